From an optimization exercise on the open Yosys and OpenROAD flow, aimed at small area and a short achievable clock period; shortcuts taken in it are not production practice. Function was checked by simulation only, so behaviour that the tests miss may differ from the original. Runs are listed by start time; runs that overlapped did not see each other's results, and the first one shown may already differ from the original design. The series may have gaps, and a smaller design here may also do less where the tests do not look. Power figures rest on the tool's default switching activity, not on a simulated workload.

## design/flow/design.v

```verilog
package latsc_pkg;
   typedef enum logic [2:0] {
      RD_LINE  = 3'd1,
      WR_LINE  = 3'd2,
      WR_THRU  = 3'd3,
      WR_FENCE = 3'd4,
      INTR     = 3'd5
   } req_type_e;
   localparam int TYPE_LSB   = 0;
   localparam int TYPE_WIDTH = 3;
   localparam int TID_WIDTH = 16;
   localparam int COUNT_WIDTH = 8;
   localparam int LAT_MIN_RD  = 10;
   localparam int LAT_MAX_RD  = 40;
   localparam int LAT_MIN_WR  = 8;
   localparam int LAT_MAX_WR  = 30;
   localparam int LAT_MIN_WT  = 6;
   localparam int LAT_MAX_WT  = 20;
   localparam int LAT_MIN_INT = 4;
   localparam int LAT_MAX_INT = 12;
   localparam int LAT_UNDEF   = 16;
   typedef enum logic [1:0] {
      SLOT_FREE,
      SLOT_COUNT,
      SLOT_READY
   } slot_state_e;
endpackage
`timescale 1ns/1ps
module sync_fifo #(
   parameter int WIDTH       = 32,
   parameter int DEPTH_LOG2  = 3,
   parameter int FULL_THRESH = 5
) (
   input  logic                clk,
   input  logic                rst,
   input  logic                wr_en_i,
   input  logic [WIDTH-1:0]    data_i,
   input  logic                rd_en_i,
   output logic [WIDTH-1:0]    data_o,
   output logic                valid_o,
   output logic                alm_full_o,
   output logic                empty_o,
   output logic [DEPTH_LOG2:0] count_o,
   output logic                overflow_o,
   output logic                underflow_o
);
   localparam int DEPTH = 2 ** DEPTH_LOG2;
   localparam int CW    = DEPTH_LOG2 + 1;
   logic [WIDTH-1:0]      mem [DEPTH];
   logic [DEPTH_LOG2-1:0] wr_ptr_q;
   logic [DEPTH_LOG2-1:0] rd_ptr_q;
   logic [DEPTH_LOG2:0]   count_q;
   logic                  full;
   logic                  wr_ok;
   logic                  rd_ok;
   assign full       = (count_q == CW'(DEPTH));
   assign empty_o    = (count_q == '0);
   assign alm_full_o = (count_q >= CW'(FULL_THRESH));
   assign count_o    = count_q;
   assign wr_ok      = wr_en_i && !full;
   assign rd_ok      = rd_en_i && !empty_o;
   always_ff @(posedge clk) begin
      if (wr_ok)
         mem[wr_ptr_q] <= data_i;
      data_o <= mem[rd_ptr_q];
   end
   always_ff @(posedge clk) begin
      if (rst) begin
         wr_ptr_q    <= '0;
         rd_ptr_q    <= '0;
         count_q     <= '0;
         valid_o     <= 1'b0;
         overflow_o  <= 1'b0;
         underflow_o <= 1'b0;
      end else begin
         if (wr_ok)
            wr_ptr_q <= wr_ptr_q + 1'b1;
         if (rd_ok)
            rd_ptr_q <= rd_ptr_q + 1'b1;
         case ({wr_ok, rd_ok})
            2'b10:   count_q <= count_q + 1'b1;
            2'b01:   count_q <= count_q - 1'b1;
            default: count_q <= count_q;
         endcase
         valid_o     <= rd_ok;
         overflow_o  <= wr_en_i && full;
         underflow_o <= rd_en_i && empty_o;
      end
   end
endmodule
`timescale 1ns/1ps
module fence_filter #(
   parameter int HDR_WIDTH = 24
) (
   input  logic                 clk,
   input  logic                 rst,
   input  logic [HDR_WIDTH-1:0] head_meta_i,
   input  logic                 head_valid_i,
   input  logic                 head_empty_i,
   input  logic                 q_alm_full_i,
   input  logic                 downstream_empty_i,
   output logic                 pop_o,
   output logic                 push_o
);
   typedef enum logic [1:0] {
      PASS,
      FENCE_WAIT,
      FENCE_DONE
   } fence_state_e;
   fence_state_e state_q;
   logic         head_seen_q;
   logic         head_ok;
   logic         is_fence;
   logic         pass_pop;
   logic         push_q;
   always_ff @(posedge clk) begin
      if (rst)
         head_seen_q <= 1'b0;
      else
         head_seen_q <= !head_empty_i && !pop_o;
   end
   assign head_ok  = head_seen_q && !head_empty_i;
   assign is_fence = head_ok &&
      (head_meta_i[latsc_pkg::TYPE_LSB +: latsc_pkg::TYPE_WIDTH] == latsc_pkg::WR_FENCE);
   assign pass_pop = (state_q == PASS) && head_ok && !is_fence && !q_alm_full_i;
   assign pop_o    = pass_pop || (state_q == FENCE_DONE);
   always_ff @(posedge clk) begin
      if (rst) begin
         state_q <= PASS;
      end else begin
         case (state_q)
            PASS: begin
               if (is_fence)
                  state_q <= FENCE_WAIT;
            end
            FENCE_WAIT: begin
               if (downstream_empty_i)
                  state_q <= FENCE_DONE;
            end
            FENCE_DONE: state_q <= PASS;
            default:    state_q <= PASS;
         endcase
      end
   end
   always_ff @(posedge clk) begin
      if (rst)
         push_q <= 1'b0;
      else
         push_q <= pass_pop;
   end
   assign push_o = push_q && head_valid_i;
endmodule
`timescale 1ns/1ps
module latency_slot_array #(
   parameter int          HDR_WIDTH  = 24,
   parameter int          DATA_WIDTH = 32,
   parameter int          NUM_SLOTS  = 8,
   parameter logic [15:0] LFSR_SEED  = 16'hACE1
) (
   input  logic                                              clk,
   input  logic                                              rst,
   input  logic                                              q_empty_i,
   input  logic                                              q_valid_i,
   input  logic [latsc_pkg::TID_WIDTH+HDR_WIDTH+DATA_WIDTH-1:0] q_word_i,
   output logic                                              q_pop_o,
   input  logic                                              out_alm_full_i,
   output logic                                              out_wr_o,
   output logic [latsc_pkg::TID_WIDTH+HDR_WIDTH+DATA_WIDTH-1:0] out_word_o,
   output logic                                              empty_o,
   output logic [$clog2(NUM_SLOTS+1)-1:0]                    used_o
);
   localparam int W     = latsc_pkg::TID_WIDTH + HDR_WIDTH + DATA_WIDTH;
   localparam int CW    = latsc_pkg::COUNT_WIDTH;
   localparam int IW    = $clog2(NUM_SLOTS);
   localparam int UW    = $clog2(NUM_SLOTS + 1);
   localparam int T_POS = DATA_WIDTH + latsc_pkg::TYPE_LSB;
   logic [1:0]             slot_state_q [NUM_SLOTS];
   logic [W-1:0]           slot_word_q  [NUM_SLOTS];
   logic [CW-1:0]          slot_ctr_q   [NUM_SLOTS];
   logic [15:0]            lfsr_q;
   logic [CW-1:0]          new_delay;
   logic [IW-1:0]          free_idx;
   logic                   free_found;
   logic [IW-1:0]          rdy_idx;
   logic                   rdy_found;
   logic [IW-1:0]          rr_q;
   logic [UW-1:0]          used_cnt;
   logic                   pop_valid_q;
   logic [IW-1:0]          pop_idx_q;
   logic [W-1:0]           pop_word_q;
   function automatic logic [CW-1:0] pick_delay(input logic [latsc_pkg::TYPE_WIDTH-1:0] t,
                                                input logic [15:0] r);
      int lo;
      int hi;
      lo = latsc_pkg::LAT_UNDEF;
      hi = latsc_pkg::LAT_UNDEF;
      case (t)
         latsc_pkg::RD_LINE: begin lo = latsc_pkg::LAT_MIN_RD;  hi = latsc_pkg::LAT_MAX_RD;  end
         latsc_pkg::WR_LINE: begin lo = latsc_pkg::LAT_MIN_WR;  hi = latsc_pkg::LAT_MAX_WR;  end
         latsc_pkg::WR_THRU: begin lo = latsc_pkg::LAT_MIN_WT;  hi = latsc_pkg::LAT_MAX_WT;  end
         latsc_pkg::INTR:    begin lo = latsc_pkg::LAT_MIN_INT; hi = latsc_pkg::LAT_MAX_INT; end
         default:            lo = latsc_pkg::LAT_UNDEF;
      endcase
      pick_delay = CW'(lo + ({16'd0, r} % (hi - lo + 1)));
   endfunction
   always_ff @(posedge clk) begin
      if (rst)
         lfsr_q <= LFSR_SEED;
      else
         lfsr_q <= {1'b0, lfsr_q[15:1]} ^ (lfsr_q[0] ? 16'hB400 : 16'h0000);
   end
   assign new_delay = pick_delay(q_word_i[T_POS +: latsc_pkg::TYPE_WIDTH], lfsr_q);
   always_comb begin
      free_found = 1'b0;
      free_idx   = '0;
      used_cnt   = '0;
      for (int i = NUM_SLOTS - 1; i >= 0; i--) begin
         if (slot_state_q[i] == latsc_pkg::SLOT_FREE) begin
            free_found = 1'b1;
            free_idx   = IW'(i);
         end else begin
            used_cnt = used_cnt + 1'b1;
         end
      end
   end
   always_comb begin
      int idx;
      rdy_found = 1'b0;
      rdy_idx   = rr_q;
      for (int i = 1; i <= NUM_SLOTS; i++) begin
         idx = (32'(rr_q) + i) % NUM_SLOTS;
         if (!rdy_found && slot_state_q[idx] == latsc_pkg::SLOT_READY &&
             !(pop_valid_q && pop_idx_q == IW'(idx))) begin
            rdy_found = 1'b1;
            rdy_idx   = IW'(idx);
         end
      end
   end
   assign q_pop_o  = !q_empty_i && free_found && (used_cnt < UW'(NUM_SLOTS - 1));
   assign out_wr_o = pop_valid_q && !out_alm_full_i;
   always_ff @(posedge clk) begin
      if (rst) begin
         for (int i = 0; i < NUM_SLOTS; i++)
            slot_state_q[i] <= latsc_pkg::SLOT_FREE;
      end else begin
         for (int i = 0; i < NUM_SLOTS; i++) begin
            case (slot_state_q[i])
               latsc_pkg::SLOT_FREE:
                  if (q_valid_i && free_idx == IW'(i))
                     slot_state_q[i] <= latsc_pkg::SLOT_COUNT;
               latsc_pkg::SLOT_COUNT:
                  if (slot_ctr_q[i] == '0)
                     slot_state_q[i] <= latsc_pkg::SLOT_READY;
               latsc_pkg::SLOT_READY:
                  if (out_wr_o && pop_idx_q == IW'(i))
                     slot_state_q[i] <= latsc_pkg::SLOT_FREE;
               default: slot_state_q[i] <= latsc_pkg::SLOT_FREE;
            endcase
         end
      end
   end
   always_ff @(posedge clk) begin
      for (int i = 0; i < NUM_SLOTS; i++) begin
         if (q_valid_i && free_idx == IW'(i) && slot_state_q[i] == latsc_pkg::SLOT_FREE) begin
            slot_word_q[i] <= q_word_i;
            slot_ctr_q[i]  <= new_delay;
         end else if (slot_state_q[i] == latsc_pkg::SLOT_COUNT && slot_ctr_q[i] != '0) begin
            slot_ctr_q[i] <= slot_ctr_q[i] - 1'b1;
         end
      end
   end
   always_ff @(posedge clk) begin
      if (rst) begin
         pop_valid_q <= 1'b0;
         pop_idx_q   <= '0;
         rr_q        <= '0;
      end else if (rdy_found && (!pop_valid_q || out_wr_o)) begin
         pop_valid_q <= 1'b1;
         pop_idx_q   <= rdy_idx;
         rr_q        <= rdy_idx;
      end else if (out_wr_o) begin
         pop_valid_q <= 1'b0;
      end
   end
   always_ff @(posedge clk) begin
      if (rdy_found && (!pop_valid_q || out_wr_o))
         pop_word_q <= slot_word_q[rdy_idx];
   end
   assign out_word_o = pop_word_q;
   assign used_o     = used_cnt;
   assign empty_o    = (used_cnt == '0) && !q_valid_i;
endmodule
`timescale 1ns/1ps
module latency_scoreboard #(
   parameter int          HDR_WIDTH      = 24,
   parameter int          DATA_WIDTH     = 32,
   parameter int          NUM_SLOTS      = 8,
   parameter int          IN_DEPTH_LOG2  = 5,
   parameter int          IN_FULL_THRESH = 24,
   parameter int          Q_DEPTH_LOG2   = 3,
   parameter int          Q_FULL_THRESH  = 5,
   parameter logic [15:0] LFSR_SEED      = 16'hACE1
) (
   input  logic                           clk,
   input  logic                           rst,
   input  logic [HDR_WIDTH-1:0]           meta_i,
   input  logic [DATA_WIDTH-1:0]          data_i,
   input  logic                           write_en_i,
   output logic [HDR_WIDTH-1:0]           meta_o,
   output logic [DATA_WIDTH-1:0]          data_o,
   output logic [latsc_pkg::TID_WIDTH-1:0] tid_o,
   output logic                           valid_o,
   input  logic                           read_en_i,
   output logic                           empty_o,
   output logic                           full_o,
   output logic                           overflow_o,
   output logic                           underflow_o,
   output logic [31:0]                    count_o
);
   localparam int TW = latsc_pkg::TID_WIDTH;
   localparam int W  = TW + HDR_WIDTH + DATA_WIDTH;
   localparam int UW = $clog2(NUM_SLOTS + 1);
   logic [TW-1:0]             tid_q;
   logic                      wr_accept;
   logic [W-1:0]              in_word;
   logic                      in_valid, in_empty, in_ovf, in_unf, in_pop;
   logic [IN_DEPTH_LOG2:0]    in_count;
   logic [W-1:0]              q_word;
   logic                      q_push, q_pop, q_valid, q_alm_full, q_empty, q_ovf, q_unf;
   logic [Q_DEPTH_LOG2:0]     q_count;
   logic [W-1:0]              out_word_in;
   logic                      out_wr, out_alm_full, out_empty, out_ovf, out_unf;
   logic                      slot_empty;
   logic [UW-1:0]             slot_used;
   logic [Q_DEPTH_LOG2:0]     out_count;
   assign wr_accept = write_en_i && (in_count < (IN_DEPTH_LOG2 + 1)'(2 ** IN_DEPTH_LOG2));
   always_ff @(posedge clk) begin
      if (rst)
         tid_q <= '0;
      else if (wr_accept)
         tid_q <= tid_q + 1'b1;
   end
   sync_fifo #(.WIDTH(W), .DEPTH_LOG2(IN_DEPTH_LOG2), .FULL_THRESH(IN_FULL_THRESH)) in_fifo (
      .clk(clk), .rst(rst),
      .wr_en_i(write_en_i), .data_i({tid_q, meta_i, data_i}), .rd_en_i(in_pop),
      .data_o(in_word), .valid_o(in_valid), .alm_full_o(full_o), .empty_o(in_empty),
      .count_o(in_count), .overflow_o(in_ovf), .underflow_o(in_unf)
   );
   fence_filter #(.HDR_WIDTH(HDR_WIDTH)) u_fence_filter (
      .clk(clk), .rst(rst),
      .head_meta_i(in_word[DATA_WIDTH +: HDR_WIDTH]),
      .head_valid_i(in_valid),
      .head_empty_i(in_empty),
      .q_alm_full_i(q_alm_full),
      .downstream_empty_i(q_empty && slot_empty && out_empty),
      .pop_o(in_pop),
      .push_o(q_push)
   );
   sync_fifo #(.WIDTH(W), .DEPTH_LOG2(Q_DEPTH_LOG2), .FULL_THRESH(Q_FULL_THRESH)) req_fifo (
      .clk(clk), .rst(rst),
      .wr_en_i(q_push), .data_i(in_word), .rd_en_i(q_pop),
      .data_o(q_word), .valid_o(q_valid), .alm_full_o(q_alm_full), .empty_o(q_empty),
      .count_o(q_count), .overflow_o(q_ovf), .underflow_o(q_unf)
   );
   latency_slot_array #(
      .HDR_WIDTH(HDR_WIDTH), .DATA_WIDTH(DATA_WIDTH),
      .NUM_SLOTS(NUM_SLOTS), .LFSR_SEED(LFSR_SEED)
   ) u_slots (
      .clk(clk), .rst(rst),
      .q_empty_i(q_empty), .q_valid_i(q_valid), .q_word_i(q_word), .q_pop_o(q_pop),
      .out_alm_full_i(out_alm_full), .out_wr_o(out_wr), .out_word_o(out_word_in),
      .empty_o(slot_empty), .used_o(slot_used)
   );
   sync_fifo #(.WIDTH(W), .DEPTH_LOG2(Q_DEPTH_LOG2), .FULL_THRESH(Q_FULL_THRESH)) out_fifo (
      .clk(clk), .rst(rst),
      .wr_en_i(out_wr), .data_i(out_word_in), .rd_en_i(read_en_i),
      .data_o({tid_o, meta_o, data_o}), .valid_o(valid_o), .alm_full_o(out_alm_full),
      .empty_o(out_empty), .count_o(out_count), .overflow_o(out_ovf), .underflow_o(out_unf)
   );
   assign empty_o     = out_empty;
   assign overflow_o  = in_ovf || q_ovf || out_ovf;
   assign underflow_o = in_unf || q_unf || out_unf;
   assign count_o     = 32'(in_count) + 32'(q_count) + 32'(slot_used) + 32'(out_count);
endmodule
```

## design/flow/run.sh

```bash
#!/bin/bash
# synth_recipe.tcl (not shown) runs the flow's synth.tcl, then flattens the netlist and writes it again
# the make line also repeats each setting of config.mk as NAME=value (left out here)
make -C /OpenROAD-flow-scripts/flow DESIGN_CONFIG=/design/flow/config.mk WORK_HOME=/design/flow/orfs CLKGATE_MAP_FILE= SYNTH_SCRIPT=/design/flow/synth_recipe.tcl finish
```

## design/flow/config.mk

```make
export PLATFORM = sky130hd
export DESIGN_NAME = latency_scoreboard
export DESIGN_NICKNAME = latency_scoreboard
export VERILOG_FILES = /design/flow/design.v
export SDC_FILE = /design/flow/constraint.sdc
export NUM_CORES = 4
export LEC_CHECK = 0
export CAP_MARGIN = 20
export CORE_MARGIN = 2
export CORE_UTILIZATION = 40
export PLACE_DENSITY = 0.6
export SLEW_MARGIN = 20
```

## design/flow/constraint.sdc

```tcl
create_clock -name core_clock -period 50.0 [get_ports {clk}]
set_input_delay 10.0000 -clock core_clock [delete_from_list [all_inputs] [get_ports {clk}]]
set_output_delay 10.0000 -clock core_clock [all_outputs]
set_load 0.01 [all_outputs]
```

==> results.py, run 1 <==
metrics = {
    "yosys": {
        "avgSynthCellArea_um2": 17.4,
        "yosysTopAreaCellShare_pct": 66.0,
        "synth-compound-area-share_pct": 5.53,
        "synthSimpleGateAreaFrac_pct": 4.53,
        "synth_edf_count": 4168,
        "ys_seq_elements": 4485,
        "netlist_area_um2": 190000,
        "synthCells": 10900,
        "yosysSeqAreaShare_pct": 69.3,
        "synthArstFlopShare_pct": 0,
        "ys_warn_count": 8,
        "synth_xor_area_share_pct": 1.77,
        "synthTopCellsByArea": "edfxtp_1, mux4_2, dfxtp_1",
        "synth_comb_area_leader": "multiplexers",
        "yosys.area_share.adder_pct": 3.03,
        "muxShareOfSynthArea_pct": 14.3,
        "synth.distinct_cells": 98,
        "synthFlopType": "edfxtp_1",
        "yosys.area.top_type": "edfxtp_1",
    },
    "setup_path": {
        "crit_required_ns": 50.67,
        "cp_slowest_cell": "o31ai_1",
        "cp.arrival_ns": 47.80,
        "crit_top_cell": "ha_1",
        "r2r-start": "req_fifo.data_o[33]",
        "start_kind": "register",
        "crit_type": "reg2reg",
        "reg2reg_to": "u_slots.slot_ctr_q[6][7]",
        "cp_max_fo": 32,
        "reg2reg_setup_slack_ns": 2.87,
        "cpPeakStageDelay_ns": 0.97,
        "r2r_cells": 154,
        "cp-end-kind": "register",
    },
    "floorplan": {
        "num_rows": 252,
        "initial_core_util_pct": 40.2,
        "fp.dieW_um": 693,
        "die_y_um": 693,
        "core_um2": 472000,
        "io_pins": 169,
        "die-area_um2": 480000,
    },
    "clock_tree": {
        "cts_tree": "done",
        "clk_path_buf_depth": 4,
        "htreeDepth": 5,
        "cts_resized": 0,
        "clk_pin_slew_ns": 0.06,
        "cts.sinks": 4485,
        "numCtsBuffers": 447,
        "post_cts_buffers": 0,
        "cts_root_buf": "clkbuf_16",
        "cts_hold_buf": 0,
        "clk_latency_ns": 1.03,
    },
    "timing": {
        "worst-slew-pin-transition_ns": 1.12,
        "max_freq_mhz": 21.2,
        "hold_viol": 0,
        "slew_violations": 0,
        "relSlewSlack_pct": 24.4,
        "fin_crit_ns": 47.13,
        "clock_skew_ns": 0.0970,
        "rsz0062_at_grt": "false",
        "post-route-period-util_pct": 94.3,
        "setup_viol": 0,
        "fin_setup_tns_ns": 0,
    },
    "placed_design": {
        "gp_congestion": 0.883,
        "post-dp-hpwl_um": 285000,
        "io_buffers": 143,
    },
    "routing": {
        "drc": 0,
        "drt-total-wl_um": 483000,
        "drt-initial-drc-count": 10800,
        "viasPerCell": 5.63,
        "vias": 102000,
        "wl_per_cell_um": 26.6,
        "dr.pass1.iters": 8,
        "antenna_left": 0,
    },
    "cells_and_area": {
        "drive_gt1_share_pct": 19.4,
        "final_nets": 12000,
        "area_growth_pct": 13.2,
    },
    "global_routing": {
        "grt_pass1_wl_um": 700000,
        "track_usage_pct": 19.7,
        "grt_max_degree": 133,
        "antenna_found_initial": 84,
        "grt-ovfl-total": 0,
        "first_global_vias": 103000,
    },
    "min_path": {
        "hp-start": "in_fifo.valid_o",
        "hold_end": "req_fifo.overflow_o",
        "holdCritPathClass": "reg2reg",
        "whs_path_depth": 2,
    },
    "job": {
        "cap_violations": 0,
    },
    "status": {
        "run_status": "no timing/DRC/antenna violations",
    },
}
==> registers in the layout, summed over array words and instances (netlist names), 6 cells and up <==
register / cells
u_slots.lfsr_q: 16
in_fifo.mem: 2304
req_fifo.data_o: 72
tid_q: 16
in_fifo.data_o: 72
u_slots.slot_ctr_q: 64
u_slots.slot_state_q: 16
u_slots.pop_word_q: 72
req_fifo.mem: 576
out_fifo.mem: 576
in_fifo.count_q: 6
out_fifo.data_o: 72
u_slots.slot_word_q: 576
==> per-layer routing <==
layer	vias up	wire, um	GRT usage (%)
met4	56	12000	5.00
met2	3465	230000	32.1
met1	53200	204000	27.0
met5	-	368	0
met3	786	36500	4.00
li1	44900	-	-
==> logic make-up after synthesis <==
family | Yosys count
flops | 4485
other cells | 2
fa+ha+maj | 451
compound gates | 1584
simple gates | 1875
xor+xnor | 384
mux | 1413
buf+inv | 738
==> how the worst max path moves through the flow <==
stage                              from                       end  slack (ns)  cells past startpoint
CTS                 req_fifo.data_o[33]  u_slots.slot_ctr_q[6][7]        2.71                    152
global placement    req_fifo.data_o[33]  u_slots.slot_ctr_q[7][7]        3.31                    153
detailed placement  req_fifo.data_o[33]  u_slots.slot_ctr_q[4][7]        2.96                    148
finish              req_fifo.data_o[33]  u_slots.slot_ctr_q[6][7]        2.87                    154
global route        req_fifo.data_o[33]  u_slots.slot_ctr_q[6][7]       0.005                    153
floorplan           req_fifo.data_o[33]  u_slots.slot_ctr_q[2][7]       10.13                    174
==> layout by cell type, fill, tap and decap left out, types with 50 or more instances in the layout <==
cell type | netlist | routed
nand3_1 | 175 | 175
clkbuf_1 | 337 | 125
inv_1 | 229 | 226
clkinv_2 | 0 | 83
nor3_1 | 111 | 103
clkinv_1 | 0 | 79
nor2_1 | 511 | 467
conb_1 | 2 | 313
mux4_2 | 1010 | 1010
clkbuf_16 | 0 | 454
buf_4 | 26 | 208
o21bai_1 | 50 | 50
a31oi_1 | 55 | 54
ha_1 | 436 | 436
dfxtp_1 | 317 | 295
edfxtp_1 | 4168 | 4168
xnor2_1 | 216 | 213
a21oi_1 | 406 | 403
mux2_2 | 260 | 260
nand4_1 | 62 | 62
xor2_1 | 168 | 166
clkdlybuf4s50_1 | 0 | 138
o21a_1 | 55 | 54
o21ai_0 | 320 | 317
a21o_1 | 139 | 138
nand2_1 | 671 | 670
mux2i_1 | 143 | 143
a211oi_1 | 57 | 56
==> final cells by class <==
type	count	area, um^2
tap	6223	7790
sequential	4485	132000
antenna	32	80.1
inverter	229	866
clock buffer	609	12200
multi-input combinational	6020	57000
clock inverter	230	2140
timing repair buffer	355	3050
fill	39800	257000
==> synthesized netlist by cell type, drive strengths merged, types with 45 or more instances <==
library cell	count
mux2	260
ha	436
o22ai	49
buf	171
clkbuf	338
a21oi	408
mux2i	143
edfxtp	4168
a31oi	55
a21o	139
mux4	1010
xnor2	216
inv	229
dfxtp	317
nand2	671
o21a	55
o21ai	328
nand4	63
nor2b	48
xor2	168
a211oi	59
nand2b	45
nand3	175
nor2	513
nor3	114
o21bai	50
==> per-stage QoR <==
step / hold WS (ns) / area (um^2) / util, % / instances / setup WS [ns]
global route: 0.487 / 215000 / 45.5 / 18200 / 0.00455
finish: 0.465 / 215000 / 45.5 / 18200 / 2.87
floorplan: 0.424 / 191000 / - / 11200 / 10.13
CTS: 0.478 / 215000 / 45.5 / 18200 / 2.71
detailed placement: 0.462 / 200000 / 42.5 / 17300 / 2.96
global placement: 0.458 / 200000 / 42.4 / 17300 / 3.31
==> worst max-delay path: cells and delay by family, from the launching register on <==
kind	cells	cell delay, ns
adders and majority gates	19	6.60
xor gates and xnor gates	3	0.60
and+or+nand+nor	38	9.49
muxes	1	0.32
buffers and inverters	17	4.05
DFF	1	0.63
AOI/OAI and AO/OA	76	24.94
Power of run 1 is left out: the tool's default activity adds up to more than one toggle a clock period on the data nets, which glitch-free logic cannot reach.
==> inputs of run 2 (changes only) <==
==> design/flow/design.v (replaced) <==
package latsc_pkg;
   typedef enum logic [2:0] {
      RD_LINE  = 3'd1,
      WR_LINE  = 3'd2,
      WR_THRU  = 3'd3,
      WR_FENCE = 3'd4,
      INTR     = 3'd5
   } req_type_e;
   localparam int TYPE_LSB   = 0;
   localparam int TYPE_WIDTH = 3;
   localparam int TID_WIDTH = 16;
   localparam int COUNT_WIDTH = 8;
   localparam int LAT_MIN_RD  = 10;
   localparam int LAT_MAX_RD  = 40;
   localparam int LAT_MIN_WR  = 8;
   localparam int LAT_MAX_WR  = 30;
   localparam int LAT_MIN_WT  = 6;
   localparam int LAT_MAX_WT  = 20;
   localparam int LAT_MIN_INT = 4;
   localparam int LAT_MAX_INT = 12;
   localparam int LAT_UNDEF   = 16;
   typedef enum logic [1:0] {
      SLOT_FREE,
      SLOT_COUNT,
      SLOT_READY
   } slot_state_e;
endpackage
`timescale 1ns/1ps
module latency_scoreboard #(
   parameter int          HDR_WIDTH      = 24,
   parameter int          DATA_WIDTH     = 32,
   parameter int          NUM_SLOTS      = 8,
   parameter int          IN_DEPTH_LOG2  = 5,
   parameter int          IN_FULL_THRESH = 24,
   parameter int          Q_DEPTH_LOG2   = 3,
   parameter int          Q_FULL_THRESH  = 5,
   parameter logic [15:0] LFSR_SEED      = 16'hACE1
) (
   input  logic                           clk,
   input  logic                           rst,
   input  logic [HDR_WIDTH-1:0]           meta_i,
   input  logic [DATA_WIDTH-1:0]          data_i,
   input  logic                           write_en_i,
   output logic [HDR_WIDTH-1:0]           meta_o,
   output logic [DATA_WIDTH-1:0]          data_o,
   output logic [latsc_pkg::TID_WIDTH-1:0] tid_o,
   output logic                           valid_o,
   input  logic                           read_en_i,
   output logic                           empty_o,
   output logic                           full_o,
   output logic                           overflow_o,
   output logic                           underflow_o,
   output logic [31:0]                    count_o
);
   localparam int DW = HDR_WIDTH + DATA_WIDTH;   
   localparam int TL = 7;                        
   localparam int SW = DW + TL;                  
   localparam int MD = 37;                       
   localparam int OD = 5;                        
   localparam int TP = DATA_WIDTH;               
   localparam logic [1:0] S_FREE  = 2'd0;
   localparam logic [1:0] S_COUNT = 2'd1;
   localparam logic [1:0] S_READY = 2'd2;
   localparam logic [1:0] F_PASS = 2'd0;
   localparam logic [1:0] F_WAIT = 2'd1;
   localparam logic [1:0] F_DONE = 2'd2;
   logic [15:0]         tid_q;
   logic [5:0]          in_cnt_q;
   logic                in_full, in_empty, wr_ok;
   logic                st_we_q;
   logic [DW-1:0]       st_data_q;
   logic [5:0]          wp_q, rp_q, sp_q;
   logic [TL-1:0]       sp_tid_q;
   logic [MD*DW-1:0]    mem_q;
   assign in_full  = in_cnt_q[5];
   assign in_empty = (in_cnt_q == 6'd0);
   assign wr_ok    = write_en_i && !in_full;
   always_ff @(posedge clk) begin
      st_data_q <= {meta_i, data_i};
      if (rst) st_we_q <= 1'b0;
      else     st_we_q <= wr_ok;
   end
   always_ff @(posedge clk) begin
      for (int i = 0; i < MD; i++)
         if (st_we_q && wp_q == 6'(i))
            mem_q[i*DW +: DW] <= st_data_q;
   end
   logic [2:0]    head_type;
   logic [DW-1:0] sp_word;
   always_comb begin
      head_type = '0;
      sp_word   = '0;
      for (int i = 0; i < MD; i++) begin
         head_type = head_type | ({3{rp_q == 6'(i)}} & mem_q[i*DW+TP +: 3]);
         sp_word   = sp_word   | ({DW{sp_q == 6'(i)}} & mem_q[i*DW +: DW]);
      end
   end
   logic [1:0] fst_q;
   logic       head_seen_q, push_q;
   logic       is_fence, pass_pop, fence_pop, in_pop;
   logic [2:0] q_cnt_q;
   logic       q_afull, q_empty, q_pop, q_valid_q;
   assign is_fence  = head_seen_q && (head_type == 3'd4);
   assign pass_pop  = (fst_q == F_PASS) && head_seen_q && !is_fence && !q_afull;
   assign fence_pop = (fst_q == F_DONE);
   assign in_pop    = pass_pop || fence_pop;
   assign q_afull = (q_cnt_q >= 3'd5);
   assign q_empty = (q_cnt_q == 3'd0);
   logic [1:0]    sst_q  [NUM_SLOTS];
   logic [5:0]    sctr_q [NUM_SLOTS];
   logic [SW-1:0] sword_q[NUM_SLOTS];
   logic [15:0]   lfsr_q;
   logic [2:0]    free_idx;
   logic          free_found;
   logic [3:0]    used;
   logic [2:0]    rdy_idx;
   logic          rdy_found;
   logic [2:0]    rr_q;
   logic          pop_valid_q;
   logic [2:0]    pop_idx_q;
   logic          out_wr;
   logic [2:0]    o_cnt_q;
   logic          o_afull, o_empty, rd_ok;
   assign o_afull = (o_cnt_q >= 3'd5);
   assign o_empty = (o_cnt_q == 3'd0);
   assign rd_ok   = read_en_i && !o_empty;
   always_comb begin
      free_found = 1'b0;
      free_idx   = '0;
      used       = '0;
      for (int i = NUM_SLOTS - 1; i >= 0; i--) begin
         if (sst_q[i] == S_FREE) begin
            free_found = 1'b1;
            free_idx   = 3'(i);
         end else begin
            used = used + 1'b1;
         end
      end
   end
   always_comb begin
      logic [2:0] idx;
      rdy_found = 1'b0;
      rdy_idx   = rr_q;
      for (int i = 1; i <= NUM_SLOTS; i++) begin
         idx = rr_q + 3'(i);
         if (!rdy_found && sst_q[idx] == S_READY && !(pop_valid_q && pop_idx_q == idx)) begin
            rdy_found = 1'b1;
            rdy_idx   = idx;
         end
      end
   end
   assign q_pop  = !q_empty && (used < 4'd7);
   assign out_wr = pop_valid_q && !o_afull;
   logic [6:0] m31_a;
   logic [5:0] m31_b;
   logic [4:0] m31;
   logic [5:0] m15_a;
   logic [4:0] m15_b;
   logic [3:0] m15;
   logic [7:0] m9_a;
   logic [6:0] m9_b;
   logic [3:0] m9;
   logic [9:0] m23_a;
   logic [8:0] m23_b;
   logic [7:0] m23_c;
   logic [4:0] m23;
   logic [5:0] new_delay;
   always_comb begin
      m31_a = 7'(lfsr_q[4:0]) + 7'(lfsr_q[9:5]) + 7'(lfsr_q[14:10]) + 7'(lfsr_q[15]);
      m31_b = 6'(m31_a[4:0]) + 6'(m31_a[6:5]);
      m31   = (m31_b >= 6'd31) ? 5'(m31_b - 6'd31) : m31_b[4:0];
      m15_a = 6'(lfsr_q[3:0]) + 6'(lfsr_q[7:4]) + 6'(lfsr_q[11:8]) + 6'(lfsr_q[15:12]);
      m15_b = 5'(m15_a[3:0]) + 5'(m15_a[5:4]);
      m15   = (m15_b >= 5'd15) ? 4'(m15_b - 5'd15) : m15_b[3:0];
      m9_a  = 8'(lfsr_q[5:0]) + 8'(lfsr_q[11:6]) + 8'(lfsr_q[15:12]);
      m9_b  = 7'(m9_a[5:0]) + 7'(m9_a[7:6]);
      m9    = 4'(m9_b % 7'd9);
      m23_a = 10'(lfsr_q[7:0]) + 10'(lfsr_q[15:8]) * 10'd3;
      m23_b = 9'(m23_a[7:0]) + 9'(m23_a[9:8]) * 9'd3;
      m23_c = 8'(9'(m23_b[7:0]) + 9'(m23_b[8]) * 9'd3);
      m23   = 5'(m23_c % 8'd23);
      case (sp_word[TP +: 3])
         3'd1:    new_delay = 6'd10 + 6'(m31);
         3'd2:    new_delay = 6'd8  + 6'(m23);
         3'd3:    new_delay = 6'd6  + 6'(m15);
         3'd5:    new_delay = 6'd4  + 6'(m9);
         default: new_delay = 6'd16;
      endcase
   end
   always_ff @(posedge clk) begin
      if (rst)
         lfsr_q <= LFSR_SEED;
      else
         lfsr_q <= {1'b0, lfsr_q[15:1]} ^ (lfsr_q[0] ? 16'hB400 : 16'h0000);
   end
   always_ff @(posedge clk) begin
      for (int i = 0; i < NUM_SLOTS; i++) begin
         if (rst) begin
            sst_q[i] <= S_FREE;
         end else begin
            case (sst_q[i])
               S_FREE:
                  if (q_valid_q && free_idx == 3'(i))
                     sst_q[i] <= S_COUNT;
               S_COUNT:
                  if (sctr_q[i] == '0)
                     sst_q[i] <= S_READY;
               S_READY:
                  if (out_wr && pop_idx_q == 3'(i))
                     sst_q[i] <= S_FREE;
               default: sst_q[i] <= S_FREE;
            endcase
         end
      end
   end
   always_ff @(posedge clk) begin
      for (int i = 0; i < NUM_SLOTS; i++) begin
         if (q_valid_q && free_idx == 3'(i) && sst_q[i] == S_FREE) begin
            sword_q[i] <= {sp_tid_q, sp_word};
            sctr_q[i]  <= new_delay;
         end else if (sst_q[i] == S_COUNT && sctr_q[i] != '0) begin
            sctr_q[i] <= sctr_q[i] - 1'b1;
         end
      end
   end
   always_ff @(posedge clk) begin
      if (rst) begin
         pop_valid_q <= 1'b0;
         pop_idx_q   <= '0;
         rr_q        <= '0;
      end else if (rdy_found && (!pop_valid_q || out_wr)) begin
         pop_valid_q <= 1'b1;
         pop_idx_q   <= rdy_idx;
         rr_q        <= rdy_idx;
      end else if (out_wr) begin
         pop_valid_q <= 1'b0;
      end
   end
   function automatic logic [5:0] inc_md(input logic [5:0] p);
      inc_md = (p == 6'(MD - 1)) ? 6'd0 : p + 6'd1;
   endfunction
   always_ff @(posedge clk) begin
      if (rst) begin
         tid_q       <= '0;
         in_cnt_q    <= '0;
         wp_q        <= '0;
         rp_q        <= '0;
         sp_q        <= '0;
         sp_tid_q    <= '0;
         fst_q       <= F_PASS;
         head_seen_q <= 1'b0;
         push_q      <= 1'b0;
         q_cnt_q     <= '0;
         q_valid_q   <= 1'b0;
      end else begin
         if (wr_ok)
            tid_q <= tid_q + 1'b1;
         case ({wr_ok, in_pop})
            2'b10:   in_cnt_q <= in_cnt_q + 1'b1;
            2'b01:   in_cnt_q <= in_cnt_q - 1'b1;
            default: in_cnt_q <= in_cnt_q;
         endcase
         if (st_we_q)
            wp_q <= inc_md(wp_q);
         if (in_pop)
            rp_q <= inc_md(rp_q);
         if (q_valid_q || fence_pop) begin
            sp_q     <= inc_md(sp_q);
            sp_tid_q <= sp_tid_q + 1'b1;
         end
         case (fst_q)
            F_PASS:  if (is_fence) fst_q <= F_WAIT;
            F_WAIT:  if (q_empty && !q_valid_q && used == '0 && o_empty) fst_q <= F_DONE;
            default: fst_q <= F_PASS;
         endcase
         head_seen_q <= !in_empty && !in_pop;
         push_q      <= pass_pop;
         case ({push_q, q_pop})
            2'b10:   q_cnt_q <= q_cnt_q + 1'b1;
            2'b01:   q_cnt_q <= q_cnt_q - 1'b1;
            default: q_cnt_q <= q_cnt_q;
         endcase
         q_valid_q <= q_pop;
      end
   end
   logic [OD*SW-1:0]      omem_q;
   logic [2:0]            owp_q, orp_q;
   logic [SW-1:0]         pop_word;
   logic [SW-1:0]         head_word;
   logic [TL-1:0]         head_tl;
   logic [5:0]            cnt_q;
   logic [5:0]            cnt_base;
   logic                  empty_q, full_q;
   logic [5:0]            in_cnt_base;
   always_comb begin
      pop_word = '0;
      for (int i = 0; i < NUM_SLOTS; i++)
         pop_word = pop_word | ({SW{pop_idx_q == 3'(i)}} & sword_q[i]);
      head_word = '0;
      for (int i = 0; i < OD; i++)
         head_word = head_word | ({SW{orp_q == 3'(i)}} & omem_q[i*SW +: SW]);
   end
   always_ff @(posedge clk) begin
      for (int i = 0; i < OD; i++)
         if (out_wr && owp_q == 3'(i))
            omem_q[i*SW +: SW] <= pop_word;
   end
   assign head_tl = head_word[DW +: TL];
   always_ff @(posedge clk) begin
      {meta_o, data_o} <= head_word[DW-1:0];
      tid_o            <= {tid_q[15:TL] - 9'(head_tl > tid_q[TL-1:0]), head_tl};
   end
   assign cnt_base    = cnt_q + 6'(push_q) + 6'(q_valid_q) - 6'(in_pop) - 6'(q_pop);
   assign in_cnt_base = in_cnt_q - 6'(in_pop);
   always_ff @(posedge clk) begin
      if (rst) begin
         owp_q       <= '0;
         orp_q       <= '0;
         o_cnt_q     <= '0;
         valid_o     <= 1'b0;
         overflow_o  <= 1'b0;
         underflow_o <= 1'b0;
         empty_q     <= 1'b1;
         full_q      <= 1'b0;
         cnt_q       <= '0;
      end else begin
         if (out_wr)
            owp_q <= (owp_q == 3'(OD - 1)) ? 3'd0 : owp_q + 3'd1;
         if (rd_ok)
            orp_q <= (orp_q == 3'(OD - 1)) ? 3'd0 : orp_q + 3'd1;
         case ({out_wr, rd_ok})
            2'b10:   o_cnt_q <= o_cnt_q + 1'b1;
            2'b01:   o_cnt_q <= o_cnt_q - 1'b1;
            default: o_cnt_q <= o_cnt_q;
         endcase
         case ({out_wr, rd_ok})
            2'b10:   empty_q <= 1'b0;
            2'b01:   empty_q <= (o_cnt_q == 3'd1);
            default: empty_q <= o_empty;
         endcase
         full_q      <= wr_ok ? (in_cnt_base >= 6'd23) : (in_cnt_base >= 6'd24);
         valid_o     <= rd_ok;
         overflow_o  <= write_en_i && in_full;
         underflow_o <= read_en_i && o_empty;
         case ({wr_ok, rd_ok})
            2'b10:   cnt_q <= cnt_base + 6'd1;
            2'b01:   cnt_q <= cnt_base - 6'd1;
            default: cnt_q <= cnt_base;
         endcase
      end
   end
   assign empty_o = empty_q;
   assign full_o  = full_q;
   assign count_o = 32'(cnt_q);
endmodule
==> run 2 against run 1 <==
  * Register-to-register slack improved by 35 ns
  * Final area decreased by 36%
  * Clock skew increased by 0.0055 ns
  * Non-clock buffer count decreased by 55
  * Fmax increased to 3.8 times the previous value
  * Global-route usage increased by 5.2 points
  * Sequential share of layout area increased by 6.5 points
  * Via count decreased by 29%
  * Routed wire length decreased by 20%
  * Final cell count decreased by 37%
  * Flip-flop and latch count decreased by 1306
  * Critical endpoint is now cnt_q[5]
==> results.py, run 2 <==
metrics = {
    "timing": {
        "hold_viol": 0,
        "post-route-period-util_pct": 24.7,
        "fin_crit_ns": 12.36,
        "rsz0062_at_grt": "false",
        "max_freq_mhz": 80.9,
        "slew_violations": 0,
        "worst-slew-pin-transition_ns": 1.20,
        "fin_setup_tns_ns": 0,
        "relSlewSlack_pct": 20.2,
        "setup_viol": 0,
        "clock_skew_ns": 0.103,
    },
    "global_routing": {
        "grt_pass1_wl_um": 537000,
        "antenna_found_initial": 15,
        "first_global_vias": 69400,
        "track_usage_pct": 24.8,
        "grt_max_degree": 82,
        "grt-ovfl-total": 0,
    },
    "cells_and_area": {
        "drive_gt1_share_pct": 11.1,
        "layout_commonest_cell": "edfxtp_1",
        "reg_top3": "mem_q x2072, sword_q x504, omem_q x315",
        "nFillCells": 25300,
        "area_growth_pct": 14.4,
        "top_register": "mem_q",
        "multi_input_area_um2": 25400,
        "largest_register_ffs": 2072,
        "final_nets": 7546,
        "final_cell_mix": "edfxtp_1, a22oi_1, clkbuf_16",
        "utilization_pct": 45.9,
        "seq_area_um2": 93100,
    },
    "clock_tree": {
        "cts.sinks": 3179,
        "cts_resized": 0,
        "clk_latency_ns": 0.94,
        "cts_root_buf": "clkbuf_16",
        "cts_hold_buf": 0,
        "numCtsBuffers": 333,
        "clk_pin_slew_ns": 0.05,
        "htreeDepth": 5,
        "post_cts_buffers": 0,
        "cts_tree": "done",
        "clk_path_buf_depth": 4,
    },
    "routing": {
        "drc": 0,
        "wl_per_cell_um": 33.6,
        "dr.pass1.iters": 9,
        "vias": 72900,
        "antenna_left": 0,
        "viasPerCell": 6.32,
        "drt-total-wl_um": 388000,
        "drt-initial-drc-count": 12700,
    },
    "yosys": {
        "ys_warn_count": 4,
        "synthCells": 7061,
        "synth_edf_count": 2939,
        "yosysMostFrequentCell": "edfxtp_1",
        "synthArstFlopShare_pct": 0,
        "netlist_area_um2": 120000,
        "netlist_top_cells_count": "edfxtp_1, a22oi_1, clkbuf_1",
        "synth.distinct_cells": 95,
        "synthFlopType": "edfxtp_1",
        "yosysSeqAreaShare_pct": 77.5,
        "avgSynthCellArea_um2": 17.0,
        "yosys.area.top_type": "edfxtp_1",
        "synthTopCellsByArea": "edfxtp_1, a22oi_1, dfxtp_1",
        "ys_seq_elements": 3179,
        "yosysTopAreaCellShare_pct": 73.5,
    },
    "setup_path": {
        "start_kind": "input pin",
        "cp_max_fo": 7,
        "cp-end-kind": "register",
        "crit_required_ns": 50.78,
        "cp.arrival_ns": 13.15,
        "crit_type": "in2reg",
    },
    "floorplan": {
        "fp.dieW_um": 552,
        "num_rows": 201,
        "initial_core_util_pct": 40.1,
        "io_pins": 169,
        "die-area_um2": 305000,
        "core_um2": 299000,
        "die_y_um": 552,
    },
    "placed_design": {
        "post-dp-hpwl_um": 201000,
        "gp_congestion": 0.875,
        "io_buffers": 142,
    },
    "job": {
        "cap_violations": 0,
    },
    "power": {
        "peakVddDrop_mv": 0.0583,
        "p_leak_nw": 44.2,
        "power_density_nw_per_um2": 52.7,
    },
    "status": {
        "run_status": "no timing/DRC/antenna violations",
    },
    "min_path": {
        "holdCritPathClass": "reg2reg",
    },
}
## run 2: kinds of logic (layout without fill, tap and decap cells)
kind of cell	Yosys count	in the layout	share of synthesized area [%]
flops	3179	3179	77.5
compound gates	1770	1770	11.6
simple gates	1107	1107	4.69
buf+inv	542	1021	1.78
fa+ha+maj	187	187	2.19
xor+xnor	153	153	1.20
mux	122	122	1.05
other cells	1	33	0.00312
## run 2: per-layer routing
layer / wire (um) / global-route usage, % / up-vias / part of all wire, %
li1: - / - / 29500 / -
met1: 149000 / 34.1 / 37500 / 38
met2: 178000 / 39.3 / 5115 / 46
met3: 48400 / 5.67 / 768 / 12
met4: 13000 / 7.65 / 6 / 3.4
met5: 29 / 0 / - / 0.0075
## run 2: final timing paths
path,start,end,slack (ns),cells after the start
hold / removal,omem_q[158],meta_o[0],0.45,2
hold reg to reg,omem_q[158],meta_o[0],0.45,2
setup / recovery,write_en_i,cnt_q[5],37.64,13
setup reg to reg,lfsr_q[9],sctr_q[5][4],38.36,48
## run 2: final cells by class
| class | instances | share of cell area, % |
|---|---|---|
| Sequential cell | 3179 | 67.8 |
| Multi-Input combinational cell | 3365 | 18.5 |
| Clock buffer | 440 | 6.64 |
| Tap cell | 3958 | 3.60 |
| Timing Repair Buffer | 300 | 2.00 |
| Clock inverter | 161 | 1.17 |
| Inverter | 120 | 0.336 |
| Antenna cell | 7 | 0.0127 |
## run 2: through the flow
stage | hold slack (ns) | cell area (um^2) | instances | total power [W] | setup WS (ns)
after global routing | 0.474 | 137000 | 11500 | 0.00752 | 37.25
after floorplan | 0.418 | 120000 | 7086 | 0.00426 | 37.73
after detailed placement | 0.443 | 127000 | 10900 | 0.00483 | 36.75
after CTS | 0.458 | 137000 | 11500 | 0.00725 | 37.66
final | 0.450 | 137000 | 11500 | 0.00724 | 37.64
after global placement | 0.434 | 127000 | 10900 | 0.00479 | 36.61
## run 2: worst max-delay path: stages
cell and delay (ns):
clkdlybuf4s50_1 0.53, nor2b_1 0.45, inv_1 0.19, ha_1 0.33, ha_1 0.29, nor2b_1 0.13, o21ai_0 0.16, nand2b_1 0.11
a21o_1 0.19, a21oi_1 0.18, xnor2_1 0.10, or3_1 0.34, a21oi_1 0.14
## run 2: report_power, final
group,internal (W),switching [W]
sequential,0.00315,0.0000641
clock,0.00140,0.00105
combinational,0.000557,0.00103
total,0.00510,0.00214
==> inputs of run 3 (changes only) <==
--- a/design/flow/design.v
+++ b/design/flow/design.v
@@ -28,2 +28,36 @@
 `timescale 1ns/1ps
+module latsc_sel2 #(
+   parameter int          W = 1,
+   parameter logic [W-1:0] R = '0
+) (
+   input  logic         rst,
+   input  logic         s,
+   input  logic [W-1:0] a1,
+   input  logic [W-1:0] a0,
+   output logic [W-1:0] y
+);
+   assign y = rst ? R : (s ? a1 : a0);
+endmodule
+module latsc_sel3 #(
+   parameter int W = 1
+) (
+   input  logic         rst,
+   input  logic         up,
+   input  logic         dn,
+   input  logic [W-1:0] a_up,
+   input  logic [W-1:0] a_0,
+   input  logic [W-1:0] a_dn,
+   output logic [W-1:0] y
+);
+   always_comb begin
+      if (rst)
+         y = '0;
+      else case ({up, dn})
+         2'b10:   y = a_up;
+         2'b01:   y = a_dn;
+         default: y = a_0;
+      endcase
+   end
+endmodule
+`timescale 1ns/1ps
 module latency_scoreboard #(
@@ -69,4 +103,2 @@
    logic                in_full, in_empty, wr_ok;
-   logic                st_we_q;
-   logic [DW-1:0]       st_data_q;
    logic [5:0]          wp_q, rp_q, sp_q;
@@ -78,10 +110,5 @@
    always_ff @(posedge clk) begin
-      st_data_q <= {meta_i, data_i};
-      if (rst) st_we_q <= 1'b0;
-      else     st_we_q <= wr_ok;
-   end
-   always_ff @(posedge clk) begin
       for (int i = 0; i < MD; i++)
-         if (st_we_q && wp_q == 6'(i))
-            mem_q[i*DW +: DW] <= st_data_q;
+         if (!in_full && wp_q == 6'(i))
+            mem_q[i*DW +: DW] <= {meta_i, data_i};
    end
@@ -153,35 +180,51 @@
    assign out_wr = pop_valid_q && !o_afull;
-   logic [6:0] m31_a;
-   logic [5:0] m31_b;
-   logic [4:0] m31;
-   logic [5:0] m15_a;
-   logic [4:0] m15_b;
-   logic [3:0] m15;
-   logic [7:0] m9_a;
-   logic [6:0] m9_b;
-   logic [3:0] m9;
-   logic [9:0] m23_a;
-   logic [8:0] m23_b;
-   logic [7:0] m23_c;
-   logic [4:0] m23;
-   logic [5:0] new_delay;
+   logic [15:0] lfsr_nx;
+   logic [6:0]  m31_a;
+   logic [5:0]  m31_b;
+   logic [4:0]  m31;
+   logic [5:0]  m15_a;
+   logic [4:0]  m15_b;
+   logic [3:0]  m15;
+   logic [5:0]  m9_a;
+   logic [3:0]  m9;
+   logic [6:0]  m23_a;
+   logic [5:0]  m23_b;
+   logic [4:0]  m23;
+   logic [5:0]  dly_rd_q, dly_wr_q, dly_wt_q, dly_int_q;
+   logic [5:0]  new_delay;
+   assign lfsr_nx = {1'b0, lfsr_q[15:1]} ^ (lfsr_q[0] ? 16'hB400 : 16'h0000);
    always_comb begin
-      m31_a = 7'(lfsr_q[4:0]) + 7'(lfsr_q[9:5]) + 7'(lfsr_q[14:10]) + 7'(lfsr_q[15]);
+      m31_a = 7'(lfsr_nx[4:0]) + 7'(lfsr_nx[9:5]) + 7'(lfsr_nx[14:10]) + 7'(lfsr_nx[15]);
       m31_b = 6'(m31_a[4:0]) + 6'(m31_a[6:5]);
       m31   = (m31_b >= 6'd31) ? 5'(m31_b - 6'd31) : m31_b[4:0];
-      m15_a = 6'(lfsr_q[3:0]) + 6'(lfsr_q[7:4]) + 6'(lfsr_q[11:8]) + 6'(lfsr_q[15:12]);
+      m15_a = 6'(lfsr_nx[3:0]) + 6'(lfsr_nx[7:4]) + 6'(lfsr_nx[11:8]) + 6'(lfsr_nx[15:12]);
       m15_b = 5'(m15_a[3:0]) + 5'(m15_a[5:4]);
       m15   = (m15_b >= 5'd15) ? 4'(m15_b - 5'd15) : m15_b[3:0];
-      m9_a  = 8'(lfsr_q[5:0]) + 8'(lfsr_q[11:6]) + 8'(lfsr_q[15:12]);
-      m9_b  = 7'(m9_a[5:0]) + 7'(m9_a[7:6]);
-      m9    = 4'(m9_b % 7'd9);
-      m23_a = 10'(lfsr_q[7:0]) + 10'(lfsr_q[15:8]) * 10'd3;
-      m23_b = 9'(m23_a[7:0]) + 9'(m23_a[9:8]) * 9'd3;
-      m23_c = 8'(9'(m23_b[7:0]) + 9'(m23_b[8]) * 9'd3);
-      m23   = 5'(m23_c % 8'd23);
+      m9_a  = 6'd18 + 6'(lfsr_nx[2:0]) + 6'(lfsr_nx[8:6]) + 6'(lfsr_nx[14:12])
+            - 6'(lfsr_nx[5:3]) - 6'(lfsr_nx[11:9]) - 6'(lfsr_nx[15]);
+      if      (m9_a >= 6'd36) m9 = 4'(m9_a - 6'd36);
+      else if (m9_a >= 6'd27) m9 = 4'(m9_a - 6'd27);
+      else if (m9_a >= 6'd18) m9 = 4'(m9_a - 6'd18);
+      else if (m9_a >= 6'd9)  m9 = 4'(m9_a - 6'd9);
+      else                    m9 = m9_a[3:0];
+      m23_a = 7'(lfsr_nx[4:0]) + 7'(lfsr_nx[15:11]) + 7'(lfsr_nx[10:8]) * 7'd3
+            + 7'(lfsr_nx[6:5]) * 7'd9 + (lfsr_nx[7] ? 7'd13 : 7'd0);
+      m23_b = 6'(m23_a[4:0]) + 6'(m23_a[6:5]) * 6'd9;
+      if      (m23_b >= 6'd46) m23 = 5'(m23_b - 6'd46);
+      else if (m23_b >= 6'd23) m23 = 5'(m23_b - 6'd23);
+      else                     m23 = m23_b[4:0];
+   end
+   always_ff @(posedge clk) begin
+      lfsr_q    <= rst ? LFSR_SEED : lfsr_nx;
+      dly_rd_q  <= 6'd10 + 6'(m31);
+      dly_wr_q  <= 6'd8  + 6'(m23);
+      dly_wt_q  <= 6'd6  + 6'(m15);
+      dly_int_q <= 6'd4  + 6'(m9);
+   end
+   always_comb begin
       case (sp_word[TP +: 3])
-         3'd1:    new_delay = 6'd10 + 6'(m31);
-         3'd2:    new_delay = 6'd8  + 6'(m23);
-         3'd3:    new_delay = 6'd6  + 6'(m15);
-         3'd5:    new_delay = 6'd4  + 6'(m9);
+         3'd1:    new_delay = dly_rd_q;
+         3'd2:    new_delay = dly_wr_q;
+         3'd3:    new_delay = dly_wt_q;
+         3'd5:    new_delay = dly_int_q;
          default: new_delay = 6'd16;
@@ -190,8 +233,2 @@
    always_ff @(posedge clk) begin
-      if (rst)
-         lfsr_q <= LFSR_SEED;
-      else
-         lfsr_q <= {1'b0, lfsr_q[15:1]} ^ (lfsr_q[0] ? 16'hB400 : 16'h0000);
-   end
-   always_ff @(posedge clk) begin
       for (int i = 0; i < NUM_SLOTS; i++) begin
@@ -244,3 +281,2 @@
          tid_q       <= '0;
-         in_cnt_q    <= '0;
          wp_q        <= '0;
@@ -257,8 +293,3 @@
             tid_q <= tid_q + 1'b1;
-         case ({wr_ok, in_pop})
-            2'b10:   in_cnt_q <= in_cnt_q + 1'b1;
-            2'b01:   in_cnt_q <= in_cnt_q - 1'b1;
-            default: in_cnt_q <= in_cnt_q;
-         endcase
-         if (st_we_q)
+         if (wr_ok)
             wp_q <= inc_md(wp_q);
@@ -314,2 +345,25 @@
    assign in_cnt_base = in_cnt_q - 6'(in_pop);
+   logic [2:0] o_base;
+   logic [5:0] in_cnt_nx, cnt_nx;
+   logic [2:0] o_cnt_nx;
+   logic       empty_nx, full_nx;
+   assign o_base = o_cnt_q + 3'(out_wr);
+   latsc_sel2 #(.W(6), .R(6'd0)) u_in_cnt_nx (
+      .rst(rst), .s(wr_ok), .a1(in_cnt_base + 6'd1), .a0(in_cnt_base), .y(in_cnt_nx));
+   latsc_sel2 #(.W(1), .R(1'b0)) u_full_nx (
+      .rst(rst), .s(wr_ok), .a1(in_cnt_base >= 6'd23), .a0(in_cnt_base >= 6'd24), .y(full_nx));
+   latsc_sel2 #(.W(3), .R(3'd0)) u_o_cnt_nx (
+      .rst(rst), .s(rd_ok), .a1(o_base - 3'd1), .a0(o_base), .y(o_cnt_nx));
+   latsc_sel2 #(.W(1), .R(1'b1)) u_empty_nx (
+      .rst(rst), .s(rd_ok), .a1(o_base == 3'd1), .a0(o_base == 3'd0), .y(empty_nx));
+   latsc_sel3 #(.W(6)) u_cnt_nx (
+      .rst(rst), .up(wr_ok), .dn(rd_ok),
+      .a_up(cnt_base + 6'd1), .a_0(cnt_base), .a_dn(cnt_base - 6'd1), .y(cnt_nx));
+   always_ff @(posedge clk) begin
+      in_cnt_q <= in_cnt_nx;
+      full_q   <= full_nx;
+      o_cnt_q  <= o_cnt_nx;
+      empty_q  <= empty_nx;
+      cnt_q    <= cnt_nx;
+   end
    always_ff @(posedge clk) begin
@@ -318,3 +372,2 @@
          orp_q       <= '0;
-         o_cnt_q     <= '0;
          valid_o     <= 1'b0;
@@ -322,5 +375,2 @@
          underflow_o <= 1'b0;
-         empty_q     <= 1'b1;
-         full_q      <= 1'b0;
-         cnt_q       <= '0;
       end else begin
@@ -330,13 +380,2 @@
             orp_q <= (orp_q == 3'(OD - 1)) ? 3'd0 : orp_q + 3'd1;
-         case ({out_wr, rd_ok})
-            2'b10:   o_cnt_q <= o_cnt_q + 1'b1;
-            2'b01:   o_cnt_q <= o_cnt_q - 1'b1;
-            default: o_cnt_q <= o_cnt_q;
-         endcase
-         case ({out_wr, rd_ok})
-            2'b10:   empty_q <= 1'b0;
-            2'b01:   empty_q <= (o_cnt_q == 3'd1);
-            default: empty_q <= o_empty;
-         endcase
-         full_q      <= wr_ok ? (in_cnt_base >= 6'd23) : (in_cnt_base >= 6'd24);
          valid_o     <= rd_ok;
@@ -344,7 +383,2 @@
          underflow_o <= read_en_i && o_empty;
-         case ({wr_ok, rd_ok})
-            2'b10:   cnt_q <= cnt_base + 6'd1;
-            2'b01:   cnt_q <= cnt_base - 6'd1;
-            default: cnt_q <= cnt_base;
-         endcase
       end
--- a/design/flow/config.mk
+++ b/design/flow/config.mk
@@ -12 +12,3 @@
 export SLEW_MARGIN = 20
+export SYNTH_HIERARCHICAL = 1
+export SYNTH_MINIMUM_KEEP_SIZE = 0
==> run 3 against run 2 <==
  * Worst setup slack improved by 0.53 ns
  * First-iteration DRC count fell by 7.6%
  * Utilization fell by 0.098 points
  * Clock skew fell by 0.020 ns
  * Critical path depth fell by 12
  * Clock-buffer cell count fell by 42
  * Final cell count rose by 0.43%
  * Global-route usage rose by 0.54 points
  * Combinational power fell by 18%
  * Fmax rose by 4.5%
  * Synthesized cell count rose by 0.89%
==> results.py, run 3 <==
metrics = {
    "timing": {
        "max_freq_mhz": 84.5,
        "post-route-period-util_pct": 23.7,
        "rsz0062_at_grt": "false",
        "setup_viol": 0,
        "fin_setup_tns_ns": 0,
        "layout_setup_ws_ns": 38.17,
        "slew_violations": 0,
        "clock_skew_ns": 0.0829,
        "worst-slew-pin-transition_ns": 1.24,
        "fin_crit_ns": 11.83,
        "relSlewSlack_pct": 17.2,
        "hold_viol": 0,
    },
    "setup_path": {
        "cp.arrival_ns": 1.83,
        "cp_num_buf_inv": 1,
        "cp-end-kind": "primary output",
        "critical-path-top-delay-family": "buffers and inverters",
        "start_kind": "register",
        "cpPeakStageDelay_ns": 0.62,
        "crit_required_ns": 40.00,
        "cp_max_fo": 3,
        "crit_type": "reg2out",
        "cp_slowest_cell": "clkdlybuf4s50_1",
        "path_cells": "clkdlybuf4s50_1",
    },
    "yosys": {
        "synth.distinct_cells": 90,
        "synthArstFlopShare_pct": 0,
        "yosysSeqAreaShare_pct": 77.3,
        "netlist_area_um2": 120000,
        "ys_warn_count": 11,
        "netlist_top_cells_count": "edfxtp_1, a22oi_1, clkbuf_1",
        "synthCells": 7124,
        "ys_seq_elements": 3144,
        "avgSynthCellArea_um2": 16.8,
        "yosysTopAreaCellShare_pct": 73.8,
        "yosys.area.top_type": "edfxtp_1",
        "synth_edf_count": 2939,
        "synthTopCellsByArea": "edfxtp_1, a22oi_1, dfxtp_1",
        "yosysMostFrequentCell": "edfxtp_1",
        "synthFlopType": "edfxtp_1",
    },
    "cells_and_area": {
        "largest_register_ffs": 2072,
        "top_register": "mem_q",
        "nFillCells": 25200,
        "drive_gt1_share_pct": 11.1,
        "final_cell_mix": "edfxtp_1, a22oi_1, clkbuf_16",
        "area_growth_pct": 13.9,
        "seq_area_um2": 92400,
        "layout_commonest_cell": "edfxtp_1",
        "reg_top3": "mem_q x2072, sword_q x504, omem_q x315",
        "multi_input_area_um2": 25600,
        "final_nets": 7640,
    },
    "placed_design": {
        "post-dp-hpwl_um": 204000,
        "dp_slack_ns": 37.67,
        "gp_congestion": 0.895,
        "io_buffers": 142,
    },
    "clock_tree": {
        "clk_path_buf_depth": 4,
        "numCtsBuffers": 317,
        "cts_root_buf": "clkbuf_16",
        "cts_resized": 0,
        "htreeDepth": 5,
        "clk_pin_slew_ns": 0.05,
        "post_cts_buffers": 0,
        "cts_tree": "done",
        "cts.sinks": 3144,
        "clk_latency_ns": 0.90,
        "cts_hold_buf": 0,
    },
    "routing": {
        "wl_per_cell_um": 34.0,
        "dr.pass1.iters": 7,
        "antenna_left": 0,
        "drt-total-wl_um": 394000,
        "top_layer": "met5",
        "vias": 73200,
        "met1_length_um": 149000,
        "wl_met3_um": 48700,
        "viasPerCell": 6.32,
        "wl_met2_um": 180000,
        "drc": 0,
        "drt-initial-drc-count": 11700,
    },
    "power": {
        "peakVddDrop_mv": 0.0375,
        "pwr-share-comb_pct": 19.2,
        "pwr-share-seq_pct": 46.6,
        "swShare_pct": 28.2,
        "intPower_w": 0.00490,
        "power_density_nw_per_um2": 50.1,
        "switching_power_w": 0.00192,
        "pwr-share-clk_pct": 34.3,
        "p_leak_nw": 43.4,
    },
    "floorplan": {
        "fp.dieW_um": 551,
        "die_y_um": 551,
        "initial_core_util_pct": 40.2,
        "core_um2": 297000,
        "num_rows": 200,
        "io_pins": 169,
        "die-area_um2": 303000,
    },
    "global_routing": {
        "antenna_found_initial": 45,
        "first_global_vias": 69100,
        "track_usage_pct": 25.4,
        "grt-ovfl-total": 0,
        "grt_pass1_wl_um": 542000,
        "grt_max_degree": 65,
    },
    "min_path": {
        "holdCritPathClass": "reg2reg",
    },
    "status": {
        "run_status": "no timing/DRC/antenna violations",
    },
    "job": {
        "cap_violations": 0,
    },
}
run 3: cell types whose count changed after synthesis, moves of 29 or more:
cell       delta
inv_1        +39
a21oi_1      -37
o2111ai_1    +33
a22o_1       -30
a221o_1      -59
nor4_1       +29
a221oi_1     -31
dfxtp_1      -35
nor2_1       -32
a22oi_1     +194
buf_1        -39
a222oi_1    -129
nand3_1     +105
run 3: routing by layer:
layer,GRT usage [%],up-vias
met5,0,-
met4,9.82,28
met3,5.00,993
met2,39.7,5020
met1,34.9,37700
li1,-,29500
run 3: cells by family (layout without fill, tap and decap cells):
kind of cell	Yosys count	after routing	synth area share, %
AOI/OAI and AO/OA	1714	1714	10.9
and+or+nand+nor	1228	1228	5.32
xor gates and xnor gates	142	142	1.08
adders and majority gates	198	198	2.33
muxes	134	134	1.18
other	1	45	0.00314
DFF	3144	3144	77.3
buffers and inverters	563	1036	1.89
run 3: final cells by class:
class                           count  area share (%)
Antenna cell                       19          0.0349
Sequential cell                  3144            67.8
Multi-Input combinational cell   3442            18.8
Inverter                          158           0.439
Clock inverter                    160            1.22
Clock buffer                      398            6.18
Timing Repair Buffer              320            1.90
Tap cell                         3939            3.62
run 3: worst paths after layout:
kind | start | endpoint | slack (ns) | depth (start not counted)
worst max-delay path | cnt_q[4] | count_o[4] | 38.17 | 1
worst min-delay path | omem_q[95] | meta_o[0] | 0.46 | 2
worst max register to register | sst_q[6][0] | cnt_q[5] | 42.37 | 31
worst min register to register | omem_q[95] | meta_o[0] | 0.46 | 2
run 3: metrics by stage:
step / cell area [um^2] / instances / hold slack (ns) / util (%) / power (W)
finish: 136000 / 11600 / 0.456 / 45.8 / 0.00682
floorplan: 120000 / 7149 / 0.418 / - / 0.00399
global placement: 126000 / 11000 / 0.429 / 42.5 / 0.00448
detailed placement: 126000 / 11000 / 0.438 / 42.5 / 0.00452
CTS: 136000 / 11600 / 0.454 / 45.9 / 0.00682
global route: 136000 / 11600 / 0.494 / 45.8 / 0.00706
run 3: power by group through the flow:
stage	clock (W)	combinational, W	sequential (W)
floorplan	0	0.000758	0.00323
global placement	0	0.00126	0.00323
detailed placement	0	0.00129	0.00323
CTS	0.00235	0.00129	0.00318
global route	0.00245	0.00142	0.00319
finish	0.00234	0.00131	0.00318
==> inputs of run 4 (changes only) <==
--- a/design/flow/config.mk
+++ b/design/flow/config.mk
@@ -9,4 +9,6 @@
 export CORE_MARGIN = 2
-export CORE_UTILIZATION = 40
-export PLACE_DENSITY = 0.6
+export CORE_UTILIZATION = 55
+export CTS_CLUSTER_DIAMETER = 100
+export CTS_CLUSTER_SIZE = 25
+export PLACE_DENSITY = 0.7
 export SLEW_MARGIN = 20
==> run 4 against run 3 <==
  * Still clean
  * Die area fell by 27%
  * Critical path depth did not move
  * Flip-flop and latch count did not move
  * Global-route usage rose by 7.7 points
  * Utilization rose by 14 points
  * Sequential power barely moved
  * Clock skew fell by 0.041 ns
  * Worst setup slack improved by 0.053 ns
  * Total power fell by 15%
  * Area after synthesis did not move
  * Fmax rose by 0.45%
  * First-iteration DRC count rose by 11%
  * Largest cell class unchanged
==> results.py, run 4 <==
metrics = {
    "setup_path": {
        "start_kind": "register",
        "crit_type": "reg2out",
        "cp.arrival_ns": 1.78,
        "critical-path-top-delay-family": "buffers and inverters",
        "crit_start": "cnt_q[4]",
        "cp_num_buf_inv": 1,
        "crit_required_ns": 40.00,
        "cpPeakStageDelay_ns": 0.55,
        "path_cells": "clkdlybuf4s50_1",
        "r2r-start": "sst_q[6][0]",
        "cp-end-kind": "primary output",
        "cp_slowest_cell": "clkdlybuf4s50_1",
        "cp_max_fo": 3,
    },
    "placed_design": {
        "gp_congestion": 0.944,
        "post-dp-hpwl_um": 199000,
        "io_buffers": 142,
    },
    "yosys": {
        "synthArstFlopShare_pct": 0,
        "yosysMostFrequentCell": "edfxtp_1",
        "ys_seq_elements": 3144,
        "synth-compound-area-share_pct": 10.9,
        "avgSynthCellArea_um2": 16.8,
        "netlist_top_cells_count": "edfxtp_1, a22oi_1, clkbuf_1",
        "synthCells": 7124,
        "yosysSeqAreaShare_pct": 77.3,
        "ys_warn_count": 11,
        "synth_comb_area_leader": "compound AO/OA/AOI/OAI gates",
        "yosys.area.top_type": "edfxtp_1",
        "synthSimpleGateAreaFrac_pct": 5.32,
        "synthFlopType": "edfxtp_1",
        "yosys.area_share.adder_pct": 2.33,
        "synth.distinct_cells": 90,
        "synth_xor_area_share_pct": 1.08,
        "synth_edf_count": 2939,
        "synthTopCellsByArea": "edfxtp_1, a22oi_1, dfxtp_1",
        "muxShareOfSynthArea_pct": 1.18,
        "netlist_area_um2": 120000,
        "yosysTopAreaCellShare_pct": 73.8,
    },
    "cells_and_area": {
        "reg_top3": "mem_q x2072, sword_q x504, omem_q x315",
        "utilization_pct": 59.5,
        "final_cell_mix": "edfxtp_1, a22oi_1, nand3_1",
        "final_nets": 7467,
        "drive_gt1_share_pct": 7.89,
        "largest_register_ffs": 2072,
        "top_register": "mem_q",
        "layout_commonest_cell": "edfxtp_1",
        "area_growth_pct": 7.84,
    },
    "routing": {
        "drt-total-wl_um": 373000,
        "drt-initial-drc-count": 13000,
        "drc": 0,
        "viasPerCell": 7.10,
        "vias": 72000,
        "dr.pass1.iters": 7,
        "wl_per_cell_um": 36.8,
        "antenna_left": 0,
    },
    "min_path": {
        "holdCritPathClass": "reg2reg",
        "hp-start": "omem_q[66]",
    },
    "floorplan": {
        "die-area_um2": 221000,
        "fp.dieW_um": 470,
        "num_rows": 171,
        "core_um2": 217000,
        "die_y_um": 470,
        "initial_core_util_pct": 55.2,
        "io_pins": 169,
    },
    "timing": {
        "fin_setup_tns_ns": 0,
        "hold_viol": 0,
        "fin_crit_ns": 11.78,
        "max_freq_mhz": 84.9,
        "post-route-period-util_pct": 23.6,
        "rsz0062_at_grt": "false",
        "slew_violations": 0,
        "clock_skew_ns": 0.0416,
        "relSlewSlack_pct": 20.0,
        "setup_viol": 0,
        "worst-slew-pin-transition_ns": 1.20,
    },
    "job": {
        "cap_violations": 0,
    },
    "global_routing": {
        "grt_pass1_wl_um": 515000,
        "grt-ovfl-total": 0,
        "antenna_found_initial": 36,
        "grt_max_degree": 73,
        "track_usage_pct": 33.1,
        "first_global_vias": 67500,
    },
    "status": {
        "run_status": "no timing/DRC/antenna violations",
    },
    "clock_tree": {
        "clk_pin_slew_ns": 0.09,
        "htreeDepth": 4,
        "clk_path_buf_depth": 3,
        "cts_tree": "done",
        "cts_resized": 0,
        "cts.sinks": 3144,
        "cts_hold_buf": 0,
        "cts_root_buf": "clkbuf_16",
        "clk_latency_ns": 0.87,
        "numCtsBuffers": 147,
        "post_cts_buffers": 0,
    },
    "power": {
        "peakVddDrop_mv": 0.0497,
        "power_density_nw_per_um2": 45.3,
        "p_leak_nw": 40.5,
    },
}
run 4: cell families (layout without fill, tap and decap cells):
kind of cell / Yosys count / in the layout
other: 1 / 47
AO/OA/AOI/OAI: 1714 / 1714
multiplexers: 134 / 134
flip-flops: 3144 / 3144
AND/OR/NAND/NOR: 1228 / 1228
adder cells (fa/ha/maj): 198 / 198
XOR/XNOR: 142 / 142
buffers and inverters: 563 / 676
run 4: layer usage:
metal / vias up / wire length [um] / global-route usage, %
li1: 28900 / - / -
met3: 1075 / 51200 / 7.13
met2: 5759 / 171000 / 51.8
met1: 36200 / 131000 / 44.4
met5: - / 70 / 0
met4: 12 / 20300 / 15.9
run 4: path summary, 6_finish.rpt:
kind                      to  cells after the start  slack [ns]
setup / recovery  count_o[4]                      1       38.22
hold / removal     data_o[3]                      2        0.45
setup reg to reg    cnt_q[5]                     31       42.18
hold reg to reg    data_o[3]                      2        0.45
run 4: per-stage QoR:
| step | area (um^2) | std cells | power [W] | worst slack, ns | hold slack (ns) |
|---|---|---|---|---|---|
| after detailed placement | 125000 | 9914 | 0.00451 | 37.85 | 0.427 |
| after CTS | 129000 | 10100 | 0.00581 | 38.16 | 0.449 |
| after global placement | 125000 | 9914 | 0.00446 | 37.89 | 0.433 |
| after global routing | 129000 | 10100 | 0.00603 | 38.14 | 0.483 |
| final | 129000 | 10100 | 0.00583 | 38.22 | 0.450 |
| after floorplan | 120000 | 7149 | 0.00399 | 38.45 | 0.418 |
run 4: final cells by class:
cell class	count	area (um^2)
sequential	3144	92400
fill	15800	87600
multi-input combinational	3442	25600
clock buffer	180	3910
tap	2854	3570
timing repair buffer	317	2610
inverter	158	598
clock inverter	21	251
antenna	21	52.6
run 4: power breakdown:
part	switching, W	internal [W]
Combinational	0.000884	0.000420
Sequential	0.0000441	0.00313
Clock	0.000794	0.000564
==> inputs of run 5 (changes only) <==
--- a/design/flow/design.v
+++ b/design/flow/design.v
@@ -92,3 +92,3 @@
    localparam int MD = 37;                       
-   localparam int OD = 5;                        
+   localparam int OD = 4;                        
    localparam int TP = DATA_WIDTH;               
@@ -257,4 +257,4 @@
             sctr_q[i]  <= new_delay;
-         end else if (sst_q[i] == S_COUNT && sctr_q[i] != '0) begin
-            sctr_q[i] <= sctr_q[i] - 1'b1;
+         end else begin
+            sctr_q[i]  <= sctr_q[i] - 1'b1;
          end
@@ -317,3 +317,6 @@
    logic [OD*SW-1:0]      omem_q;
-   logic [2:0]            owp_q, orp_q;
+   logic [1:0]            owp_q, orp_q;
+   logic                  r_live_q;
+   logic [2:0]            m_cnt;
+   logic                  r_load;
    logic [SW-1:0]         pop_word;
@@ -331,3 +334,3 @@
       for (int i = 0; i < OD; i++)
-         head_word = head_word | ({SW{orp_q == 3'(i)}} & omem_q[i*SW +: SW]);
+         head_word = head_word | ({SW{orp_q == 2'(i)}} & omem_q[i*SW +: SW]);
    end
@@ -335,3 +338,3 @@
       for (int i = 0; i < OD; i++)
-         if (out_wr && owp_q == 3'(i))
+         if (out_wr && owp_q == 2'(i))
             omem_q[i*SW +: SW] <= pop_word;
@@ -339,5 +342,9 @@
    assign head_tl = head_word[DW +: TL];
+   assign m_cnt  = o_cnt_q - 3'(r_live_q);
+   assign r_load = !r_live_q && (m_cnt != 3'd0);
    always_ff @(posedge clk) begin
-      {meta_o, data_o} <= head_word[DW-1:0];
-      tid_o            <= {tid_q[15:TL] - 9'(head_tl > tid_q[TL-1:0]), head_tl};
+      if (r_load) begin
+         {meta_o, data_o} <= head_word[DW-1:0];
+         tid_o            <= {tid_q[15:TL] - 9'(head_tl > tid_q[TL-1:0]), head_tl};
+      end
    end
@@ -372,2 +379,3 @@
          orp_q       <= '0;
+         r_live_q    <= 1'b0;
          valid_o     <= 1'b0;
@@ -377,5 +385,6 @@
          if (out_wr)
-            owp_q <= (owp_q == 3'(OD - 1)) ? 3'd0 : owp_q + 3'd1;
-         if (rd_ok)
-            orp_q <= (orp_q == 3'(OD - 1)) ? 3'd0 : orp_q + 3'd1;
+            owp_q <= owp_q + 2'd1;
+         if (r_load)
+            orp_q <= orp_q + 2'd1;
+         r_live_q <= !rd_ok && (r_live_q || m_cnt != 3'd0);
          valid_o     <= rd_ok;
==> design/flow/flow/run.sh (new file) <==
#!/bin/bash
# Layout flow: the standard ORFS flow (standard.sh, all stages from the
# standard synthesis to finish), with one change: the port buffers that
# buffer_ports inserts at placement are sky130_fd_sc_hd__buf_4 instead of the
# default cell, so the fixed I/O delays are not lengthened by slow buffers.
# ORFS writes each step's log under orfs/logs; make's own output goes to
# flow_make.log in the work folder.
set -euo pipefail
cd "$(dirname "$0")/.."
export BUFFER_PORTS_ARGS="-buffer_cell sky130_fd_sc_hd__buf_4"
bash standard.sh finish > flow_make.log 2>&1
==> design/flow/standard.sh (new file) <==
#!/bin/bash
# synth_recipe.tcl (not shown) runs the flow's synth.tcl, then flattens the netlist and writes it again
# the make line also repeats each setting of config.mk as NAME=value (left out here)
make -C /OpenROAD-flow-scripts/flow DESIGN_CONFIG=/design/flow/config.mk WORK_HOME=/design/flow/orfs CLKGATE_MAP_FILE= SYNTH_SCRIPT=/design/flow/synth_recipe.tcl "${@:-finish}"
removed: design/flow/run.sh
==> run 5 against run 4 <==
  * Critical path depth unchanged
  * Clock skew up 0.0028 ns
  * Critical endpoint is now count_o[2]
  * Non-clock buffer count down 22
  * Still clean on timing, DRC and antenna
  * Via count down 2.1%
  * Final cell count down 2.3%
  * Clock power about the same
  * Worst setup slack better by 0.31 ns
  * Largest cell class unchanged
==> results.py, run 5 <==
metrics = {
    "timing": {
        "fin_setup_tns_ns": 0,
        "clock_skew_ns": 0.0444,
        "slew_violations": 0,
        "max_freq_mhz": 87.2,
        "relSlewSlack_pct": 19.0,
        "fin_crit_ns": 11.47,
        "rsz0062_at_grt": "false",
        "hold_viol": 0,
        "post-route-period-util_pct": 22.9,
        "setup_viol": 0,
        "worst-slew-pin-transition_ns": 1.22,
        "layout_setup_ws_ns": 38.53,
    },
    "floorplan": {
        "io_pins": 169,
        "initial_core_util_pct": 55.3,
        "core_um2": 212000,
        "die-area_um2": 217000,
        "die_y_um": 466,
        "num_rows": 169,
        "fp.dieW_um": 466,
    },
    "min_path": {
        "hold_end": "sctr_q[4][0]",
        "holdCritPathClass": "reg2reg",
        "whs_path_depth": 1,
        "hp-start": "sctr_q[4][0]",
    },
    "job": {
        "cap_violations": 0,
    },
    "yosys": {
        "ys_seq_elements": 3080,
        "synth_edf_count": 2900,
        "netlist_top_cells_count": "edfxtp_1, a22oi_1, nand2_1",
        "ys_warn_count": 11,
        "synthCells": 6973,
        "synthTopCellsByArea": "edfxtp_1, a22oi_1, dfxtp_1",
        "yosysMostFrequentCell": "edfxtp_1",
        "synth.distinct_cells": 90,
        "synthFlopType": "edfxtp_1",
        "yosys.area.top_type": "edfxtp_1",
        "synthArstFlopShare_pct": 0,
        "avgSynthCellArea_um2": 16.8,
        "yosysSeqAreaShare_pct": 77.3,
        "yosysTopAreaCellShare_pct": 74.2,
        "netlist_area_um2": 117000,
    },
    "setup_path": {
        "cp-end-kind": "primary output",
        "cp_max_fo": 4,
        "r2r_cells": 30,
        "r2r-start": "sst_q[7][1]",
        "cp_num_buf_inv": 1,
        "crit_type": "reg2out",
        "critical-path-top-delay-family": "flip-flops",
        "start_kind": "register",
        "path_cells": "buf_4",
        "reg2reg_to": "cnt_q[4]",
        "cp_slowest_cell": "dfxtp_1",
        "crit_required_ns": 40.00,
        "cp.arrival_ns": 1.47,
        "reg2reg_setup_slack_ns": 42.41,
        "cpPeakStageDelay_ns": 0.46,
    },
    "clock_tree": {
        "clk_latency_ns": 0.87,
        "cts_tree": "done",
        "cts_root_buf": "clkbuf_16",
        "cts_hold_buf": 0,
        "cts.sinks": 3080,
        "numCtsBuffers": 145,
        "cts_resized": 0,
        "clk_path_buf_depth": 3,
        "post_cts_buffers": 0,
        "htreeDepth": 4,
        "clk_pin_slew_ns": 0.10,
    },
    "routing": {
        "drc": 0,
        "drt-initial-drc-count": 13300,
        "dr.pass1.iters": 28,
        "antenna_left": 0,
        "drt-total-wl_um": 357000,
        "viasPerCell": 7.12,
        "vias": 70500,
        "wl_per_cell_um": 36.0,
    },
    "cells_and_area": {
        "utilization_pct": 59.4,
        "layout_commonest_cell": "edfxtp_1",
        "postLayoutCellArea_um2": 126000,
        "top_register": "mem_q",
        "area_growth_pct": 7.46,
        "final_cell_mix": "edfxtp_1, a22oi_1, nand2_1",
        "largest_register_ffs": 2072,
        "drive_gt1_share_pct": 8.66,
        "final_nets": 7286,
        "nFillCells": 15300,
        "reg_top3": "mem_q x2072, sword_q x504, omem_q x252",
    },
    "placed_design": {
        "post-dp-hpwl_um": 183000,
        "place_area_um2": 122000,
        "gp_congestion": 0.886,
        "io_buffers": 142,
        "dp_slack_ns": 38.23,
    },
    "global_routing": {
        "grt_pass1_wl_um": 495000,
        "first_global_vias": 65700,
        "grt-ovfl-total": 0,
        "grt_max_degree": 76,
        "antenna_found_initial": 26,
        "track_usage_pct": 32.3,
    },
    "power": {
        "p_leak_nw": 41.2,
        "power_density_nw_per_um2": 49.2,
        "power_w": 0.00621,
        "peakVddDrop_mv": 0.0551,
    },
    "status": {
        "run_status": "no timing/DRC/antenna violations",
    },
}
## run 5: final cells by class
cell class | instances | area, um^2 | area share (%)
Antenna cell | 13 | 32.5 | 0.0258
Clock buffer | 164 | 3810 | 3.02
Clock inverter | 23 | 328 | 0.260
Inverter | 147 | 558 | 0.443
Multi-Input combinational cell | 3356 | 24900 | 19.7
Sequential cell | 3080 | 90700 | 71.9
Tap cell | 2821 | 3530 | 2.80
Timing Repair Buffer | 295 | 2250 | 1.78
## run 5: how the worst max path moves through the flow
| stage | slack, ns | endpoint | depth (start not counted) | from |
|---|---|---|---|---|
| 2_1_floorplan | 38.45 | cnt_q[0] | 7 | write_en_i |
| 3_3_place_gp | 38.25 | tid_q[8] | 8 | write_en_i |
| 3_5_place_dp | 38.23 | tid_q[8] | 8 | write_en_i |
| 4_1_cts | 38.47 | count_o[2] | 1 | cnt_q[2] |
| 5_1_grt | 38.47 | count_o[2] | 1 | cnt_q[2] |
| 6_report | 38.53 | count_o[2] | 1 | cnt_q[2] |
## run 5: logic make-up (layout without fill, tap and decap cells)
kind of cell / count (synthesis) / after routing / share of synthesized area (%)
AOI/OAI and AO/OA: 1648 / 1648 / 10.9
adders and majority gates: 202 / 202 / 2.42
xor gates and xnor gates: 142 / 142 / 1.08
DFF: 3080 / 3080 / 77.3
buffers and inverters: 562 / 629 / 1.93
and+or+nand+nor: 1209 / 1209 / 5.21
other: 1 / 39 / 0.00320
muxes: 129 / 129 / 1.14
## run 5: metal layers
layer	part of all wire (%)	GRT usage [%]	wire length, um	vias to the layer above
met5	0.025	0	89	-
met4	5.2	14.0	18500	14
met3	15	7.45	52700	1150
met2	45	49.8	162000	5843
met1	35	44.5	124000	35300
li1	-	-	-	28200
## run 5: metrics by stage
step / hold slack, ns / cells
final: 0.467 / 9899
after CTS: 0.468 / 9885
after global placement: 0.451 / 9698
after detailed placement: 0.454 / 9698
after floorplan: 0.431 / 6998
after global routing: 0.491 / 9893
## run 5: power by group
part | internal, W | total, W | switching (W)
registers | 0.00317 | 0.00324 | 0.0000651
logic | 0.000533 | 0.00163 | 0.00110
clock network | 0.000564 | 0.00134 | 0.000776
total | 0.00427 | 0.00621 | 0.00194
==> inputs of run 6 (changes only) <==
--- a/design/flow/design.v
+++ b/design/flow/design.v
@@ -278,6 +278,14 @@
    endfunction
+   logic [15:0] tid_nx;
+   logic [5:0]  wp_nx;
+   latsc_sel2 #(.W(16), .R(16'd0)) u_tid_nx (
+      .rst(rst), .s(wr_ok), .a1(tid_q + 16'd1), .a0(tid_q), .y(tid_nx));
+   latsc_sel2 #(.W(6), .R(6'd0)) u_wp_nx (
+      .rst(rst), .s(wr_ok), .a1(inc_md(wp_q)), .a0(wp_q), .y(wp_nx));
+   always_ff @(posedge clk) begin
+      tid_q <= tid_nx;
+      wp_q  <= wp_nx;
+   end
    always_ff @(posedge clk) begin
       if (rst) begin
-         tid_q       <= '0;
-         wp_q        <= '0;
          rp_q        <= '0;
@@ -291,6 +299,2 @@
       end else begin
-         if (wr_ok)
-            tid_q <= tid_q + 1'b1;
-         if (wr_ok)
-            wp_q <= inc_md(wp_q);
          if (in_pop)
==> run 6 against run 5 <==
  * Fmax grew 0.39%
  * Via count shrank 0.60%
  * Non-clock buffer count fell by 11
  * Critical path depth unchanged
  * Area after synthesis grew 0.26%
  * Sequential power about the same
  * Synthesized cell count grew 0.52%
  * Final area hardly changed
  * Sequential share of layout area increased by 0.068 points
  * Flip-flop and latch count unchanged
==> results.py, run 6 <==
metrics = {
    "placed_design": {
        "post-dp-hpwl_um": 179000,
        "io_buffers": 142,
        "placed_cells": 9717,
        "gp_congestion": 0.897,
    },
    "global_routing": {
        "antenna_found_initial": 26,
        "grt_pass1_wl_um": 490000,
        "first_global_vias": 64600,
        "grt-ovfl-total": 0,
        "track_usage_pct": 31.9,
        "grt_max_degree": 99,
    },
    "setup_path": {
        "r2r-start": "sst_q[7][0]",
        "critical-path-top-delay-family": "flip-flops",
        "crit_type": "reg2out",
        "r2r_cells": 34,
        "reg2reg_setup_slack_ns": 42.36,
        "cp_slowest_cell": "dfxtp_1",
        "start_kind": "register",
        "cp-end-kind": "primary output",
        "path_cells": "buf_4",
        "cp_max_fo": 4,
        "cpPeakStageDelay_ns": 0.43,
        "cp_num_buf_inv": 1,
        "cp.depth": 1,
        "reg2reg_to": "cnt_q[5]",
        "cp.arrival_ns": 1.42,
        "crit_required_ns": 40.00,
    },
    "clock_tree": {
        "clk_latency_ns": 0.86,
        "numCtsBuffers": 143,
        "cts_resized": 0,
        "post_cts_buffers": 0,
        "cts_root_buf": "clkbuf_16",
        "clk_pin_slew_ns": 0.10,
        "cts_tree": "done",
        "cts.sinks": 3080,
        "cts_hold_buf": 0,
        "clk_path_buf_depth": 3,
        "htreeDepth": 4,
    },
    "floorplan": {
        "initial_core_util_pct": 55.4,
        "num_rows": 169,
        "fp.dieW_um": 466,
        "die-area_um2": 218000,
        "io_pins": 169,
        "core_um2": 212000,
        "die_y_um": 466,
    },
    "yosys": {
        "netlist_top_cells_count": "edfxtp_1, a22oi_1, nand2_1",
        "synthArstFlopShare_pct": 0,
        "yosysMostFrequentCell": "edfxtp_1",
        "yosys.area.top_type": "edfxtp_1",
        "yosysTopAreaCellShare_pct": 74.0,
        "synthTopCellsByArea": "edfxtp_1, a22oi_1, dfxtp_1",
        "ys_seq_elements": 3080,
        "synthCells": 7009,
        "synth.distinct_cells": 94,
        "synth_edf_count": 2900,
        "synthFlopType": "edfxtp_1",
        "ys_warn_count": 11,
        "yosysSeqAreaShare_pct": 77.1,
        "netlist_area_um2": 118000,
        "avgSynthCellArea_um2": 16.8,
    },
    "routing": {
        "viasPerCell": 7.07,
        "wl_per_cell_um": 35.8,
        "dr.pass1.iters": 10,
        "antenna_left": 0,
        "drt-total-wl_um": 354000,
        "drt-initial-drc-count": 12600,
        "vias": 70000,
        "drc": 0,
    },
    "cells_and_area": {
        "final_cell_mix": "edfxtp_1, a22oi_1, nand2_1",
        "largest_register_ffs": 2072,
        "top_register": "mem_q",
        "stdcell_count": 9904,
        "area_growth_pct": 7.08,
        "nFillCells": 15600,
        "multi_input_area_um2": 25000,
        "final_nets": 7301,
        "seq_area_um2": 90700,
        "drive_gt1_share_pct": 8.43,
        "reg_top3": "mem_q x2072, sword_q x504, omem_q x252",
        "layout_commonest_cell": "edfxtp_1",
    },
    "timing": {
        "worst-slew-pin-transition_ns": 1.21,
        "hold_viol": 0,
        "slew_violations": 0,
        "max_freq_mhz": 87.5,
        "rsz0062_at_grt": "false",
        "relSlewSlack_pct": 19.5,
        "clock_skew_ns": 0.0456,
        "post-route-period-util_pct": 22.8,
        "setup_viol": 0,
        "fin_setup_tns_ns": 0,
        "fin_crit_ns": 11.42,
    },
    "power": {
        "pwr-share-comb_pct": 26.8,
        "switching_power_w": 0.00194,
        "swShare_pct": 31.1,
        "p_leak_nw": 40.7,
        "intPower_w": 0.00429,
        "peakVddDrop_mv": 0.0573,
        "power_density_nw_per_um2": 49.5,
        "pwr-share-seq_pct": 52.3,
        "pwr-share-clk_pct": 20.9,
    },
    "min_path": {
        "holdCritPathClass": "reg2reg",
        "whs_path_depth": 1,
        "hold_end": "sctr_q[3][0]",
        "hp-start": "sctr_q[3][0]",
    },
    "status": {
        "run_status": "no timing/DRC/antenna violations",
    },
    "job": {
        "cap_violations": 0,
    },
}
run 6: changes by cell type after synthesis, moves of 14 or more:
cell      change
a222oi_1     -21
mux2i_1      +19
a22oi_1      +27
nor2_1       -25
a221oi_1     -14
or3_1        -14
and3_1       +16
run 6: how the worst max path moves through the flow:
stage                     slack [ns]        from    endpoint
final                          38.58    cnt_q[2]  count_o[2]
after global routing           38.51    cnt_q[2]  count_o[2]
after CTS                      38.50    cnt_q[2]  count_o[2]
after detailed placement       38.22  write_en_i    cnt_q[5]
after global placement         38.24  write_en_i    cnt_q[2]
after floorplan                38.67  write_en_i    cnt_q[0]
run 6: cell families (layout without fill, tap and decap cells):
group	count (synthesis)	in the layout	share of synthesized area [%]
AO/OA/AOI/OAI	1660	1660	10.9
XOR/XNOR	136	136	1.04
adder cells (fa/ha/maj)	201	201	2.40
buffers and inverters	580	614	2.02
flip-flops	3080	3080	77.1
multiplexers	148	148	1.28
other	1	41	0.00319
AND/OR/NAND/NOR	1203	1203	5.26
run 6: per-layer routing:
layer / share of wire, % / vias to the layer above / track usage [%]
met5: 0.039 / - / 0
met4: 5.2 / 16 / 13.8
met3: 15 / 1041 / 7.97
met2: 45 / 5781 / 49.1
met1: 34 / 35000 / 43.5
li1: - / 28200 / -
run 6: cell type report:
| cell class | instances | share of cell area (%) |
|---|---|---|
| tap | 2821 | 2.80 |
| multi-input combinational | 3374 | 19.9 |
| clock buffer | 159 | 2.97 |
| timing repair buffer | 284 | 1.70 |
| clock inverter | 13 | 0.120 |
| inverter | 158 | 0.476 |
| antenna | 15 | 0.0298 |
| sequential | 3080 | 72.0 |
run 6: metrics by stage:
step	hold WS, ns	worst slack [ns]	cell area [um^2]	total power (W)	util (%)
after detailed placement	0.460	38.22	122000	0.00495	57.5
after CTS	0.476	38.50	126000	0.00621	59.3
after global placement	0.451	38.24	122000	0.00491	57.5
final	0.469	38.58	126000	0.00623	59.3
after global routing	0.507	38.51	126000	0.00649	59.3
after floorplan	0.435	38.67	118000	0.00437	-
run 6: power groups by stage:
stage,registers [W],clock network [W],logic (W)
2_1_floorplan,0.00332,0,0.00105
3_3_place_gp,0.00330,0,0.00160
3_5_place_dp,0.00331,0,0.00164
4_1_cts,0.00326,0.00131,0.00165
5_1_grt,0.00327,0.00139,0.00182
6_report,0.00326,0.00130,0.00167
==> inputs of run 7 (changes only) <==
--- a/design/flow/design.v
+++ b/design/flow/design.v
@@ -61,2 +61,14 @@
 endmodule
+module latsc_dec #(
+   parameter int N  = 2,
+   parameter int SW = 1
+) (
+   input  logic [SW-1:0] idx,
+   output logic [N-1:0]  oh
+);
+   always_comb begin
+      for (int i = 0; i < N; i++)
+         oh[i] = (idx == SW'(i));
+   end
+endmodule
 `timescale 1ns/1ps
@@ -109,5 +121,9 @@
    assign wr_ok    = write_en_i && !in_full;
+   logic [MD-1:0] wp_oh, rp_oh, sp_oh;
+   latsc_dec #(.N(MD), .SW(6)) u_wp_dec (.idx(wp_q), .oh(wp_oh));
+   latsc_dec #(.N(MD), .SW(6)) u_rp_dec (.idx(rp_q), .oh(rp_oh));
+   latsc_dec #(.N(MD), .SW(6)) u_sp_dec (.idx(sp_q), .oh(sp_oh));
    always_ff @(posedge clk) begin
       for (int i = 0; i < MD; i++)
-         if (!in_full && wp_q == 6'(i))
+         if (!in_full && wp_oh[i])
             mem_q[i*DW +: DW] <= {meta_i, data_i};
@@ -120,4 +136,4 @@
       for (int i = 0; i < MD; i++) begin
-         head_type = head_type | ({3{rp_q == 6'(i)}} & mem_q[i*DW+TP +: 3]);
-         sp_word   = sp_word   | ({DW{sp_q == 6'(i)}} & mem_q[i*DW +: DW]);
+         head_type = head_type | ({3{rp_oh[i]}} & mem_q[i*DW+TP +: 3]);
+         sp_word   = sp_word   | ({DW{sp_oh[i]}} & mem_q[i*DW +: DW]);
       end
@@ -329,2 +345,4 @@
    logic [5:0]            cnt_q;
+   logic [5:0]            cnt_n_q;      
+   logic [5:0]            cnt_o_q;      
    logic [5:0]            cnt_base;
@@ -332,2 +350,7 @@
    logic [5:0]            in_cnt_base;
+   logic [NUM_SLOTS-1:0] pop_oh;
+   logic [OD-1:0]        orp_oh, owp_oh;
+   latsc_dec #(.N(NUM_SLOTS), .SW(3)) u_pop_dec (.idx(pop_idx_q), .oh(pop_oh));
+   latsc_dec #(.N(OD), .SW(2)) u_orp_dec (.idx(orp_q), .oh(orp_oh));
+   latsc_dec #(.N(OD), .SW(2)) u_owp_dec (.idx(owp_q), .oh(owp_oh));
    always_comb begin
@@ -335,6 +358,6 @@
       for (int i = 0; i < NUM_SLOTS; i++)
-         pop_word = pop_word | ({SW{pop_idx_q == 3'(i)}} & sword_q[i]);
+         pop_word = pop_word | ({SW{pop_oh[i]}} & sword_q[i]);
       head_word = '0;
       for (int i = 0; i < OD; i++)
-         head_word = head_word | ({SW{orp_q == 2'(i)}} & omem_q[i*SW +: SW]);
+         head_word = head_word | ({SW{orp_oh[i]}} & omem_q[i*SW +: SW]);
    end
@@ -342,3 +365,3 @@
       for (int i = 0; i < OD; i++)
-         if (out_wr && owp_q == 2'(i))
+         if (out_wr && owp_oh[i])
             omem_q[i*SW +: SW] <= pop_word;
@@ -354,2 +377,3 @@
    end
+   assign cnt_q       = ~cnt_n_q;
    assign cnt_base    = cnt_q + 6'(push_q) + 6'(q_valid_q) - 6'(in_pop) - 6'(q_pop);
@@ -377,3 +401,4 @@
       empty_q  <= empty_nx;
-      cnt_q    <= cnt_nx;
+      cnt_n_q  <= ~cnt_nx;
+      cnt_o_q  <= cnt_nx;
    end
@@ -400,3 +425,3 @@
    assign full_o  = full_q;
-   assign count_o = 32'(cnt_q);
+   assign count_o = 32'(cnt_o_q);
 endmodule
--- a/design/flow/config.mk
+++ b/design/flow/config.mk
@@ -9,6 +9,6 @@
 export CORE_MARGIN = 2
-export CORE_UTILIZATION = 55
+export CORE_UTILIZATION = 62
 export CTS_CLUSTER_DIAMETER = 100
 export CTS_CLUSTER_SIZE = 25
-export PLACE_DENSITY = 0.7
+export PLACE_DENSITY = 0.75
 export SLEW_MARGIN = 20
==> run 7 against run 6 <==
  * Global-route usage is 4.3 points higher
  * Still clean on timing, DRC and antenna
  * Combinational power is 6% lower
  * Critical path depth stayed put
  * Highest routed layer unchanged
  * Largest cell class unchanged
==> results.py, run 7 <==
metrics = {
    "global_routing": {
        "grt-ovfl-total": 0,
        "track_usage_pct": 36.2,
        "antenna_found_initial": 24,
        "grt_max_degree": 67,
        "grt_pass1_wl_um": 488000,
        "first_global_vias": 66600,
    },
    "clock_tree": {
        "htreeDepth": 4,
        "numCtsBuffers": 143,
        "clk_path_buf_depth": 3,
        "cts_resized": 0,
        "clk_pin_slew_ns": 0.10,
        "cts_hold_buf": 0,
        "cts.sinks": 3086,
        "cts_tree": "done",
        "cts_root_buf": "clkbuf_16",
        "clk_latency_ns": 0.87,
        "post_cts_buffers": 0,
    },
    "routing": {
        "dr.pass1.iters": 9,
        "viasPerCell": 7.42,
        "wl_per_cell_um": 36.9,
        "vias": 70600,
        "antenna_left": 0,
        "drt-total-wl_um": 351000,
        "drt-initial-drc-count": 13100,
        "drc": 0,
    },
    "power": {
        "p_leak_nw": 39.8,
        "power_density_nw_per_um2": 48.7,
        "power_w": 0.00611,
        "peakVddDrop_mv": 0.0637,
    },
    "timing": {
        "post-route-period-util_pct": 23.1,
        "fin_setup_tns_ns": 0,
        "rsz0062_at_grt": "false",
        "worst-slew-pin-transition_ns": 1.25,
        "clock_skew_ns": 0.0536,
        "max_freq_mhz": 86.6,
        "slew_violations": 0,
        "setup_viol": 0,
        "fin_crit_ns": 11.55,
        "relSlewSlack_pct": 16.5,
        "hold_viol": 0,
    },
    "cells_and_area": {
        "top_register": "mem_q",
        "final_nets": 7213,
        "reg_top3": "mem_q x2072, sword_q x504, omem_q x252",
        "seq_area_um2": 90800,
        "multi_input_area_um2": 24500,
        "drive_gt1_share_pct": 8.86,
        "area_growth_pct": 7.39,
        "final_cell_mix": "edfxtp_1, a22oi_1, buf_4",
        "layout_commonest_cell": "edfxtp_1",
        "nFillCells": 12200,
        "largest_register_ffs": 2072,
    },
    "placed_design": {
        "io_buffers": 142,
        "post-dp-hpwl_um": 181000,
        "gp_congestion": 0.934,
    },
    "yosys": {
        "synthTopCellsByArea": "edfxtp_1, a22oi_1, dfxtp_1",
        "avgSynthCellArea_um2": 17.0,
        "synth.distinct_cells": 88,
        "yosysTopAreaCellShare_pct": 74.5,
        "synth_edf_count": 2900,
        "yosysMostFrequentCell": "edfxtp_1",
        "netlist_top_cells_count": "edfxtp_1, a22oi_1, nand4_1",
        "netlist_area_um2": 117000,
        "ys_warn_count": 14,
        "synthCells": 6891,
        "synthFlopType": "edfxtp_1",
        "ys_seq_elements": 3086,
        "synthArstFlopShare_pct": 0,
        "yosysSeqAreaShare_pct": 77.7,
        "yosys.area.top_type": "edfxtp_1",
    },
    "setup_path": {
        "cp_slowest_cell": "dfxtp_1",
        "cp.depth": 1,
        "cp.arrival_ns": 1.55,
        "critical-path-top-delay-family": "flip-flops",
        "crit_required_ns": 40.00,
        "r2r_cells": 33,
        "cp_max_fo": 1,
        "cp_num_buf_inv": 1,
        "start_kind": "register",
        "cpPeakStageDelay_ns": 0.53,
        "path_cells": "buf_4",
        "cp-end-kind": "primary output",
        "crit_type": "reg2out",
    },
    "floorplan": {
        "num_rows": 159,
        "core_um2": 188000,
        "io_pins": 169,
        "initial_core_util_pct": 62.3,
        "die_y_um": 438,
        "fp.dieW_um": 438,
        "die-area_um2": 192000,
    },
    "min_path": {
        "whs_path_depth": 1,
        "holdCritPathClass": "reg2reg",
    },
    "job": {
        "cap_violations": 0,
    },
    "status": {
        "run_status": "no timing/DRC/antenna violations",
    },
}
## run 7: cell count changes after synthesis, sizes merged, moves of 34 or more
cell,delta
a221o,-60
a221oi,+156
a222oi,-91
a22o,+153
a22oi,-35
and2,-55
mux2i,-90
nand2,-124
nand3,-34
nand4,+101
nor2,+56
## run 7: metrics by stage
stage          std cells  util, %  setup slack, ns  cell area (um^2)  hold slack (ns)
5_1_grt             9505     66.9            38.41            125000            0.478
2_1_floorplan       6916        -            38.61            117000            0.429
6_report            9513     66.9            38.45            125000            0.469
4_1_cts             9495     66.9            38.38            125000            0.464
3_5_place_dp        9320     64.7            37.83            121000            0.448
3_3_place_gp        9319     64.7            37.88            121000            0.446
## run 7: layout make-up
| cell class | count | area share, % |
|---|---|---|
| Clock inverter | 15 | 0.181 |
| Tap cell | 2495 | 2.49 |
| Inverter | 158 | 0.481 |
| Multi-Input combinational cell | 3268 | 19.5 |
| Clock buffer | 160 | 2.99 |
| Antenna cell | 18 | 0.0359 |
| Sequential cell | 3086 | 72.4 |
| Timing Repair Buffer | 313 | 1.95 |
## run 7: kinds of logic after synthesis
kind of cell             Yosys count  share of synthesized area [%]
AO/OA/AOI/OAI                   1726                           11.4
XOR/XNOR                         150                           1.14
adder cells (fa/ha/maj)          184                           2.23
buffers and inverters            562                           1.94
flip-flops                      3086                           77.7
multiplexers                      57                          0.503
other                              1                        0.00321
AND/OR/NAND/NOR                 1125                           5.07
## run 7: final timing paths
path / endpoint / startpoint / slack, ns
max: overflow_o / overflow_o / 38.45
min: sctr_q[1][0] / sctr_q[1][0] / 0.47
max reg2reg: cnt_n_q[5] / sst_q[6][0] / 42.28
min reg2reg: sctr_q[1][0] / sctr_q[1][0] / 0.47
## run 7: layer usage
| layer | global-route usage (%) | vias to the layer above | share of wire (%) |
|---|---|---|---|
| li1 | - | 28000 | - |
| met2 | 54.8 | 6101 | 45 |
| met4 | 18.2 | 10 | 6.1 |
| met3 | 10.1 | 1319 | 16 |
| met1 | 48.6 | 35100 | 33 |
| met5 | 0 | - | 0.033 |
## run 7: power by group
group | internal, W | switching, W
clock | 0.000543 | 0.000763
sequential | 0.00317 | 0.0000662
combinational | 0.000502 | 0.00107
total | 0.00422 | 0.00190
## run 7: worst reg2reg max path, delay by kind of cell (launching register included)
| kind | cells | cell delay, ns |
|---|---|---|
| XOR/XNOR | 4 | 0.78 |
| adder cells (fa/ha/maj) | 10 | 3.09 |
| multiplexers | 2 | 0.57 |
| buffers and inverters | 5 | 0.39 |
| flip-flops | 1 | 0.44 |
| AO/OA/AOI/OAI | 4 | 0.89 |
| AND/OR/NAND/NOR | 8 | 1.48 |
==> inputs of run 8 (changes only) <==
==> design/flow/flow/run.sh (replaced) <==
#!/bin/bash
# Layout flow: the standard ORFS flow (standard.sh, all stages from the
# standard synthesis to finish), with one change: the port buffers that
# buffer_ports inserts at placement are sky130_fd_sc_hd__buf_2 instead of the
# default cell, so the fixed I/O delays are not lengthened by slow buffers.
# ORFS writes each step's log under orfs/logs; make's own output goes to
# flow_make.log in the work folder.
set -euo pipefail
cd "$(dirname "$0")/.."
export BUFFER_PORTS_ARGS="-buffer_cell sky130_fd_sc_hd__buf_2"
bash standard.sh finish > flow_make.log 2>&1
--- a/design/flow/config.mk
+++ b/design/flow/config.mk
@@ -7,9 +7,9 @@
 export LEC_CHECK = 0
-export CAP_MARGIN = 20
+export CAP_MARGIN = 10
 export CORE_MARGIN = 2
-export CORE_UTILIZATION = 62
+export CORE_UTILIZATION = 58
 export CTS_CLUSTER_DIAMETER = 100
 export CTS_CLUSTER_SIZE = 25
-export PLACE_DENSITY = 0.75
-export SLEW_MARGIN = 20
+export PLACE_DENSITY = 0.72
+export SLEW_MARGIN = 10
 export SYNTH_HIERARCHICAL = 1
==> run 8 against run 7 <==
  * Still clean on timing, DRC and antenna
  * Final cell count is 1.7% higher
  * Clock skew is 0.016 ns lower
  * Sequential share of layout area hardly changed
  * Worst setup slack better by 0.18 ns
  * Total power is 0.27% higher
  * Clock power hardly changed
  * Critical path type unchanged
==> results.py, run 8 <==
metrics = {
    "status": {
        "run_status": "no timing/DRC/antenna violations",
    },
    "placed_design": {
        "io_buffers": 142,
        "gp_congestion": 0.912,
        "post-dp-hpwl_um": 181000,
        "placed_cells": 9476,
    },
    "cells_and_area": {
        "seq_area_um2": 90800,
        "drive_gt1_share_pct": 8.82,
        "nFillCells": 13800,
        "final_cell_mix": "edfxtp_1, a22oi_1, nand4_1",
        "final_nets": 7209,
        "largest_register_ffs": 2072,
        "stdcell_count": 9678,
        "layout_commonest_cell": "edfxtp_1",
        "reg_top3": "mem_q x2072, sword_q x504, omem_q x252",
        "top_register": "mem_q",
        "multi_input_area_um2": 24500,
        "area_growth_pct": 7.34,
    },
    "global_routing": {
        "top_usage_layer": "met2",
        "track_usage_pct": 34.2,
        "antenna_found_initial": 29,
        "grt-ovfl-total": 0,
        "grt_util_met2_pct": 52.1,
        "grt_util_met1_pct": 46.3,
        "grt_max_degree": 82,
        "first_global_vias": 65500,
        "grt_pass1_wl_um": 492000,
        "use_met3_pct": 8.52,
    },
    "timing": {
        "setup_viol": 0,
        "slew_violations": 0,
        "rsz0062_at_grt": "false",
        "relSlewSlack_pct": 12.2,
        "fin_crit_ns": 11.37,
        "hold_viol": 0,
        "worst-slew-pin-transition_ns": 1.31,
        "fin_setup_tns_ns": 0,
        "clock_skew_ns": 0.0381,
        "post-route-period-util_pct": 22.7,
        "max_freq_mhz": 88.0,
    },
    "setup_path": {
        "crit_type": "reg2out",
        "cp_num_buf_inv": 1,
        "crit_required_ns": 40.00,
        "critical-path-top-delay-family": "flip-flops",
        "crit_start": "data_o[12]",
        "cp_slowest_cell": "edfxtp_1",
        "cpPeakStageDelay_ns": 0.38,
        "path_cells": "buf_2",
        "r2r_cells": 33,
        "cp.depth": 1,
        "cp_max_fo": 1,
        "cp.arrival_ns": 1.37,
        "start_kind": "register",
        "r2r-start": "sst_q[6][0]",
        "cp-end-kind": "primary output",
    },
    "floorplan": {
        "num_rows": 164,
        "die_y_um": 453,
        "core_um2": 200000,
        "fp.dieW_um": 453,
        "io_pins": 169,
        "initial_core_util_pct": 58.4,
        "die-area_um2": 205000,
    },
    "yosys": {
        "netlist_top_cells_count": "edfxtp_1, a22oi_1, nand4_1",
        "netlist_area_um2": 117000,
        "synth.distinct_cells": 88,
        "synth_edf_count": 2900,
        "yosysTopAreaCellShare_pct": 74.5,
        "ys_seq_elements": 3086,
        "yosys.area.top_type": "edfxtp_1",
        "yosysSeqAreaShare_pct": 77.7,
        "avgSynthCellArea_um2": 17.0,
        "yosysMostFrequentCell": "edfxtp_1",
        "ys_warn_count": 14,
        "synthCells": 6891,
        "synthTopCellsByArea": "edfxtp_1, a22oi_1, dfxtp_1",
        "synthArstFlopShare_pct": 0,
        "synthFlopType": "edfxtp_1",
    },
    "clock_tree": {
        "clk_path_buf_depth": 3,
        "cts_resized": 0,
        "clk_latency_ns": 0.87,
        "clk_pin_slew_ns": 0.10,
        "cts_root_buf": "clkbuf_16",
        "cts_tree": "done",
        "htreeDepth": 4,
        "cts_hold_buf": 0,
        "cts.sinks": 3086,
        "post_cts_buffers": 0,
        "numCtsBuffers": 144,
    },
    "routing": {
        "viasPerCell": 7.27,
        "dr.pass1.iters": 9,
        "drt-initial-drc-count": 12800,
        "drt-total-wl_um": 354000,
        "antenna_left": 0,
        "wl_per_cell_um": 36.6,
        "drc": 0,
        "vias": 70300,
    },
    "min_path": {
        "holdCritPathClass": "reg2reg",
        "hp-start": "sctr_q[3][0]",
        "whs_path_depth": 1,
    },
    "power": {
        "power_w": 0.00613,
        "peakVddDrop_mv": 0.0741,
        "p_leak_nw": 39.6,
        "power_density_nw_per_um2": 48.9,
    },
    "job": {
        "cap_violations": 0,
    },
}
## run 8: where the power goes
group / internal, W / switching (W) / total (W) / leakage (nW)
registers: 0.00317 / 0.0000648 / 0.00324 / 27.8
logic: 0.000486 / 0.00108 / 0.00157 / 9.88
clock network: 0.000550 / 0.000772 / 0.00132 / 1.97
total: 0.00421 / 0.00192 / 0.00613 / 39.6
## run 8: final cells by class
type,instances,share of cell area (%)
tap,2656,2.65
sequential,3086,72.4
multi-input combinational,3268,19.5
clock buffer,167,3.03
antenna,18,0.0359
inverter,158,0.481
timing repair buffer,308,1.67
clock inverter,17,0.203
## run 8: cells by family after synthesis
group | count (synthesis) | synth area share, %
AOI/OAI and AO/OA | 1726 | 11.4
adders and majority gates | 184 | 2.23
other | 1 | 0.00321
xor gates and xnor gates | 150 | 1.14
and+or+nand+nor | 1125 | 5.07
buffers and inverters | 562 | 1.94
muxes | 57 | 0.503
DFF | 3086 | 77.7
## run 8: final timing paths
check / to / slack, ns
setup reg to reg: cnt_n_q[5] / 42.22
setup / recovery: data_o[12] / 38.63
hold reg to reg: sctr_q[3][0] / 0.47
hold / removal: sctr_q[3][0] / 0.47
## run 8: per-stage QoR
step	worst slack (ns)	utilization, %	area, um^2	hold WS (ns)
after floorplan	38.61	-	117000	0.429
after global placement	38.42	60.6	121000	0.446
after detailed placement	38.39	60.6	121000	0.454
after CTS	38.56	62.7	125000	0.469
after global routing	38.57	62.7	125000	0.498
final	38.63	62.7	125000	0.470
## run 8: layer usage
metal  wire (um)  part of all wire, %  vias to the layer above
li1            -                    -                    28100
met1      121000                   34                    35300
met2      160000                   45                     5884
met3       52800                   15                     1095
met4       19800                  5.6                       22
met5         132                0.037                        -
==> inputs of run 9 (changes only) <==
==> design/flow/flow/run.sh (replaced) <==
#!/bin/bash
# Layout flow: the standard ORFS flow (standard.sh, from the standard
# synthesis to finish), with two changes:
#  - the port buffers that buffer_ports inserts at placement are
#    sky130_fd_sc_hd__buf_4 instead of the default cell, so the fixed I/O
#    delays are not lengthened by slow buffers;
#  - the timing repair after clock tree synthesis and after global routing
#    works with a setup margin, so that it also improves the I/O paths that
#    set the achieved period (the clock period itself is unchanged).
# ORFS writes each step's log under orfs/logs; make's own output goes to
# flow_make_*.log in the work folder.
set -euo pipefail
cd "$(dirname "$0")/.."
export BUFFER_PORTS_ARGS="-buffer_cell sky130_fd_sc_hd__buf_4"
bash standard.sh synth floorplan place > flow_make_1.log 2>&1
export SETUP_SLACK_MARGIN=38.7
bash standard.sh cts route finish > flow_make_2.log 2>&1
--- a/design/flow/config.mk
+++ b/design/flow/config.mk
@@ -7,9 +7,9 @@
 export LEC_CHECK = 0
-export CAP_MARGIN = 10
+export CAP_MARGIN = 20
 export CORE_MARGIN = 2
-export CORE_UTILIZATION = 58
+export CORE_UTILIZATION = 62
 export CTS_CLUSTER_DIAMETER = 100
 export CTS_CLUSTER_SIZE = 25
-export PLACE_DENSITY = 0.72
-export SLEW_MARGIN = 10
+export PLACE_DENSITY = 0.75
+export SLEW_MARGIN = 20
 export SYNTH_HIERARCHICAL = 1
==> run 9 against run 8 <==
  * Register-to-register slack better by 0.04 ns
  * Clock-buffer cell count is 7 lower
  * Still clean on timing, DRC and antenna
  * Hold slack lost 0.0042 ns
  * Area after synthesis unchanged
  * Highest routed layer unchanged
==> results.py, run 9 <==
metrics = {
    "routing": {
        "viasPerCell": 7.42,
        "drt-initial-drc-count": 12900,
        "drc": 0,
        "wl_per_cell_um": 36.9,
        "vias": 70500,
        "drt-total-wl_um": 351000,
        "antenna_left": 0,
        "dr.pass1.iters": 7,
    },
    "setup_path": {
        "reg2reg_to": "cnt_n_q[5]",
        "cp_slowest_cell": "edfxtp_1",
        "path_cells": "buf_6",
        "cp_max_fo": 1,
        "critical-path-top-delay-family": "flip-flops",
        "r2r-start": "sst_q[7][0]",
        "r2r_cells": 33,
        "cp_num_buf_inv": 1,
        "cp-end-kind": "primary output",
        "cp.arrival_ns": 1.39,
        "crit_type": "reg2out",
        "cpPeakStageDelay_ns": 0.41,
        "start_kind": "register",
        "crit_required_ns": 40.00,
        "reg2reg_setup_slack_ns": 42.26,
    },
    "min_path": {
        "hp-start": "sctr_q[1][0]",
        "hold_end": "sctr_q[1][0]",
        "whs_path_depth": 1,
        "holdCritPathClass": "reg2reg",
    },
    "floorplan": {
        "num_rows": 159,
        "die-area_um2": 192000,
        "initial_core_util_pct": 62.3,
        "core_um2": 188000,
        "fp.dieW_um": 438,
        "io_pins": 169,
        "die_y_um": 438,
    },
    "timing": {
        "rsz0062_at_grt": "true",
        "post-route-period-util_pct": 22.8,
        "clock_skew_ns": 0.0520,
        "layout_setup_ws_ns": 38.61,
        "worst-slew-pin-transition_ns": 1.25,
        "relSlewSlack_pct": 16.4,
        "setup_viol": 0,
        "slew_violations": 0,
        "max_freq_mhz": 87.8,
        "hold_viol": 0,
        "fin_crit_ns": 11.39,
        "hold_slack_ns": 0.465,
        "fin_setup_tns_ns": 0,
    },
    "yosys": {
        "synth_comb_area_leader": "compound AO/OA/AOI/OAI gates",
        "synthSimpleGateAreaFrac_pct": 5.07,
        "synth.distinct_cells": 88,
        "muxShareOfSynthArea_pct": 0.503,
        "avgSynthCellArea_um2": 17.0,
        "netlist_top_cells_count": "edfxtp_1, a22oi_1, nand4_1",
        "netlist_area_um2": 117000,
        "synth_xor_area_share_pct": 1.14,
        "ys_seq_elements": 3086,
        "synthTopCellsByArea": "edfxtp_1, a22oi_1, dfxtp_1",
        "yosysMostFrequentCell": "edfxtp_1",
        "yosysSeqAreaShare_pct": 77.7,
        "synth-compound-area-share_pct": 11.4,
        "yosysTopAreaCellShare_pct": 74.5,
        "synthFlopType": "edfxtp_1",
        "ys_warn_count": 14,
        "synthCells": 6891,
        "synth_edf_count": 2900,
        "yosys.area_share.adder_pct": 2.23,
        "synthArstFlopShare_pct": 0,
        "yosys.area.top_type": "edfxtp_1",
    },
    "cells_and_area": {
        "area_growth_pct": 7.62,
        "drive_gt1_share_pct": 9.01,
        "reg_top3": "mem_q x2072, sword_q x504, omem_q x252",
        "final_cell_mix": "edfxtp_1, a22oi_1, nand4_1",
        "top_register": "mem_q",
        "layout_commonest_cell": "edfxtp_1",
        "final_nets": 7213,
        "largest_register_ffs": 2072,
        "nFillCells": 12200,
        "stdcell_count": 9509,
    },
    "clock_tree": {
        "numCtsBuffers": 143,
        "clk_path_buf_depth": 3,
        "htreeDepth": 4,
        "cts_hold_buf": 0,
        "cts_tree": "done",
        "cts_resized": 34,
        "cts_root_buf": "clkbuf_16",
        "clk_latency_ns": 0.87,
        "clk_pin_slew_ns": 0.10,
        "cts.sinks": 3086,
        "post_cts_buffers": 0,
    },
    "global_routing": {
        "track_usage_pct": 36.2,
        "first_global_vias": 66600,
        "antenna_found_initial": 24,
        "grt-ovfl-total": 0,
        "grt_max_degree": 67,
        "grt_pass1_wl_um": 488000,
    },
    "placed_design": {
        "io_buffers": 142,
        "post-dp-hpwl_um": 181000,
        "gp_congestion": 0.934,
        "placed_cells": 9320,
        "dp_slack_ns": 37.83,
    },
    "power": {
        "p_leak_nw": 39.8,
        "peakVddDrop_mv": 0.0643,
        "power_density_nw_per_um2": 48.8,
    },
    "job": {
        "cap_violations": 0,
    },
    "status": {
        "run_status": "no timing/DRC/antenna violations",
    },
}
run 9: cell counts after synthesis:
No cell type changed its count.
run 9: area by class of cell:
| class | instances | area (um^2) | area share, % |
|---|---|---|---|
| Antenna cell | 14 | 35.0 | 0.0279 |
| Multi-Input combinational cell | 3268 | 24500 | 19.5 |
| Clock inverter | 15 | 226 | 0.180 |
| Sequential cell | 3086 | 90800 | 72.2 |
| Tap cell | 2495 | 3120 | 2.48 |
| Timing Repair Buffer | 313 | 2710 | 2.16 |
| Inverter | 158 | 603 | 0.480 |
| Clock buffer | 160 | 3750 | 2.98 |
run 9: logic make-up after synthesis:
logic type,Yosys count
flip-flops,3086
AO/OA/AOI/OAI,1726
AND/OR/NAND/NOR,1125
buffers and inverters,562
adder cells (fa/ha/maj),184
XOR/XNOR,150
multiplexers,57
other,1
run 9: how the worst max path moves through the flow:
stage,startpoint,end,slack [ns],cells after the start
final,data_o[27],data_o[27],38.61,1
after global routing,data_o[27],data_o[27],38.57,1
after CTS,data_o[27],data_o[27],38.54,1
after detailed placement,rst,sp_q[2],37.83,5
after global placement,rst,sp_q[2],37.88,5
after floorplan,write_en_i,cnt_n_q[3],38.61,7
run 9: where the power goes:
group | internal, W | switching (W)
Clock | 0.000543 | 0.000762
Sequential | 0.00317 | 0.0000711
Combinational | 0.000518 | 0.00107
Total | 0.00423 | 0.00190
run 9: metrics by stage:
stage	total power [W]	util, %	area, um^2
5_1_grt	0.00637	67.0	126000
6_report	0.00613	67.0	126000
4_1_cts	0.00609	66.9	126000
3_5_place_dp	0.00483	64.7	121000
3_3_place_gp	0.00477	64.7	121000
2_1_floorplan	0.00426	-	117000
run 9: layer usage:
metal	up-vias	track usage [%]	part of all wire, %
met3	1293	10.1	16
met4	14	18.2	6.2
met5	-	0	0.033
met1	35100	48.7	33
met2	6067	54.8	45
li1	28000	-	-
==> inputs of run 10 (changes only) <==
--- a/design/flow/flow/run.sh
+++ b/design/flow/flow/run.sh
@@ -4,3 +4,3 @@
 #  - the port buffers that buffer_ports inserts at placement are
-#    sky130_fd_sc_hd__buf_4 instead of the default cell, so the fixed I/O
+#    sky130_fd_sc_hd__buf_2 instead of the default cell, so the fixed I/O
 #    delays are not lengthened by slow buffers;
@@ -13,3 +13,3 @@
 cd "$(dirname "$0")/.."
-export BUFFER_PORTS_ARGS="-buffer_cell sky130_fd_sc_hd__buf_4"
+export BUFFER_PORTS_ARGS="-buffer_cell sky130_fd_sc_hd__buf_2"
 bash standard.sh synth floorplan place > flow_make_1.log 2>&1
--- a/design/flow/config.mk
+++ b/design/flow/config.mk
@@ -7,9 +7,9 @@
 export LEC_CHECK = 0
-export CAP_MARGIN = 20
+export CAP_MARGIN = 10
 export CORE_MARGIN = 2
-export CORE_UTILIZATION = 62
+export CORE_UTILIZATION = 58
 export CTS_CLUSTER_DIAMETER = 100
 export CTS_CLUSTER_SIZE = 25
-export PLACE_DENSITY = 0.75
-export SLEW_MARGIN = 20
+export PLACE_DENSITY = 0.72
+export SLEW_MARGIN = 10
 export SYNTH_HIERARCHICAL = 1
==> run 10 against run 9 <==
  * Still clean on timing, DRC and antenna
  * Critical path depth stayed put
  * Utilization is 4.3 points lower
  * Global-route usage is 2.0 points lower
  * Largest power group unchanged
==> results.py, run 10 <==
metrics = {
    "status": {
        "run_status": "no timing/DRC/antenna violations",
    },
    "global_routing": {
        "grt_pass1_wl_um": 492000,
        "grt_max_degree": 82,
        "grt-ovfl-total": 0,
        "track_usage_pct": 34.2,
        "first_global_vias": 65500,
        "antenna_found_initial": 29,
    },
    "cells_and_area": {
        "utilization_pct": 62.7,
        "drive_gt1_share_pct": 8.87,
        "seq_area_um2": 90800,
        "final_cell_mix": "edfxtp_1, a22oi_1, nand4_1",
        "multi_input_area_um2": 24500,
        "area_growth_pct": 7.35,
        "reg_top3": "mem_q x2072, sword_q x504, omem_q x252",
        "nFillCells": 13800,
        "top_register": "mem_q",
        "largest_register_ffs": 2072,
        "layout_commonest_cell": "edfxtp_1",
        "final_nets": 7209,
    },
    "min_path": {
        "hold_end": "sctr_q[2][0]",
        "holdCritPathClass": "reg2reg",
        "whs_path_depth": 1,
        "hp-start": "sctr_q[2][0]",
    },
    "clock_tree": {
        "htreeDepth": 4,
        "clk_latency_ns": 0.87,
        "clk_pin_slew_ns": 0.10,
        "cts_root_buf": "clkbuf_16",
        "cts.sinks": 3086,
        "cts_tree": "done",
        "clk_path_buf_depth": 3,
        "post_cts_buffers": 0,
        "numCtsBuffers": 144,
    },
    "power": {
        "power_density_nw_per_um2": 48.9,
        "pwr-share-comb_pct": 25.6,
        "peakVddDrop_mv": 0.0738,
        "swShare_pct": 31.3,
        "switching_power_w": 0.00192,
        "pwr-share-clk_pct": 21.6,
        "pwr-share-seq_pct": 52.8,
        "p_leak_nw": 39.7,
        "intPower_w": 0.00421,
    },
    "placed_design": {
        "post-dp-hpwl_um": 181000,
        "gp_congestion": 0.912,
        "io_buffers": 142,
    },
    "timing": {
        "rsz0062_at_grt": "true",
        "clock_skew_ns": 0.0387,
        "fin_crit_ns": 11.37,
        "relSlewSlack_pct": 10.3,
        "hold_viol": 0,
        "worst-slew-pin-transition_ns": 1.34,
        "setup_viol": 0,
        "max_freq_mhz": 88.0,
        "post-route-period-util_pct": 22.7,
        "slew_violations": 0,
        "fin_setup_tns_ns": 0,
    },
    "yosys": {
        "synthTopCellsByArea": "edfxtp_1, a22oi_1, dfxtp_1",
        "yosys.area.top_type": "edfxtp_1",
        "yosysMostFrequentCell": "edfxtp_1",
        "netlist_top_cells_count": "edfxtp_1, a22oi_1, nand4_1",
        "netlist_area_um2": 117000,
        "synthArstFlopShare_pct": 0,
        "synthFlopType": "edfxtp_1",
        "yosysSeqAreaShare_pct": 77.7,
        "ys_warn_count": 14,
        "avgSynthCellArea_um2": 17.0,
        "yosysTopAreaCellShare_pct": 74.5,
        "ys_seq_elements": 3086,
        "synth.distinct_cells": 88,
        "synth_edf_count": 2900,
        "synthCells": 6891,
    },
    "setup_path": {
        "cp_num_buf_inv": 1,
        "r2r_cells": 33,
        "crit_type": "reg2out",
        "path_cells": "buf_2",
        "cp-end-kind": "primary output",
        "reg2reg_to": "cnt_n_q[5]",
        "crit_start": "tid_o[9]",
        "crit_required_ns": 40.00,
        "cpPeakStageDelay_ns": 0.38,
        "cp_max_fo": 1,
        "cp.arrival_ns": 1.37,
        "critical-path-top-delay-family": "flip-flops",
        "start_kind": "register",
        "r2r-start": "sst_q[6][0]",
        "reg2reg_setup_slack_ns": 42.22,
        "cp_slowest_cell": "edfxtp_1",
    },
    "routing": {
        "drc": 0,
        "antenna_left": 0,
        "drt-total-wl_um": 354000,
        "viasPerCell": 7.26,
        "wl_per_cell_um": 36.6,
        "drt-initial-drc-count": 12800,
        "dr.pass1.iters": 6,
        "vias": 70300,
    },
    "floorplan": {
        "io_pins": 169,
        "die_y_um": 453,
        "fp.dieW_um": 453,
        "core_um2": 200000,
        "die-area_um2": 205000,
        "num_rows": 164,
        "initial_core_util_pct": 58.4,
    },
    "job": {
        "cap_violations": 0,
    },
}
## run 10: changes by cell type in the layout (fill, tap and decap cells not counted), moves of 5 or more
cell / delta
buf_12: +5
buf_2: +138
buf_4: -79
buf_6: -68
clkbuf_1: +6
dfxtp_1: +8
dfxtp_2: -6
## run 10: worst max path at each step
stage,cells past startpoint,to
after global routing,1,data_o[15]
after detailed placement,7,cnt_n_q[0]
after floorplan,7,cnt_n_q[3]
after global placement,7,cnt_n_q[3]
after CTS,1,data_o[15]
final,1,tid_o[9]
## run 10: cells by family after synthesis
kind of cell,after synthesis,share of synthesized area [%]
muxes,57,0.503
other,1,0.00321
xor gates and xnor gates,150,1.14
adders and majority gates,184,2.23
buffers and inverters,562,1.94
and+or+nand+nor,1125,5.07
DFF,3086,77.7
AOI/OAI and AO/OA,1726,11.4
## run 10: stage by stage
step	worst slack [ns]	power [W]	hold slack (ns)	cells	area (um^2)
floorplan	38.61	0.00426	0.429	6916	117000
CTS	38.56	0.00610	0.469	9660	125000
finish	38.63	0.00613	0.471	9675	125000
detailed placement	38.39	0.00483	0.454	9476	121000
global placement	38.42	0.00477	0.446	9476	121000
global route	38.57	0.00637	0.498	9673	125000
## run 10: layout make-up
type	count	area share, %
repair buffers	308	1.69
multi-input cells	3268	19.5
clock buffers	167	3.03
inverters	158	0.481
diodes	15	0.0299
clock inverters	17	0.203
well taps	2656	2.65
flip-flops and latches	3086	72.4
## run 10: repair_timing
item | in CTS | in global routing
setup endpoints to repair | 83 | 83
hold buffers | 0 | 0
resized for setup | 6 | 0
pin swaps | 0 | 0
## run 10: power groups by stage
stage / clock network, W / registers (W) / logic (W)
2_1_floorplan: 0 / 0.00330 / 0.000960
3_3_place_gp: 0 / 0.00329 / 0.00149
3_5_place_dp: 0 / 0.00329 / 0.00154
4_1_cts: 0.00133 / 0.00324 / 0.00154
5_1_grt: 0.00141 / 0.00325 / 0.00171
6_report: 0.00132 / 0.00324 / 0.00157
## run 10: per-layer routing
metal	GRT usage (%)	vias to the layer above	part of all wire, %
met2	52.1	5948	45
met3	8.52	1142	15
li1	-	28100	-
met1	46.3	35100	34
met4	16.8	22	5.8
met5	0	-	0.037
==> inputs of run 11 (changes only) <==
==> design/flow/flow/run.sh (replaced) <==
#!/bin/bash
# Layout flow: the standard ORFS flow (standard.sh, all stages from the
# standard synthesis to finish), with one change: the port buffers that
# buffer_ports inserts at placement are sky130_fd_sc_hd__buf_2 instead of the
# default cell, so the fixed I/O delays are not lengthened by slow buffers.
# ORFS writes each step's log under orfs/logs; make's own output goes to
# flow_make.log in the work folder.
set -euo pipefail
cd "$(dirname "$0")/.."
export BUFFER_PORTS_ARGS="-buffer_cell sky130_fd_sc_hd__buf_2"
bash standard.sh finish > flow_make.log 2>&1
--- a/design/flow/config.mk
+++ b/design/flow/config.mk
@@ -11,3 +11,3 @@
 export CTS_CLUSTER_DIAMETER = 100
-export CTS_CLUSTER_SIZE = 25
+export CTS_CLUSTER_SIZE = 28
 export PLACE_DENSITY = 0.72
==> run 11 against run 10 <==
  * Sequential share of layout area rose by 0.21 points
  * Clock skew rose by 0.017 ns
  * Hold slack improved by 0.0018 ns
  * First-iteration DRC count shrank 2.6%
  * Area after synthesis stayed put
  * Largest power group unchanged
  * Highest routed layer unchanged
==> results.py, run 11 <==
metrics = {
    "yosys": {
        "synthFlopType": "edfxtp_1",
        "synth-compound-area-share_pct": 11.4,
        "synth.distinct_cells": 88,
        "yosys.area.top_type": "edfxtp_1",
        "ys_warn_count": 14,
        "synthSimpleGateAreaFrac_pct": 5.07,
        "avgSynthCellArea_um2": 17.0,
        "muxShareOfSynthArea_pct": 0.503,
        "yosysMostFrequentCell": "edfxtp_1",
        "netlist_top_cells_count": "edfxtp_1, a22oi_1, nand4_1",
        "synth_xor_area_share_pct": 1.14,
        "synthArstFlopShare_pct": 0,
        "netlist_area_um2": 117000,
        "yosys.area_share.adder_pct": 2.23,
        "synthCells": 6891,
        "synth_comb_area_leader": "compound AO/OA/AOI/OAI gates",
        "yosysSeqAreaShare_pct": 77.7,
        "synthTopCellsByArea": "edfxtp_1, a22oi_1, dfxtp_1",
        "synth_edf_count": 2900,
        "ys_seq_elements": 3086,
        "yosysTopAreaCellShare_pct": 74.5,
    },
    "global_routing": {
        "grt-ovfl-total": 0,
        "grt_util_met2_pct": 52.1,
        "use_met3_pct": 8.61,
        "grt_pass1_wl_um": 490000,
        "antenna_found_initial": 31,
        "grt_util_met1_pct": 45.8,
        "track_usage_pct": 34.0,
        "first_global_vias": 65200,
        "grt_max_degree": 82,
        "top_usage_layer": "met2",
    },
    "setup_path": {
        "cp_max_fo": 1,
        "crit_required_ns": 40.00,
        "r2r_cells": 33,
        "cp-end-kind": "primary output",
        "path_cells": "buf_2",
        "r2r-start": "sst_q[6][1]",
        "critical-path-top-delay-family": "flip-flops",
        "crit_start": "data_o[12]",
        "cp_num_buf_inv": 1,
        "reg2reg_to": "cnt_n_q[5]",
        "cp.arrival_ns": 1.37,
        "start_kind": "register",
        "cpPeakStageDelay_ns": 0.38,
        "reg2reg_setup_slack_ns": 42.20,
        "crit_type": "reg2out",
        "cp_slowest_cell": "edfxtp_1",
    },
    "floorplan": {
        "initial_core_util_pct": 58.4,
        "num_rows": 164,
        "die-area_um2": 205000,
        "io_pins": 169,
        "die_y_um": 453,
        "core_um2": 200000,
        "fp.dieW_um": 453,
    },
    "placed_design": {
        "post-dp-hpwl_um": 181000,
        "place_area_um2": 121000,
        "io_buffers": 142,
        "gp_congestion": 0.912,
        "placed_cells": 9476,
    },
    "clock_tree": {
        "numCtsBuffers": 131,
        "post_cts_buffers": 0,
        "clk_pin_slew_ns": 0.11,
        "cts_resized": 0,
        "cts.sinks": 3086,
        "cts_root_buf": "clkbuf_16",
        "htreeDepth": 4,
        "clk_latency_ns": 0.86,
        "clk_path_buf_depth": 3,
        "cts_tree": "done",
        "cts_hold_buf": 0,
    },
    "min_path": {
        "hold_end": "sctr_q[2][0]",
        "hp-start": "sctr_q[2][0]",
        "whs_path_depth": 1,
        "holdCritPathClass": "reg2reg",
    },
    "power": {
        "p_leak_nw": 39.5,
        "peakVddDrop_mv": 0.0735,
        "pwr-share-comb_pct": 25.8,
        "intPower_w": 0.00416,
        "pwr-share-seq_pct": 53.4,
        "swShare_pct": 31.4,
        "pwr-share-clk_pct": 20.8,
        "power_density_nw_per_um2": 48.5,
        "switching_power_w": 0.00190,
        "power_w": 0.00606,
    },
    "cells_and_area": {
        "final_cell_mix": "edfxtp_1, a22oi_1, nand4_1",
        "largest_register_ffs": 2072,
        "area_growth_pct": 7.03,
        "layout_commonest_cell": "edfxtp_1",
        "reg_top3": "mem_q x2072, sword_q x504, omem_q x252",
        "postLayoutCellArea_um2": 125000,
        "multi_input_area_um2": 24500,
        "stdcell_count": 9659,
        "top_register": "mem_q",
        "drive_gt1_share_pct": 8.63,
        "seq_area_um2": 90800,
        "nFillCells": 13900,
        "final_nets": 7196,
    },
    "routing": {
        "drt-total-wl_um": 353000,
        "dr.pass1.iters": 10,
        "antenna_left": 0,
        "viasPerCell": 7.26,
        "drc": 0,
        "drt-initial-drc-count": 12500,
        "wl_per_cell_um": 36.5,
        "vias": 70100,
    },
    "timing": {
        "worst-slew-pin-transition_ns": 1.38,
        "fin_setup_tns_ns": 0,
        "hold_viol": 0,
        "post-route-period-util_pct": 22.7,
        "fin_crit_ns": 11.37,
        "relSlewSlack_pct": 7.84,
        "rsz0062_at_grt": "false",
        "clock_skew_ns": 0.0557,
        "max_freq_mhz": 87.9,
        "slew_violations": 0,
        "hold_slack_ns": 0.472,
        "setup_viol": 0,
    },
    "job": {
        "cap_violations": 0,
    },
    "status": {
        "run_status": "no timing/DRC/antenna violations",
    },
}
run 11: cell counts after synthesis:
Identical to the previous run, type by type.
run 11: layout make-up:
cell class / instances / area share, %
multi-input cells: 3268 / 19.6
flip-flops and latches: 3086 / 72.6
clock buffers: 151 / 2.73
well taps: 2656 / 2.66
clock inverters: 17 / 0.225
diodes: 15 / 0.0300
inverters: 158 / 0.482
repair buffers: 308 / 1.68
run 11: routing by layer:
layer,vias up,wire [um]
met4,22,21000
met3,1148,52900
li1,28000,-
met2,5801,159000
met1,35200,120000
met5,-,140
run 11: power groups by stage:
stage	registers [W]	logic, W	clock network (W)
floorplan	0.00330	0.000960	0
global placement	0.00329	0.00149	0
detailed placement	0.00329	0.00154	0
CTS	0.00323	0.00154	0.00127
global route	0.00325	0.00171	0.00135
finish	0.00323	0.00157	0.00126
run 11: cell families (layout without fill, tap and decap cells):
logic type	Yosys count	after routing
flip-flops	3086	3086
AO/OA/AOI/OAI	1726	1726
AND/OR/NAND/NOR	1125	1125
buffers and inverters	562	634
adder cells (fa/ha/maj)	184	184
XOR/XNOR	150	150
multiplexers	57	57
other	1	41
run 11: metrics by stage:
| stage | setup slack (ns) | utilization (%) |
|---|---|---|
| after floorplan | 38.61 | - |
| after global placement | 38.42 | 60.6 |
| after detailed placement | 38.39 | 60.6 |
| after CTS | 38.57 | 62.5 |
| after global routing | 38.57 | 62.5 |
| final | 38.63 | 62.5 |
run 11: how the worst max path moves through the flow:
stage / end / cells after the start / slack, ns
after floorplan: cnt_n_q[3] / 7 / 38.61
after global placement: cnt_n_q[3] / 7 / 38.42
after detailed placement: cnt_n_q[0] / 7 / 38.39
after CTS: data_o[19] / 1 / 38.57
after global routing: meta_o[12] / 1 / 38.57
final: data_o[12] / 1 / 38.63

==> port drivers added, routing unchanged <==
The flow's constraints put no driver on any port. The routed layouts listed below were extracted and timed again, unchanged, in two steps. Step 1 assumes that a clkbuf_16 drives the clock port and a buf_2 every other input. Step 2 also shifts input and output timing later by t, the mid clock arrival at the registers, as if the neighbouring blocks saw the same clock. Slacks: no drivers / after step 1 / after step 2; pairs: no drivers / after step 1.
run	shift t [ns]	setup WS [ns]	hold WS [ns]	worst setup path after step 2	pins driven straight from the clock port
run 1	1.087	2.873 / 2.873 / 2.873	0.465 / 0.465 / 0.465	register to register	1
run 2	0.999	37.638 / 37.718 / 36.719	0.450 / 0.450 / 0.450	input to register	1
run 3	0.966	38.169 / 38.063 / 37.601	0.456 / 0.456 / 0.456	input to register	1
run 4	0.941	38.221 / 38.127 / 37.887	0.450 / 0.450 / 0.450	input to register	1
run 5	0.942	38.532 / 38.438 / 38.241	0.467 / 0.467 / 0.467	input to register	1
run 6	0.938	38.577 / 38.473 / 38.231	0.469 / 0.469 / 0.469	input to register	1
run 7	0.933	38.450 / 38.360 / 37.823	0.469 / 0.469 / 0.469	input to register	1
run 8	0.952	38.630 / 38.529 / 38.376	0.470 / 0.470 / 0.470	input to register	1
run 9	0.933	38.608 / 38.518 / 38.079	0.465 / 0.465 / 0.465	input to register	1
run 10	0.952	38.632 / 38.531 / 38.374	0.471 / 0.471 / 0.471	input to register	1
run 11	0.921	38.630 / 38.542 / 38.394	0.472 / 0.472 / 0.472	input to register	1
After both steps setup and hold are still met in every run listed. For run 2, which loses most, drivers alone change the setup slack by +0.080 ns; drivers and shift together by -0.919 ns.
